This design comes from an exercise in tuning for small area, a short achievable clock period and few clock cycles per item on the open sky130 flow, not from production work.
Where RTL was checked, it was by simulation tests only, not by an equivalence proof against the original.
Runs are listed by start time; runs that overlapped did not see each other's results, and the first one shown may already differ from the original design.
Not every run is shown, and edits may drop behaviour that the tests do not exercise.
For runs 1, 4 and 5, only the layout was checked, not whether the RTL still works.

==> design.v <==
module sha256_round_ctrl (
   input  logic        clk,
   input  logic        rst_n,
   input  logic        blk_valid,
   output logic        blk_ready,
   output logic        accept,
   output logic        run,
   output logic        last,
   output logic        prelast,
   output logic        busy,
   output logic        digest_valid,
   input  logic        digest_ready,
   output logic [31:0] k_nx    
);
   function automatic logic [31:0] k_next2(input logic [5:0] t);
      case (t)
         6'd0: k_next2 = 32'hb5c0fbcf;
         6'd1: k_next2 = 32'he9b5dba5;
         6'd2: k_next2 = 32'h3956c25b;
         6'd3: k_next2 = 32'h59f111f1;
         6'd4: k_next2 = 32'h923f82a4;
         6'd5: k_next2 = 32'hab1c5ed5;
         6'd6: k_next2 = 32'hd807aa98;
         6'd7: k_next2 = 32'h12835b01;
         6'd8: k_next2 = 32'h243185be;
         6'd9: k_next2 = 32'h550c7dc3;
         6'd10: k_next2 = 32'h72be5d74;
         6'd11: k_next2 = 32'h80deb1fe;
         6'd12: k_next2 = 32'h9bdc06a7;
         6'd13: k_next2 = 32'hc19bf174;
         6'd14: k_next2 = 32'he49b69c1;
         6'd15: k_next2 = 32'hefbe4786;
         6'd16: k_next2 = 32'h0fc19dc6;
         6'd17: k_next2 = 32'h240ca1cc;
         6'd18: k_next2 = 32'h2de92c6f;
         6'd19: k_next2 = 32'h4a7484aa;
         6'd20: k_next2 = 32'h5cb0a9dc;
         6'd21: k_next2 = 32'h76f988da;
         6'd22: k_next2 = 32'h983e5152;
         6'd23: k_next2 = 32'ha831c66d;
         6'd24: k_next2 = 32'hb00327c8;
         6'd25: k_next2 = 32'hbf597fc7;
         6'd26: k_next2 = 32'hc6e00bf3;
         6'd27: k_next2 = 32'hd5a79147;
         6'd28: k_next2 = 32'h06ca6351;
         6'd29: k_next2 = 32'h14292967;
         6'd30: k_next2 = 32'h27b70a85;
         6'd31: k_next2 = 32'h2e1b2138;
         6'd32: k_next2 = 32'h4d2c6dfc;
         6'd33: k_next2 = 32'h53380d13;
         6'd34: k_next2 = 32'h650a7354;
         6'd35: k_next2 = 32'h766a0abb;
         6'd36: k_next2 = 32'h81c2c92e;
         6'd37: k_next2 = 32'h92722c85;
         6'd38: k_next2 = 32'ha2bfe8a1;
         6'd39: k_next2 = 32'ha81a664b;
         6'd40: k_next2 = 32'hc24b8b70;
         6'd41: k_next2 = 32'hc76c51a3;
         6'd42: k_next2 = 32'hd192e819;
         6'd43: k_next2 = 32'hd6990624;
         6'd44: k_next2 = 32'hf40e3585;
         6'd45: k_next2 = 32'h106aa070;
         6'd46: k_next2 = 32'h19a4c116;
         6'd47: k_next2 = 32'h1e376c08;
         6'd48: k_next2 = 32'h2748774c;
         6'd49: k_next2 = 32'h34b0bcb5;
         6'd50: k_next2 = 32'h391c0cb3;
         6'd51: k_next2 = 32'h4ed8aa4a;
         6'd52: k_next2 = 32'h5b9cca4f;
         6'd53: k_next2 = 32'h682e6ff3;
         6'd54: k_next2 = 32'h748f82ee;
         6'd55: k_next2 = 32'h78a5636f;
         6'd56: k_next2 = 32'h84c87814;
         6'd57: k_next2 = 32'h8cc70208;
         6'd58: k_next2 = 32'h90befffa;
         6'd59: k_next2 = 32'ha4506ceb;
         6'd60: k_next2 = 32'hbef9a3f7;
         6'd61: k_next2 = 32'hc67178f2;
         6'd62: k_next2 = 32'h00000000;
         6'd63: k_next2 = 32'h00000000;
         default: k_next2 = 32'h0;
      endcase
   endfunction
   logic [5:0] cnt;
   logic       dv;
   assign blk_ready    = ~run & (~dv | digest_ready);
   assign accept       = blk_valid & blk_ready;
   assign busy         = run;
   assign digest_valid = dv;
   always_ff @(posedge clk or negedge rst_n) begin
      if (!rst_n) begin
         last    <= 1'b0;
         prelast <= 1'b0;
      end else begin
         last    <= run & prelast;
         prelast <= run & (cnt == 6'd61);
      end
   end
   assign k_nx = k_next2(cnt);
   always_ff @(posedge clk or negedge rst_n) begin
      if (!rst_n) begin
         run <= 1'b0;
         dv  <= 1'b0;
         cnt <= '0;
      end else if (accept) begin
         run <= 1'b1;
         dv  <= 1'b0;
         cnt <= '0;
      end else if (run) begin
         cnt <= cnt + 6'd1;
         if (last) begin
            run <= 1'b0;
            dv  <= 1'b1;
         end
      end else if (digest_ready) begin
         dv <= 1'b0;
      end
   end
endmodule
module sha256_round (
   input  logic [31:0] a_q,
   input  logic [31:0] b_q,
   input  logic [31:0] c_q,
   input  logic [31:0] e_q,
   input  logic [31:0] f_q,
   input  logic [31:0] g_q,
   input  logic [31:0] p_in,
   input  logic [31:0] q_in,
   output logic [31:0] a_nx,
   output logic [31:0] e_nx
);
   logic [31:0] s1, ch, s0, maj;
   logic [31:0] x1, y1, x2, y2, x3, y3, xe, ye;
   assign s1  = {e_q[5:0], e_q[31:6]} ^ {e_q[10:0], e_q[31:11]} ^ {e_q[24:0], e_q[31:25]};
   assign ch  = (e_q & f_q) ^ (~e_q & g_q);
   assign s0  = {a_q[1:0], a_q[31:2]} ^ {a_q[12:0], a_q[31:13]} ^ {a_q[21:0], a_q[31:22]};
   assign maj = (a_q & b_q) ^ (a_q & c_q) ^ (b_q & c_q);
   assign xe = q_in ^ s1 ^ ch;
   assign ye = {(q_in[30:0] & s1[30:0]) | (q_in[30:0] & ch[30:0]) | (s1[30:0] & ch[30:0]), 1'b0};
   assign e_nx = xe + ye;
   assign x1 = p_in ^ ch ^ maj;
   assign y1 = {(p_in[30:0] & ch[30:0]) | (p_in[30:0] & maj[30:0]) | (ch[30:0] & maj[30:0]), 1'b0};
   assign x2 = x1 ^ y1 ^ s1;
   assign y2 = {(x1[30:0] & y1[30:0]) | (x1[30:0] & s1[30:0]) | (y1[30:0] & s1[30:0]), 1'b0};
   assign x3 = x2 ^ y2 ^ s0;
   assign y3 = {(x2[30:0] & y2[30:0]) | (x2[30:0] & s0[30:0]) | (y2[30:0] & s0[30:0]), 1'b0};
   assign a_nx = x3 + y3;
endmodule
module add32_bk (
   input  logic [31:0] x,
   input  logic [31:0] y,
   output logic [31:0] s
);
   logic [31:0] p, gg, pp;
   always_comb begin
      p  = x ^ y;
      gg = x & y;
      pp = p;
      for (int l = 0; l < 5; l++) begin
         for (int i = (2 << l) - 1; i < 32; i += (2 << l)) begin
            gg[i] = gg[i] | (pp[i] & gg[i - (1 << l)]);
            pp[i] = pp[i] & pp[i - (1 << l)];
         end
      end
      for (int l = 3; l >= 0; l--) begin
         for (int i = 3 * (1 << l) - 1; i < 32; i += (2 << l)) begin
            gg[i] = gg[i] | (pp[i] & gg[i - (1 << l)]);
            pp[i] = pp[i] & pp[i - (1 << l)];
         end
      end
      s = p ^ {gg[30:0], 1'b0};
   end
endmodule
module csa32 (
   input  logic [31:0] x,
   input  logic [31:0] y,
   input  logic [31:0] z,
   output logic [31:0] s,
   output logic [31:0] c
);
   assign s = x ^ y ^ z;
   assign c = {(x[30:0] & y[30:0]) | (x[30:0] & z[30:0]) | (y[30:0] & z[30:0]), 1'b0};
endmodule
module sha256_core (
   input  logic         clk,
   input  logic         rst_n,
   input  logic         blk_valid,
   output logic         blk_ready,
   input  logic [511:0] blk_data,
   input  logic [255:0] hash_in,
   output logic         busy,
   output logic         digest_valid,
   input  logic         digest_ready,
   output logic [255:0] digest_out
);
   localparam logic [31:0] K0 = 32'h428a2f98;
   localparam logic [31:0] K1 = 32'h71374491;
   function automatic logic [31:0] ror(input logic [31:0] x, input int n);
      ror = (x >> n) | (x << (32 - n));
   endfunction
   function automatic logic [31:0] sig0(input logic [31:0] x);
      sig0 = ror(x, 7) ^ ror(x, 18) ^ (x >> 3);
   endfunction
   function automatic logic [31:0] sig1(input logic [31:0] x);
      sig1 = ror(x, 17) ^ ror(x, 19) ^ (x >> 10);
   endfunction
   logic        accept, run, last, prelast;
   logic [31:0] k_nx;
   sha256_round_ctrl u_ctrl (
      .clk(clk), .rst_n(rst_n),
      .blk_valid(blk_valid), .blk_ready(blk_ready),
      .accept(accept), .run(run), .last(last), .prelast(prelast),
      .busy(busy), .digest_valid(digest_valid), .digest_ready(digest_ready),
      .k_nx(k_nx)
   );
   logic [31:0] a_q, b_q, c_q, e_q, f_q, g_q, p_q, q_q;
   logic [31:0] chain [8];
   logic [31:0] w [16];
   logic [31:0] a_nx, e_nx;
   sha256_round u_round (
      .a_q(a_q), .b_q(b_q), .c_q(c_q), .e_q(e_q), .f_q(f_q), .g_q(g_q),
      .p_in(p_q), .q_in(q_q), .a_nx(a_nx), .e_nx(e_nx)
   );
   logic [31:0] ws0, wc0, ws1, wc1, w_new;
   csa32   u_wc0 (.x(sig1(w[14])), .y(w[9]), .z(w[0]), .s(ws0), .c(wc0));
   csa32   u_wc1 (.x(ws0), .y(wc0), .z(sig0(w[1])), .s(ws1), .c(wc1));
   assign w_new = ws1 + wc1;
   logic [31:0] kw_q, kw_nx, kw0;
   assign kw_nx = prelast ? chain[7] : (k_nx + w[2]);
   assign kw0   = K1 + blk_data[479:448];
   logic [31:0] ps0, pc0, qs0, qc0, qs1, qc1, q_op;
   logic [31:0] p_nx, q_nx;
   assign q_op = prelast ? chain[4] : (last ? chain[3] : 32'h0);
   csa32 u_pc0 (.x(g_q), .y(kw_q), .z(prelast ? chain[0] : 32'h0), .s(ps0), .c(pc0));
   assign p_nx = ps0 + pc0;
   csa32 u_qc0 (.x(c_q), .y(last ? 32'h0 : g_q), .z(last ? 32'h0 : kw_q), .s(qs0), .c(qc0));
   csa32 u_qc1 (.x(qs0), .y(qc0), .z(q_op), .s(qs1), .c(qc1));
   assign q_nx = qs1 + qc1;
   logic [31:0] p0, q0;
   assign p0 = hash_in[31:0] + K0 + blk_data[511:480];
   assign q0 = hash_in[159:128] + hash_in[31:0] + K0 + blk_data[511:480];
   logic [31:0] d1, d2, d5, d6;
   add32_bk u_d1 (.x(a_q), .y(chain[1]), .s(d1));
   add32_bk u_d2 (.x(b_q), .y(chain[2]), .s(d2));
   add32_bk u_d5 (.x(e_q), .y(chain[5]), .s(d5));
   add32_bk u_d6 (.x(f_q), .y(chain[6]), .s(d6));
   always_ff @(posedge clk) begin
      if (accept) begin
         {a_q, b_q, c_q} <= hash_in[255:160];
         {e_q, f_q, g_q} <= hash_in[127:32];
         p_q  <= p0;
         q_q  <= q0;
         kw_q <= kw0;
      end else begin
         a_q  <= a_nx;
         b_q  <= a_q;
         c_q  <= b_q;
         e_q  <= e_nx;
         f_q  <= e_q;
         g_q  <= f_q;
         p_q  <= p_nx;
         q_q  <= q_nx;
         kw_q <= kw_nx;
      end
   end
   always_ff @(posedge clk) begin
      if (accept) begin
         for (int i = 0; i < 16; i++) w[i] <= blk_data[(15 - i) * 32 +: 32];
      end else begin
         for (int i = 0; i < 15; i++) w[i] <= w[i + 1];
         w[15] <= w_new;
      end
   end
   always_ff @(posedge clk) begin
      if (accept) begin
         for (int i = 0; i < 8; i++) chain[i] <= hash_in[(7 - i) * 32 +: 32];
      end else if (last) begin
         chain[0] <= a_nx;
         chain[1] <= d1;
         chain[2] <= d2;
         chain[3] <= q_nx;
         chain[4] <= e_nx;
         chain[5] <= d5;
         chain[6] <= d6;
         chain[7] <= p_nx;
      end
   end
   assign digest_out = {chain[0], chain[1], chain[2], chain[3],
                        chain[4], chain[5], chain[6], chain[7]};
endmodule
==> flow/run.sh <==
#!/bin/bash
set -euo pipefail
export BUFFER_PORTS_ARGS="-buffer_cell sky130_fd_sc_hd__buf_1"
bash standard.sh > standard_flow.log 2>&1
==> standard.sh <==
#!/bin/bash
# synth_recipe.tcl (not shown) runs the flow's synth.tcl, then flattens the netlist and writes it again
# the make line also repeats each setting of config.mk as NAME=value (left out here)
make -C /OpenROAD-flow-scripts/flow DESIGN_CONFIG=/design/flow/config.mk WORK_HOME=/design/flow/orfs CLKGATE_MAP_FILE= SYNTH_SCRIPT=/design/flow/synth_recipe.tcl "${@:-finish}"
==> config.mk <==
export PLATFORM = sky130hd
export DESIGN_NAME = sha256_core
export DESIGN_NICKNAME = sha256_core
export VERILOG_FILES = /design/flow/design.v
export SDC_FILE = /design/flow/constraint.sdc
export NUM_CORES = 4
export LEC_CHECK = 0
export CAP_MARGIN = 20
export CORE_MARGIN = 2
export CORE_UTILIZATION = 40
export SETUP_SLACK_MARGIN = 5
export SLEW_MARGIN = 20
==> constraint.sdc <==
create_clock -name core_clock -period 10.0 [get_ports {clk}]
set_input_delay 2.0000 -clock core_clock [delete_from_list [all_inputs] [get_ports {clk}]]
set_output_delay 2.0000 -clock core_clock [all_outputs]
set_load 0.01 [all_outputs]
==> summary.txt, run 1 <==
- Min Hold Slack: 0.411 ns
- Total GRT Usage: 0.350
- Rows: 150
- XOR/XNOR Fraction of Synth Area: 0.0718
- Sink Count: 1,066
- Wire per inst: 27.8 um
- Crit path capture type: register
- Worst r2r src: e_q[1]
- Setup CP Type: register to register
- Routed vias: 60,700
- Total grt overflow: 0
- HP Class: register to register
- CTS buffer count: 130
- Met2 Use GR: 0.563
- Setup crit start: e_q[1]
- Die W: 415 um
- Status: timing/DRC/antenna clean
- Max-capacitance violation count: 0
- Mapped cell area: 67,600 um2
- Hold Buf Count CTS: 0
- First-pass GRT wire length: 431 mm
- Most instantiated library cell after synthesis: nand2_1
- Clk root buf: clkbuf_16
- Max-slew headroom: 0.247
- Warnings, synthesis: 7
- Largest family of logic cells by synthesized area: adder cells
- Final setup viols: 0
- RSZ-0062 raised after global routing: true
- Core Area: 167,000 um2
- Critical path launch point type: register
- EDFF count, synth: 256
- Fmax: 201 MHz
- TritonRoute pass-1 iters: 6
- Post-synth top cells: nand2_1, dfxtp_1, inv_1
- Synthesized area per cell: 8.55 um2
- Port bufs: 1,030
- Yosys reg bits: 1,066
- Post-synth top area cell: dfxtp_1
- Critical Path End: chain[0][27]
- Mux share of post-synthesis cell area: 0.0112
- Max clock buf depth: 3
- Synth top area cells: dfxtp_1, nand2_1, edfxtp_1
- Final setup TNS: 0 ns
- Simple-Gate Fraction of Synth Area: 0.184
- Initial DRC count: 5,832
- GR met3 Demand/Resource: 0.0557
- Area Overhead vs Synth: 18.6%
- Synth Net Count: 9,481
- DRT Wirelength: 310 mm
- Synth unique cells: 89
- Worst r2r path cells: 22
- Synth Flop Type: dfxtp_1
- Largest net degree at the start of global routing: 189
- Detailed-placement wirelength estimate: 253 mm
- Die ar.: 172,000 um2
- # IOs: 1,031
- DRC Markers: 0
- RePlAce Congestion: 1.03
- Post-layout nets: 10,400
- GR Util met1: 0.427
- Setup Skew: 0.0275 ns
- Crit Path Max Fanout: 3
- Post-synthesis sequential area ratio: 0.355
- Slew Limit Fails: 0
- Initial antenna violation count: 74
- Vias in the first global route: 59,700
- Fraction of layout cells with a size suffix above 1: 0.0689
- Async set-or-reset flop fraction in the synthesized netlist: 0.00938
- Initial core utilization: 0.404
- Die H: 415 um
- Crit path required time: 10.52 ns
- Final antenna-violating net count: 0
- Reg2reg setup slack: 5.02 ns
- CTS tree: done
- Top-area cell type share of the netlist area: 0.237
- Tmin final: 4.98 ns
- Post-synthesis adder-cell area fraction: 0.196
- Post-synthesis compound-gate area fraction: 0.128
- GRT busiest layer: met2
- Final Hold Viols: 0
- Clock slew at reported path FFs: 0.06 ns
- CTS H-tree lvls: 4
- Worst slew pin tran: 1.13 ns
- Drt via density: 5.43
- Reg2reg end: chain[0][27]
- Final period util: 0.498
- Fillers: 16,700
- Post-Synthesis Cells: 7,900
- Arrival @ worst endpoint: 5.50 ns
- Worst-skew pair later-pin latency: 0.81 ns
==> layout make-up <==
class                      count  area, um2  area share
multi-input combinational   5852      41300       0.515
sequential                  1066      24000       0.300
timing repair buffer        1145       5100      0.0636
clock buffer                 179       3680      0.0459
tap                         2204       2760      0.0344
inverter                     625       2360      0.0295
clock inverter                55        832      0.0104
antenna                       44        110     0.00137
==> through the flow <==
stage | util | setup WS [ns] | cell area, um2 | cells
3_3_place_gp | 0.439 | 3.83 | 73400 | 10800
6_report | 0.479 | 5.02 | 80100 | 11200
4_1_cts | 0.472 | 4.90 | 79000 | 11100
2_1_floorplan | - | 4.93 | 67700 | 7900
3_5_place_dp | 0.439 | 3.77 | 73400 | 10800
5_1_grt | 0.478 | 4.83 | 80100 | 11200
==> sequential cells by signal, summed over array words and instances, names as in the netlist, 6 cells and up <==
register,count
a_q,32
b_q,32
c_q,32
chain,256
e_q,32
f_q,32
g_q,32
kw_q,32
p_q,32
q_q,32
u_ctrl.cnt,6
w,512
==> how the worst min path moves through the flow <==
| stage | slack, ns | depth (start not counted) | start | to |
|---|---|---|---|---|
| 2_1_floorplan | 0.40 | 2 | w[11][0] | w[10][0] |
| 3_3_place_gp | 0.40 | 2 | w[12][31] | w[11][31] |
| 3_5_place_dp | 0.40 | 2 | w[4][24] | w[3][24] |
| 4_1_cts | 0.41 | 2 | w[7][6] | w[6][6] |
| 5_1_grt | 0.41 | 2 | w[4][6] | w[3][6] |
| 6_report | 0.41 | 2 | w[4][6] | w[3][6] |
==> critical path, cell delays in order, from the launching register on <==
cell,delay [ns]
dfxtp_4,0.36
mux2i_4,0.28
inv_2,0.12
fa_1,0.52
inv_2,0.05
fa_1,0.48
inv_1,0.05
fa_1,0.44
ha_2,0.20
inv_2,0.05
fa_2,0.18
nor2b_1,0.04
o21a_1,0.20
o211ai_1,0.26
a41oi_2,0.23
o2111ai_2,0.32
a21oi_2,0.12
o41ai_2,0.21
buf_4,0.19
buf_6,0.09
buf_6,0.08
xor2_2,0.16
a21oi_2,0.07
==> cells in the final DEF (no fill, tap or decap), types with 30 or more instances in the layout <==
cell type  instances
a22oi_1           31
o211ai_1          30
edfxtp_1         256
a21o_1           192
and2_1            43
nor2b_1           64
a31oi_1           41
inv_1            615
xnor2_1          357
fa_1             371
xor2_1           188
a211oi_1          53
clkbuf_16        137
buf_4             83
dfxtp_1          770
a21oi_1          308
o21bai_1          40
diode_2           44
o21a_1            33
nand3_1           81
nor2_1           268
o21ai_0          392
nor3_1            50
buf_1           1022
ha_1             404
nand2_1         2272
nand2b_1          83
==> cell families after synthesis <==
group	count (synthesis)
AO/OA/AOI/OAI	1371
XOR/XNOR	554
adder cells (fa/ha/maj)	838
multiplexers	65
flip-flops	1066
AND/OR/NAND/NOR	3024
buffers and inverters	982
==> repair_timing <==
action,CTS,global route
endpoints found under the setup margin,133,64
resized for setup,200,153
setup buffers,26,34
gates cloned,1,4
pin swaps,19,43
==> layer usage <==
| metal | wire length [um] | part of all wire | vias to the layer above |
|---|---|---|---|
| met1 | 121000 | 0.39 | 29500 |
| met3 | 21500 | 0.069 | 639 |
| li1 | - | - | 27800 |
| met4 | 24600 | 0.079 | 4 |
| met2 | 144000 | 0.46 | 2716 |
| met5 | 16 | 0.000052 | - |
Power of run 1 is not shown: default switching activity piles up to over one toggle a cycle in this logic, so the estimate is an artifact.
==> run 2: changes to the inputs <==
==> design.v (replaced) <==
module sha256_round_ctrl (
   input  logic        clk,
   input  logic        rst_n,
   input  logic        blk_valid,
   output logic        blk_ready,
   output logic        accept,
   output logic        first,
   output logic        prelast,
   output logic        last,
   output logic        busy,
   output logic        digest_valid,
   input  logic        digest_ready,
   output logic [31:0] k_nx    
);
   function automatic logic [31:0] k_tab1(input logic [5:0] c);
      case (c)
         6'd0: k_tab1 = 32'h71374491;
         6'd1: k_tab1 = 32'hb5c0fbcf;
         6'd2: k_tab1 = 32'he9b5dba5;
         6'd3: k_tab1 = 32'h3956c25b;
         6'd4: k_tab1 = 32'h59f111f1;
         6'd5: k_tab1 = 32'h923f82a4;
         6'd6: k_tab1 = 32'hab1c5ed5;
         6'd7: k_tab1 = 32'hd807aa98;
         6'd8: k_tab1 = 32'h12835b01;
         6'd9: k_tab1 = 32'h243185be;
         6'd10: k_tab1 = 32'h550c7dc3;
         6'd11: k_tab1 = 32'h72be5d74;
         6'd12: k_tab1 = 32'h80deb1fe;
         6'd13: k_tab1 = 32'h9bdc06a7;
         6'd14: k_tab1 = 32'hc19bf174;
         6'd15: k_tab1 = 32'he49b69c1;
         6'd16: k_tab1 = 32'hefbe4786;
         6'd17: k_tab1 = 32'h0fc19dc6;
         6'd18: k_tab1 = 32'h240ca1cc;
         6'd19: k_tab1 = 32'h2de92c6f;
         6'd20: k_tab1 = 32'h4a7484aa;
         6'd21: k_tab1 = 32'h5cb0a9dc;
         6'd22: k_tab1 = 32'h76f988da;
         6'd23: k_tab1 = 32'h983e5152;
         6'd24: k_tab1 = 32'ha831c66d;
         6'd25: k_tab1 = 32'hb00327c8;
         6'd26: k_tab1 = 32'hbf597fc7;
         6'd27: k_tab1 = 32'hc6e00bf3;
         6'd28: k_tab1 = 32'hd5a79147;
         6'd29: k_tab1 = 32'h06ca6351;
         6'd30: k_tab1 = 32'h14292967;
         6'd31: k_tab1 = 32'h27b70a85;
         6'd32: k_tab1 = 32'h2e1b2138;
         6'd33: k_tab1 = 32'h4d2c6dfc;
         6'd34: k_tab1 = 32'h53380d13;
         6'd35: k_tab1 = 32'h650a7354;
         6'd36: k_tab1 = 32'h766a0abb;
         6'd37: k_tab1 = 32'h81c2c92e;
         6'd38: k_tab1 = 32'h92722c85;
         6'd39: k_tab1 = 32'ha2bfe8a1;
         6'd40: k_tab1 = 32'ha81a664b;
         6'd41: k_tab1 = 32'hc24b8b70;
         6'd42: k_tab1 = 32'hc76c51a3;
         6'd43: k_tab1 = 32'hd192e819;
         6'd44: k_tab1 = 32'hd6990624;
         6'd45: k_tab1 = 32'hf40e3585;
         6'd46: k_tab1 = 32'h106aa070;
         6'd47: k_tab1 = 32'h19a4c116;
         6'd48: k_tab1 = 32'h1e376c08;
         6'd49: k_tab1 = 32'h2748774c;
         6'd50: k_tab1 = 32'h34b0bcb5;
         6'd51: k_tab1 = 32'h391c0cb3;
         6'd52: k_tab1 = 32'h4ed8aa4a;
         6'd53: k_tab1 = 32'h5b9cca4f;
         6'd54: k_tab1 = 32'h682e6ff3;
         6'd55: k_tab1 = 32'h748f82ee;
         6'd56: k_tab1 = 32'h78a5636f;
         6'd57: k_tab1 = 32'h84c87814;
         6'd58: k_tab1 = 32'h8cc70208;
         6'd59: k_tab1 = 32'h90befffa;
         6'd60: k_tab1 = 32'ha4506ceb;
         6'd61: k_tab1 = 32'hbef9a3f7;
         6'd62: k_tab1 = 32'hc67178f2;
         6'd63: k_tab1 = 32'h00000000;
         default: k_tab1 = 32'h0;
      endcase
   endfunction
   logic [5:0] cnt;
   logic       run, dv;
   assign blk_ready    = ~first & ~run & (~dv | digest_ready);
   assign accept       = blk_valid & blk_ready;
   assign busy         = first | run;
   assign digest_valid = dv;
   assign k_nx         = k_tab1(cnt);
   always_ff @(posedge clk or negedge rst_n) begin
      if (!rst_n) begin
         first   <= 1'b0;
         run     <= 1'b0;
         dv      <= 1'b0;
         prelast <= 1'b0;
         last    <= 1'b0;
         cnt     <= '0;
      end else begin
         first   <= accept;
         prelast <= run & (cnt == 6'd62);
         last    <= prelast;
         if (accept) begin
            cnt <= '0;
            dv  <= 1'b0;
         end else begin
            cnt <= cnt + 6'd1;
            if (last) dv <= 1'b1;
            else if (digest_ready) dv <= 1'b0;
         end
         if (first) run <= 1'b1;
         else if (last) run <= 1'b0;
      end
   end
endmodule
module sha256_round (
   input  logic [31:0] a_q,
   input  logic [31:0] b_q,
   input  logic [31:0] c_q,
   input  logic [31:0] e_q,
   input  logic [31:0] f_q,
   input  logic [31:0] g_q,
   input  logic [31:0] p_in,
   input  logic [31:0] q_in,
   output logic [31:0] a_nx,
   output logic [31:0] e_nx
);
   logic [31:0] s1, ch, s0, maj;
   logic [31:0] x1, y1, x2, y2, x3, y3, xe, ye;
   assign s1  = {e_q[5:0], e_q[31:6]} ^ {e_q[10:0], e_q[31:11]} ^ {e_q[24:0], e_q[31:25]};
   assign ch  = (e_q & f_q) ^ (~e_q & g_q);
   assign s0  = {a_q[1:0], a_q[31:2]} ^ {a_q[12:0], a_q[31:13]} ^ {a_q[21:0], a_q[31:22]};
   assign maj = (a_q & b_q) ^ (a_q & c_q) ^ (b_q & c_q);
   assign xe = q_in ^ s1 ^ ch;
   assign ye = {(q_in[30:0] & s1[30:0]) | (q_in[30:0] & ch[30:0]) | (s1[30:0] & ch[30:0]), 1'b0};
   assign e_nx = xe + ye;
   assign x1 = p_in ^ ch ^ maj;
   assign y1 = {(p_in[30:0] & ch[30:0]) | (p_in[30:0] & maj[30:0]) | (ch[30:0] & maj[30:0]), 1'b0};
   assign x2 = x1 ^ y1 ^ s1;
   assign y2 = {(x1[30:0] & y1[30:0]) | (x1[30:0] & s1[30:0]) | (y1[30:0] & s1[30:0]), 1'b0};
   assign x3 = x2 ^ y2 ^ s0;
   assign y3 = {(x2[30:0] & y2[30:0]) | (x2[30:0] & s0[30:0]) | (y2[30:0] & s0[30:0]), 1'b0};
   assign a_nx = x3 + y3;
endmodule
module add32_bk (
   input  logic [31:0] x,
   input  logic [31:0] y,
   output logic [31:0] s
);
   logic [31:0] p, gg, pp;
   always_comb begin
      p  = x ^ y;
      gg = x & y;
      pp = p;
      for (int l = 0; l < 5; l++) begin
         for (int i = (2 << l) - 1; i < 32; i += (2 << l)) begin
            gg[i] = gg[i] | (pp[i] & gg[i - (1 << l)]);
            pp[i] = pp[i] & pp[i - (1 << l)];
         end
      end
      for (int l = 3; l >= 0; l--) begin
         for (int i = 3 * (1 << l) - 1; i < 32; i += (2 << l)) begin
            gg[i] = gg[i] | (pp[i] & gg[i - (1 << l)]);
            pp[i] = pp[i] & pp[i - (1 << l)];
         end
      end
      s = p ^ {gg[30:0], 1'b0};
   end
endmodule
module csa32 (
   input  logic [31:0] x,
   input  logic [31:0] y,
   input  logic [31:0] z,
   output logic [31:0] s,
   output logic [31:0] c
);
   assign s = x ^ y ^ z;
   assign c = {(x[30:0] & y[30:0]) | (x[30:0] & z[30:0]) | (y[30:0] & z[30:0]), 1'b0};
endmodule
module sha256_core (
   input  logic         clk,
   input  logic         rst_n,
   input  logic         blk_valid,
   output logic         blk_ready,
   input  logic [511:0] blk_data,
   input  logic [255:0] hash_in,
   output logic         busy,
   output logic         digest_valid,
   input  logic         digest_ready,
   output logic [255:0] digest_out
);
   localparam logic [31:0] K0 = 32'h428a2f98;
   function automatic logic [31:0] ror(input logic [31:0] x, input int n);
      ror = (x >> n) | (x << (32 - n));
   endfunction
   function automatic logic [31:0] sig0(input logic [31:0] x);
      sig0 = ror(x, 7) ^ ror(x, 18) ^ (x >> 3);
   endfunction
   function automatic logic [31:0] sig1(input logic [31:0] x);
      sig1 = ror(x, 17) ^ ror(x, 19) ^ (x >> 10);
   endfunction
   logic        accept, first, prelast, last, fin;
   logic [31:0] k_nx;
   sha256_round_ctrl u_ctrl (
      .clk(clk), .rst_n(rst_n),
      .blk_valid(blk_valid), .blk_ready(blk_ready),
      .accept(accept), .first(first), .prelast(prelast), .last(last),
      .busy(busy), .digest_valid(digest_valid), .digest_ready(digest_ready),
      .k_nx(k_nx)
   );
   assign fin = prelast | last;
   logic [31:0] a_q, b_q, c_q, e_q, f_q, g_q, p_q, q_q, kw_q;
   logic [31:0] chain [8];
   logic [31:0] w [16];
   logic [31:0] a_nx, e_nx;
   sha256_round u_round (
      .a_q(a_q), .b_q(b_q), .c_q(c_q), .e_q(e_q), .f_q(f_q), .g_q(g_q),
      .p_in(p_q), .q_in(q_q), .a_nx(a_nx), .e_nx(e_nx)
   );
   logic [31:0] ws0, wc0, ws1, wc1, wx, wy, w_new;
   csa32 u_wc0 (.x(sig1(w[14])), .y(w[9]), .z(w[0]), .s(ws0), .c(wc0));
   csa32 u_wc1 (.x(ws0), .y(wc0), .z(sig0(w[1])), .s(ws1), .c(wc1));
   assign wx    = fin ? a_q : ws1;
   assign wy    = fin ? (last ? chain[1] : chain[2]) : wc1;
   assign w_new = wx + wy;
   logic [31:0] kx, ky, k_sum, kw_nx;
   assign kx    = fin ? e_q : k_nx;
   assign ky    = fin ? (last ? chain[5] : chain[6]) : w[1];
   assign k_sum = kx + ky;
   assign kw_nx = prelast ? chain[7] : k_sum;
   logic [31:0] p_g, p_x, q_c, q_g, q_kw, q_y;
   logic [31:0] ps0, pc0, qs0, qc0, qs1, qc1, p_nx, q_nx;
   assign p_g  = first ? chain[7] : g_q;
   assign p_x  = first ? K0 : (prelast ? chain[0] : 32'h0);
   assign q_c  = first ? chain[3] : c_q;
   assign q_g  = first ? chain[7] : (last ? 32'h0 : g_q);
   assign q_kw = last ? 32'h0 : kw_q;
   assign q_y  = first ? K0 : (prelast ? chain[4] : (last ? chain[3] : 32'h0));
   csa32 u_pc0 (.x(p_g), .y(kw_q), .z(p_x), .s(ps0), .c(pc0));
   assign p_nx = ps0 + pc0;
   csa32 u_qc0 (.x(q_c), .y(q_g), .z(q_kw), .s(qs0), .c(qc0));
   csa32 u_qc1 (.x(qs0), .y(qc0), .z(q_y), .s(qs1), .c(qc1));
   assign q_nx = qs1 + qc1;
   always_ff @(posedge clk) begin
      if (first) begin
         {a_q, b_q, c_q} <= {chain[0], chain[1], chain[2]};
         {e_q, f_q, g_q} <= {chain[4], chain[5], chain[6]};
      end else begin
         a_q <= a_nx;
         b_q <= a_q;
         c_q <= b_q;
         e_q <= e_nx;
         f_q <= e_q;
         g_q <= f_q;
      end
      p_q <= p_nx;
      q_q <= q_nx;
   end
   always_ff @(posedge clk) begin
      if (accept) kw_q <= blk_data[511:480];
      else        kw_q <= kw_nx;
   end
   always_ff @(posedge clk) begin
      if (accept) begin
         for (int i = 0; i < 16; i++) w[i] <= blk_data[(15 - i) * 32 +: 32];
      end else begin
         for (int i = 0; i < 15; i++) w[i] <= w[i + 1];
         w[15] <= w_new;
      end
   end
   always_ff @(posedge clk) begin
      if (accept) begin
         for (int i = 0; i < 8; i++) chain[i] <= hash_in[(7 - i) * 32 +: 32];
      end else if (prelast) begin
         chain[2] <= w_new;
         chain[6] <= k_sum;
      end else if (last) begin
         chain[0] <= a_nx;
         chain[1] <= w_new;
         chain[3] <= q_nx;
         chain[4] <= e_nx;
         chain[5] <= k_sum;
         chain[7] <= p_nx;
      end
   end
   assign digest_out = {chain[0], chain[1], chain[2], chain[3],
                        chain[4], chain[5], chain[6], chain[7]};
endmodule
--- a/config.mk
+++ b/config.mk
@@ -5,6 +5,7 @@
 export SDC_FILE = /design/flow/constraint.sdc
 export NUM_CORES = 4
 export LEC_CHECK = 0
+export ABC_AREA = 1
 export CAP_MARGIN = 20
 export CORE_MARGIN = 2
 export CORE_UTILIZATION = 40
==> run 2 against run 1 <==
  * Still clean on timing, DRC and antenna
  * Global-route usage is 10 points higher
  * Final area is 7.0% lower
  * Sequential cell count is 1 higher
  * Routed wire length is 25% higher
  * Worst hold slack worse by 0.0046 ns
  * Via count is 12% higher
  * Clock skew is 0.050 ns higher
  * Core utilization is 1.4 points lower
  * Synthesized cell count is 12% higher
  * Critical endpoint is now chain[0][14]
  * Highest routed layer unchanged
==> summary.txt, run 2 <==
- Status: timing/DRC/antenna clean
- CTS H-tree lvls: 3
- # IOs: 1,031
- Synth top area cells: dfxtp_1, nand2_1, edfxtp_1
- Worst r2r src: e_q[15]
- Biggest regs: w (512), chain (256)
- Most instantiated library cell after synthesis: nand2_1
- Post-synth top cells: nand2_1, inv_1, dfxtp_1
- HP Class: register to register
- Post-Synthesis Cells: 8,837
- Critical-path cell list: xnor2_1 > xor2_1 > fa_1 > inv_1 > fa_1 > ha_1 > a21oi_1 > o21ai_0 > a21oi_1 > nand2_1 > or2_2 > nand3_1 > nand2_1
- CTS tree: done
- Wire per inst: 32.3 um
- Hold wc startpoint: w[4][3]
- Post-synth top area cell: dfxtp_1
- Mapped cell area: 64,600 um2
- Initial core utilization: 0.403
- Post-layout nets: 10,900
- Cells on Worst Hold Path: 2
- Yosys reg bits: 1,067
- Commonest non-fill, non-tap cell in the layout: nand2_1
- Die W: 406 um
- Synth Net Count: 10,100
- Synth Flop Type: dfxtp_1
- Crit path capture type: register
- Rows: 147
- Crit path required time: 10.52 ns
- Placed Area: 69,900 um2
- EDFF count, synth: 256
- DRC Markers: 0
- Async set-or-reset flop fraction in the synthesized netlist: 0.0103
- TritonRoute pass-1 iters: 9
- Final setup viols: 0
- Warnings, synthesis: 6
- Most frequent cells in the layout: nand2_1, inv_1, buf_1
- Top reg by flops: w
- Total GRT Usage: 0.453
- Tmin final: 5.16 ns
- Area Overhead vs Synth: 15.3%
- RePlAce Congestion: 1.11
- Final setup TNS: 0 ns
- Post-synthesis sequential area ratio: 0.371
- Largest net degree at the start of global routing: 231
- Final period util: 0.516
- Crit Path Max Fanout: 6
- Fillers: 16,900
- Non-Filler Instances: 12,000
- Arrival @ worst endpoint: 5.68 ns
- Core Area: 160,000 um2
- Fmax: 194 MHz
- Worst Hold Endpoint: w[3][3]
- Final Hold Viols: 0
- Slowest cell on crit path: xor2_1
- Worst-skew pair later-pin latency: 0.82 ns
- Synth unique cells: 54
- Finished Cell Area: 74,500 um2
- Reg2reg end: chain[0][14]
- Reg2reg setup slack: 4.84 ns
- Die ar.: 165,000 um2
- Worst r2r path cells: 13
- Fraction of layout cells with a size suffix above 1: 0.0388
- Clk root buf: clkbuf_16
- Max-capacitance violation count: 0
- Setup Skew: 0.0776 ns
- Die H: 406 um
- DRT Wirelength: 387 mm
- Vias in the first global route: 62,500
- Top-area cell type share of the netlist area: 0.248
- CTS buffer count: 118
- Synthesized area per cell: 7.31 um2
- Port bufs: 1,030
- First-pass GRT wire length: 508 mm
- Drt via density: 5.66
- Initial antenna violation count: 40
- Worst slew pin tran: 1.21 ns
- Detailed-placement wirelength estimate: 321 mm
- Sink Count: 1,067
- Final antenna-violating net count: 0
- Initial DRC count: 9,753
- Min Hold Slack: 0.407 ns
- Max stage delay on crit path: 0.79 ns
- Total grt overflow: 0
- RSZ-0062 raised after global routing: true
- Max-slew headroom: 0.189
- Routed vias: 67,800
- Largest register FFs: 512
- Critical path launch point type: register
- Clock slew at reported path FFs: 0.06 ns
- Max clock buf depth: 3
- Post-Place Cells: 11,700
- Slew Limit Fails: 0
- Setup CP Type: register to register
-- run 2: worst max-delay path by stage --
stage / startpoint / endpoint / cells past startpoint
finish: e_q[15] / chain[0][14] / 13
global route: e_q[13] / chain[0][12] / 14
CTS: u_ctrl.first / chain[3][27] / 21
detailed placement: digest_ready / chain[1][15] / 11
global placement: u_ctrl.first / chain[3][15] / 17
floorplan: digest_ready / chain[0][0] / 8
-- run 2: final cells by class --
| type | count | area (um2) | share of cell area |
|---|---|---|---|
| diodes | 29 | 72.6 | 0.000974 |
| clock buffers | 173 | 3400 | 0.0456 |
| clock inverters | 52 | 638 | 0.00857 |
| inverters | 1104 | 4180 | 0.0561 |
| multi-input cells | 6287 | 34800 | 0.467 |
| flip-flops and latches | 1067 | 24000 | 0.322 |
| well taps | 2160 | 2700 | 0.0363 |
| repair buffers | 1106 | 4670 | 0.0627 |
-- run 2: logic make-up after synthesis --
family                   Yosys count  synth area share
flip-flops                      1067             0.371
XOR/XNOR                         305            0.0414
multiplexers                      17           0.00263
adder cells (fa/ha/maj)          491             0.128
AND/OR/NAND/NOR                 4344             0.268
buffers and inverters           1483            0.0931
AO/OA/AOI/OAI                   1130            0.0958
-- run 2: what timing repair did --
item                                    CTS  global route
hold buffers                              0             0
resized for setup                        24            76
cloned                                    1             3
endpoints found under the setup margin   90           179
endpoints found under the hold margin     0             0
setup buffers                             0             4
-- run 2: critical path, delay by kind of cell (launching register included) --
family	cells	cell delay [ns]
adders and majority gates	3	1.44
xor gates and xnor gates	2	0.99
AOI/OAI and AO/OA	3	0.87
and+or+nand+nor	4	0.79
DFF	1	0.73
buffers and inverters	1	0.08
-- run 2: stage by stage --
stage | util | setup slack (ns)
finish | 0.465 | 4.84
global route | 0.464 | 4.92
CTS | 0.462 | 5.00
detailed placement | 0.436 | 4.50
global placement | 0.436 | 4.55
floorplan | - | 5.32
-- run 2: metal layers --
metal,GRT usage,part of all wire,wire (um)
met4,0.265,0.069,26800
met3,0.140,0.13,48800
met1,0.601,0.39,152000
met2,0.645,0.41,159000
met5,0,0.00020,78
Testbench counts for the RTL of run 2, summed over its fixed seeds: cycles 16,904, blocks 256.
Power of run 2 is left out for the same reason.
==> run 3: changes to the inputs <==
--- a/config.mk
+++ b/config.mk
@@ -5,7 +5,6 @@
 export SDC_FILE = /design/flow/constraint.sdc
 export NUM_CORES = 4
 export LEC_CHECK = 0
-export ABC_AREA = 1
 export CAP_MARGIN = 20
 export CORE_MARGIN = 2
 export CORE_UTILIZATION = 40
==> run 3 against run 2 <==
  * Count of clock-buffer cells in the layout shrank 22
  * Final area increased by 1.4%
  * Clock skew shrank 0.033 ns
  * Via count fell by 16%
  * Still clean
  * Register-to-register slack better by 0.17 ns
  * Sequential cell count unchanged
==> summary.txt, run 3 <==
- Max clock buf depth: 3
- RSZ-0062 raised after global routing: true
- Routed vias: 57,200
- Crit Path Max Fanout: 4
- CP most frequent cell: fa_1
- Status: timing/DRC/antenna clean
- Mapped cell area: 61,300 um2
- Largest net degree at the start of global routing: 244
- Final setup viols: 0
- Slowest cell on crit path: fa_1
- Met1 wire length: 127 mm
- Critical path launch point type: register
- HP Class: register to register
- Highest layer used for signal routing: met5
- Die H: 396 um
- Final setup TNS: 0 ns
- Post-synth top cells: nand2_1, dfxtp_1, inv_1
- Worst slew pin tran: 1.26 ns
- Die W: 396 um
- CP bufs+invs: 3
- CTS buffer count: 117
- Setup Skew: 0.0446 ns
- Hold Buf Count CTS: 0
- Non-Filler Instances: 10,200
- Post-synth top area cell: dfxtp_1
- Cell family with most CP delay: adder cells
- Synth unique cells: 87
- Slew Limit Fails: 0
- Synth top area cells: dfxtp_1, nand2_1, edfxtp_1
- Most frequent cells in the layout: nand2_1, buf_1, dfxtp_1
- Final Hold Viols: 0
- Final Util: 0.497
- Simple-Gate Fraction of Synth Area: 0.171
- Crit path capture type: register
- Core Area: 152,000 um2
- Post-Synthesis Cells: 7,045
- Fmax: 200 MHz
- Initial DRC count: 6,245
- Post-synthesis adder-cell area fraction: 0.139
- XOR/XNOR Fraction of Synth Area: 0.0601
- Final antenna-violating net count: 0
- Crit path required time: 10.53 ns
- Total GRT Usage: 0.399
- Critical-path cell list: buf_12 > maj3_2 > fa_1 > inv_1 > fa_1 > inv_2 > fa_1 > ha_4 > a21o_1 > or3_4 > o221a_4 > a21oi_4 > o21bai_1 > a21oi_2 > o21ai_2 > xor2_2 > mux2_4
- Most instantiated library cell after synthesis: nand2_1
- Post-synthesis sequential area ratio: 0.391
- Max stage delay on crit path: 0.54 ns
- Rows: 143
- Vias in the first global route: 55,400
- CTS tree: done
- Post-synthesis compound-gate area fraction: 0.114
- Total grt overflow: 0
- Sink Count: 1,067
- Met2 WL: 143 mm
- Clock slew at reported path FFs: 0.07 ns
- Clk root buf: clkbuf_16
- Commonest non-fill, non-tap cell in the layout: nand2_1
- Top-area cell type share of the netlist area: 0.261
- Yosys reg bits: 1,067
- Async set-or-reset flop fraction in the synthesized netlist: 0.0103
- Port bufs: 1,030
- Mux share of post-synthesis cell area: 0.0670
- Setup CP Type: register to register
- Top reg by flops: w
- Fraction of layout cells with a size suffix above 1: 0.132
- Initial antenna violation count: 60
- Multi-input combinational cell area: 35,900 um2
- Detailed-placement wirelength estimate: 251 mm
- Initial core utilization: 0.403
- DRT Wirelength: 322 mm
- Post-Place Cells: 9,775
- Max-capacitance violation count: 0
- Die ar.: 156,000 um2
- Biggest regs: w (512), chain (256)
- Tmin final: 4.99 ns
- Arrival @ worst endpoint: 5.52 ns
- Fillers: 15,000
- Wire per inst: 31.5 um
- Max-slew headroom: 0.157
- Synthesized area per cell: 8.71 um2
- Post-layout nets: 9,298
- Warnings, synthesis: 6
- Met3 wire len: 32.8 mm
- Drt via density: 5.60
- DRC Markers: 0
- Largest register FFs: 512
- RePlAce Congestion: 0.999
- TritonRoute pass-1 iters: 6
- Synth Net Count: 8,307
- Worst-skew pair later-pin latency: 0.81 ns
- Area Overhead vs Synth: 23.2%
- EDFF count, synth: 256
- Sequential cell area: 24,100 um2
- # IOs: 1,031
- CTS H-tree lvls: 3
- Synth Flop Type: dfxtp_1
- Final period util: 0.499
- First-pass GRT wire length: 436 mm
- Largest family of logic cells by synthesized area: simple AND/OR/NAND/NOR gates
run 3: cell count changes after synthesis, sizes merged, moves of 64 or more:
cell | previous run | this run
o22ai | 73 | 9
nand3 | 431 | 46
nor2 | 347 | 251
mux2i | 17 | 157
nand2 | 3380 | 2106
inv | 1102 | 508
a21oi | 391 | 202
clkbuf | 220 | 325
o21ai | 499 | 434
xnor2 | 153 | 272
buf | 159 | 89
a21o | 8 | 120
mux2 | 0 | 205
run 3: layer usage:
layer / global-route usage / vias to the layer above
met5: 0 / -
met4: 0.191 / 42
met3: 0.103 / 744
li1: - / 25000
met1: 0.512 / 28100
met2: 0.627 / 3254
run 3: worst register-to-register path, cell delays in order, from the launching register on:
cell and delay (ns):
dfxtp_2 0.33, buf_12 0.12, maj3_2 0.34, fa_1 0.50
inv_1 0.05, fa_1 0.49, inv_2 0.04, fa_1 0.54
ha_4 0.22, a21o_1 0.17, or3_4 0.34, o221a_4 0.28
a21oi_4 0.33, o21bai_1 0.14, a21oi_2 0.28, o21ai_2 0.12
xor2_2 0.19, mux2_4 0.28
run 3: kinds of logic after synthesis:
group | Yosys count
mux | 372
buf+inv | 926
simple gates | 2631
compound gates | 1108
flops | 1067
fa+ha+maj | 520
xor+xnor | 421
run 3: worst paths after layout:
path | from | endpoint | slack [ns] | cells after the start
max in group asynchronous | rst_n | u_ctrl.cnt[4] | 8.38 | 1
worst max-delay path | a_q[6] | chain[0][19] | 5.01 | 17
worst max register to register | a_q[6] | chain[0][19] | 5.01 | 17
worst min-delay path | w[10][1] | w[9][1] | 0.41 | 2
min in group asynchronous | rst_n | u_ctrl.cnt[2] | 1.20 | 1
worst min register to register | w[10][1] | w[9][1] | 0.41 | 2
run 3: layout make-up:
cell class              instances  share of cell area
multi-input cells            5054               0.475
flip-flops and latches       1067               0.319
repair buffers               1284              0.0886
clock buffers                 151              0.0437
well taps                    2030              0.0336
inverters                     512              0.0259
clock inverters                72              0.0130
diodes                         29            0.000960
run 3: repair_timing:
action | in CTS | in global routing
cloned | 16 | 3
pin swaps | 51 | 127
endpoints found under the setup margin | 311 | 148
gates resized for setup | 372 | 242
setup buffers | 80 | 73
run 3: through the flow:
stage | worst slack, ns | instance area, um2 | hold WS, ns
6_report | 5.01 | 75600 | 0.410
5_1_grt | 4.93 | 75500 | 0.398
4_1_cts | 4.95 | 74000 | 0.400
3_5_place_dp | 3.30 | 66900 | 0.404
3_3_place_gp | 3.39 | 66900 | 0.403
2_1_floorplan | 5.03 | 61400 | 0.352
Power of run 3 is left out for the same reason.
==> run 4: changes to the inputs <==
--- a/design.v
+++ b/design.v
@@ -5,8 +5,10 @@
    output logic        blk_ready,
    output logic        accept,
    output logic        first,
+   output logic        pre2,
    output logic        prelast,
    output logic        last,
+   output logic        dv1,
    output logic        busy,
    output logic        digest_valid,
    input  logic        digest_ready,
@@ -81,16 +83,21 @@
          default: k_tab1 = 32'h0;
       endcase
    endfunction
-   logic [5:0] cnt;
+   logic [5:0] cnt, cnt_nx;
    logic       run, dv;
    assign blk_ready    = ~first & ~run & (~dv | digest_ready);
    assign accept       = blk_valid & blk_ready;
    assign busy         = first | run;
    assign digest_valid = dv;
-   assign k_nx         = k_tab1(cnt);
+   assign cnt_nx       = accept ? 6'd0 : cnt + 6'd1;
+   always_ff @(posedge clk) begin
+      k_nx <= k_tab1(cnt_nx);
+   end
    always_ff @(posedge clk or negedge rst_n) begin
       if (!rst_n) begin
          first   <= 1'b0;
+         pre2    <= 1'b0;
+         dv1     <= 1'b0;
          run     <= 1'b0;
          dv      <= 1'b0;
          prelast <= 1'b0;
@@ -98,13 +105,14 @@
          cnt     <= '0;
       end else begin
          first   <= accept;
-         prelast <= run & (cnt == 6'd62);
+         pre2    <= run & (cnt == 6'd61);
+         prelast <= pre2;
+         dv1     <= last;
          last    <= prelast;
+         cnt     <= cnt_nx;
          if (accept) begin
-            cnt <= '0;
             dv  <= 1'b0;
          end else begin
-            cnt <= cnt + 6'd1;
             if (last) dv <= 1'b1;
             else if (digest_ready) dv <= 1'b0;
          end
@@ -199,16 +207,18 @@
    function automatic logic [31:0] sig1(input logic [31:0] x);
       sig1 = ror(x, 17) ^ ror(x, 19) ^ (x >> 10);
    endfunction
-   logic        accept, first, prelast, last, fin;
+   logic        accept, first, pre2, prelast, last, dv1, fin, kfin;
    logic [31:0] k_nx;
    sha256_round_ctrl u_ctrl (
       .clk(clk), .rst_n(rst_n),
       .blk_valid(blk_valid), .blk_ready(blk_ready),
-      .accept(accept), .first(first), .prelast(prelast), .last(last),
+      .accept(accept), .first(first), .pre2(pre2), .prelast(prelast),
+      .last(last), .dv1(dv1),
       .busy(busy), .digest_valid(digest_valid), .digest_ready(digest_ready),
       .k_nx(k_nx)
    );
-   assign fin = prelast | last;
+   assign fin  = pre2 | prelast | last;
+   assign kfin = prelast | last;
    logic [31:0] a_q, b_q, c_q, e_q, f_q, g_q, p_q, q_q, kw_q;
    logic [31:0] chain [8];
    logic [31:0] w [16];
@@ -221,24 +231,19 @@
    csa32 u_wc0 (.x(sig1(w[14])), .y(w[9]), .z(w[0]), .s(ws0), .c(wc0));
    csa32 u_wc1 (.x(ws0), .y(wc0), .z(sig0(w[1])), .s(ws1), .c(wc1));
    assign wx    = fin ? a_q : ws1;
-   assign wy    = fin ? (last ? chain[1] : chain[2]) : wc1;
+   assign wy    = fin ? (last ? chain[1] : (prelast ? chain[2] : chain[3])) : wc1;
    assign w_new = wx + wy;
    logic [31:0] kx, ky, k_sum, kw_nx;
-   assign kx    = fin ? e_q : k_nx;
-   assign ky    = fin ? (last ? chain[5] : chain[6]) : w[1];
+   assign kx    = kfin ? e_q : k_nx;
+   assign ky    = kfin ? (last ? chain[5] : chain[6]) : w[1];
    assign k_sum = kx + ky;
    assign kw_nx = prelast ? chain[7] : k_sum;
-   logic [31:0] p_g, p_x, q_c, q_g, q_kw, q_y;
-   logic [31:0] ps0, pc0, qs0, qc0, qs1, qc1, p_nx, q_nx;
-   assign p_g  = first ? chain[7] : g_q;
-   assign p_x  = first ? K0 : (prelast ? chain[0] : 32'h0);
-   assign q_c  = first ? chain[3] : c_q;
-   assign q_g  = first ? chain[7] : (last ? 32'h0 : g_q);
-   assign q_kw = last ? 32'h0 : kw_q;
-   assign q_y  = first ? K0 : (prelast ? chain[4] : (last ? chain[3] : 32'h0));
-   csa32 u_pc0 (.x(p_g), .y(kw_q), .z(p_x), .s(ps0), .c(pc0));
+   logic [31:0] p_x, q_y, ps0, pc0, qs0, qc0, qs1, qc1, p_nx, q_nx;
+   assign p_x = first ? K0 : (prelast ? chain[0] : 32'h0);
+   assign q_y = first ? K0 : (prelast ? chain[4] : 32'h0);
+   csa32 u_pc0 (.x(g_q), .y(kw_q), .z(p_x), .s(ps0), .c(pc0));
    assign p_nx = ps0 + pc0;
-   csa32 u_qc0 (.x(q_c), .y(q_g), .z(q_kw), .s(qs0), .c(qc0));
+   csa32 u_qc0 (.x(c_q), .y(g_q), .z(kw_q), .s(qs0), .c(qc0));
    csa32 u_qc1 (.x(qs0), .y(qc0), .z(q_y), .s(qs1), .c(qc1));
    assign q_nx = qs1 + qc1;
    always_ff @(posedge clk) begin
@@ -248,10 +253,15 @@
       end else begin
          a_q <= a_nx;
          b_q <= a_q;
-         c_q <= b_q;
          e_q <= e_nx;
          f_q <= e_q;
-         g_q <= f_q;
+         if (accept) begin
+            c_q <= hash_in[159:128];
+            g_q <= hash_in[31:0];
+         end else begin
+            c_q <= b_q;
+            g_q <= f_q;
+         end
       end
       p_q <= p_nx;
       q_q <= q_nx;
@@ -271,18 +281,20 @@
    always_ff @(posedge clk) begin
       if (accept) begin
          for (int i = 0; i < 8; i++) chain[i] <= hash_in[(7 - i) * 32 +: 32];
+      end else if (pre2) begin
+         chain[3] <= w_new;
       end else if (prelast) begin
          chain[2] <= w_new;
          chain[6] <= k_sum;
       end else if (last) begin
-         chain[0] <= a_nx;
          chain[1] <= w_new;
-         chain[3] <= q_nx;
-         chain[4] <= e_nx;
          chain[5] <= k_sum;
          chain[7] <= p_nx;
-      end
-   end
-   assign digest_out = {chain[0], chain[1], chain[2], chain[3],
-                        chain[4], chain[5], chain[6], chain[7]};
-endmodule
+      end else if (dv1) begin
+         chain[0] <= a_q;
+         chain[4] <= e_q;
+      end
+   end
+   assign digest_out = {dv1 ? a_q : chain[0], chain[1], chain[2], chain[3],
+                        dv1 ? e_q : chain[4], chain[5], chain[6], chain[7]};
+endmodule
==> flow/run.sh (replaced) <==
#!/bin/bash
set -euo pipefail
export BUFFER_PORTS_ARGS="-buffer_cell sky130_fd_sc_hd__buf_1"
bash standard.sh SETUP_SLACK_MARGIN=5.4 finish > standard_flow.log 2>&1
--- a/config.mk
+++ b/config.mk
@@ -8,5 +8,5 @@
 export CAP_MARGIN = 20
 export CORE_MARGIN = 2
 export CORE_UTILIZATION = 40
-export SETUP_SLACK_MARGIN = 5
+export CTS_BUF_LIST = sky130_fd_sc_hd__clkbuf_4 sky130_fd_sc_hd__clkbuf_8
 export SLEW_MARGIN = 20
==> run 4 against run 3 <==
  * Area after synthesis grew 2.1%
  * Die area grew 2.1%
  * Count of clock-buffer cells in the layout grew 155
  * Core utilization shrank 0.69 points
  * Worst hold slack gained 0.0021 ns
  * Routed wire length grew 5.4%
  * Worst setup slack lost 0.066 ns
  * Global-route usage grew 0.56 points
==> summary.txt, run 4 <==
- Final antenna-violating net count: 0
- Worst r2r src: e_q[3]
- Fmax: 198 MHz
- Crit path capture type: register
- Post-layout nets: 9,485
- Post-Place Cells: 9,942
- Tmin final: 5.06 ns
- Total grt overflow: 0
- Synthesized area per cell: 8.73 um2
- Final Util: 0.490
- Slowest cell on crit path: fa_1
- Vias in the first global route: 55,000
- # IOs: 1,031
- Top-area cell type share of the netlist area: 0.266
- Synth Net Count: 8,439
- Max-capacitance violation count: 0
- Worst slew pin tran: 1.05 ns
- Slew Limit Fails: 0
- Non-Filler Instances: 10,500
- CTS buffer count: 197
- Critical Path Stages: 19
- RePlAce Congestion: 1.06
- Initial DRC count: 7,574
- Fillers: 15,200
- Most frequent cells in the layout: nand2_1, buf_1, dfxtp_1
- Crit Path Max Fanout: 5
- Warnings, synthesis: 6
- Synth Flop Type: dfxtp_1
- CTS tree: done
- Top reg by flops: w
- Sink Count: 1,101
- Initial antenna violation count: 53
- Clk root buf: clkbuf_8
- Wire per inst: 32.4 um
- Max clock buf depth: 3
- TritonRoute pass-1 iters: 9
- Status: timing/DRC/antenna clean
- Cells on Worst Hold Path: 2
- Port bufs: 1,030
- CTS H-tree lvls: 4
- Cell family with most CP delay: compound AO/OA/AOI/OAI gates
- Setup CP Type: register to register
- Largest net degree at the start of global routing: 190
- Clock slew at reported path FFs: 0.07 ns
- Critical-path cell list: o21a_1 > inv_1 > fa_1 > inv_1 > fa_1 > inv_1 > fa_1 > ha_4 > nor2b_4 > o31a_1 > o311ai_4 > buf_12 > o41ai_4 > o21a_1 > a21o_1 > a221o_1 > o31ai_2 > xnor2_1 > mux2_2
- Crit path required time: 10.84 ns
- Arrival @ worst endpoint: 5.90 ns
- Post-synth top cells: nand2_1, dfxtp_1, inv_1
- Final setup TNS: 0 ns
- Post-Synthesis Cells: 7,178
- Post-synthesis sequential area ratio: 0.394
- Die W: 400 um
- Detailed-placement wirelength estimate: 269 mm
- Drt via density: 5.66
- Commonest non-fill, non-tap cell in the layout: nand2_1
- Final setup viols: 0
- Die ar.: 160,000 um2
- Post-synth top area cell: dfxtp_1
- Total GRT Usage: 0.405
- Critical path launch point type: register
- Rows: 145
- Largest register FFs: 512
- Mapped cell area: 62,700 um2
- Setup Skew: 0.0659 ns
- Async set-or-reset flop fraction in the synthesized netlist: 0.0118
- Final period util: 0.506
- DRC Markers: 0
- DRT Wirelength: 339 mm
- Worst r2r path cells: 19
- HP Class: register to register
- Hold wc startpoint: w[10][25]
- Final Hold Viols: 0
- Die H: 400 um
- Routed vias: 59,300
- Core Area: 156,000 um2
- Max-slew headroom: 0.294
- RSZ-0062 raised after global routing: true
- Biggest regs: w (512), chain (256)
- EDFF count, synth: 256
- Fraction of layout cells with a size suffix above 1: 0.145
- Worst-skew pair later-pin latency: 0.97 ns
- Initial core utilization: 0.402
- Yosys reg bits: 1,101
- First-pass GRT wire length: 446 mm
- Setup crit start: e_q[3]
- Synth unique cells: 80
- Max stage delay on crit path: 0.53 ns
- Area Overhead vs Synth: 21.9%
- CP bufs+invs: 4
- Most instantiated library cell after synthesis: nand2_1
- Synth top area cells: dfxtp_1, edfxtp_1, nand2_1
==> run 4: cell count changes in the layout (fill, tap and decap cells not counted), moves of 49 or more <==
cell / change
o211ai_1: +49
o21a_1: +56
a21o_1: +61
clkbuf_8: +231
clkbuf_4: +61
a21oi_1: +50
clkbuf_16: -121
nand2_1: -114
==> run 4: cell families after synthesis <==
logic type	Yosys count	share of synthesized area
buffers and inverters	968	0.0584
adders and majority gates	519	0.136
xor gates and xnor gates	424	0.0594
AOI/OAI and AO/OA	1304	0.130
muxes	365	0.0633
DFF	1101	0.394
and+or+nand+nor	2497	0.159
==> run 4: area by class of cell <==
type	count	area (um2)	share of cell area
multi-input combinational	5112	36000	0.472
sequential	1101	24900	0.326
timing repair buffer	1265	6240	0.0817
clock buffer	306	3830	0.0501
tap	2058	2570	0.0337
inverter	546	2090	0.0273
clock inverter	60	649	0.00850
antenna	28	70.1	0.000917
timing repair inverter	1	8.76	0.000115
==> run 4: path summary, 6_finish.rpt <==
path                            slack, ns            end
worst max-delay path                 4.94        a_q[31]
worst min-delay path                 0.41       w[9][25]
worst max register to register       4.94        a_q[31]
worst min register to register       0.41       w[9][25]
max in group asynchronous            8.03     u_ctrl.dv1
min in group asynchronous            1.17  u_ctrl.cnt[0]
==> run 4: worst register-to-register path, delay by kind of cell, from the launching register on <==
family	cells	cell delay, ns
multiplexers	1	0.26
XOR/XNOR	1	0.09
AO/OA/AOI/OAI	8	1.94
flip-flops	1	0.47
buffers and inverters	4	0.36
AND/OR/NAND/NOR	1	0.13
adder cells (fa/ha/maj)	4	1.71
==> run 4: routing by layer <==
layer,share of wire,global-route usage,vias up
li1,-,-,25700
met1,0.41,0.555,29200
met2,0.42,0.582,3624
met3,0.11,0.108,734
met4,0.063,0.211,30
met5,0.00054,0,-
==> run 4: what timing repair did <==
action,4_1_cts,5_1_grt
hold buffers,0,0
pin swaps,82,120
gates cloned,4,6
setup buffers,64,67
gates resized for setup,323,227
endpoints found under the setup margin,669,190
==> run 4: stage by stage <==
| stage | setup WS [ns] | cell area [um2] | hold slack [ns] |
|---|---|---|---|
| after CTS | 4.95 | 74800 | 0.405 |
| after global placement | 3.70 | 68400 | 0.402 |
| final | 4.94 | 76400 | 0.412 |
| after floorplan | 5.26 | 62700 | 0.352 |
| after global routing | 4.83 | 76300 | 0.423 |
| after detailed placement | 3.59 | 68400 | 0.404 |
Power of run 4 is left out for the same reason.
==> run 5: changes to the inputs <==
--- a/design.v
+++ b/design.v
@@ -83,16 +83,13 @@
          default: k_tab1 = 32'h0;
       endcase
    endfunction
-   logic [5:0] cnt, cnt_nx;
+   logic [5:0] cnt;
    logic       run, dv;
    assign blk_ready    = ~first & ~run & (~dv | digest_ready);
    assign accept       = blk_valid & blk_ready;
    assign busy         = first | run;
    assign digest_valid = dv;
-   assign cnt_nx       = accept ? 6'd0 : cnt + 6'd1;
-   always_ff @(posedge clk) begin
-      k_nx <= k_tab1(cnt_nx);
-   end
+   assign k_nx         = k_tab1(cnt);
    always_ff @(posedge clk or negedge rst_n) begin
       if (!rst_n) begin
          first   <= 1'b0;
@@ -109,10 +106,11 @@
          prelast <= pre2;
          dv1     <= last;
          last    <= prelast;
-         cnt     <= cnt_nx;
          if (accept) begin
+            cnt <= '0;
             dv  <= 1'b0;
          end else begin
+            cnt <= cnt + 6'd1;
             if (last) dv <= 1'b1;
             else if (digest_ready) dv <= 1'b0;
          end
==> flow/run.sh (replaced) <==
#!/bin/bash
set -euo pipefail
export BUFFER_PORTS_ARGS="-buffer_cell sky130_fd_sc_hd__buf_1"
bash standard.sh > standard_flow.log 2>&1
--- a/config.mk
+++ b/config.mk
@@ -9,4 +9,5 @@
 export CORE_MARGIN = 2
 export CORE_UTILIZATION = 40
 export CTS_BUF_LIST = sky130_fd_sc_hd__clkbuf_4 sky130_fd_sc_hd__clkbuf_8
+export SETUP_SLACK_MARGIN = 5
 export SLEW_MARGIN = 20
==> run 5 against run 4 <==
  * Global-route usage up 1.7 points
  * Now fails the layout checks on capacitance limit, slew limit
  * Critical path depth down 3
  * Worst hold slack worse by 0.020 ns
  * Largest cell class unchanged
  * Maximum frequency about the same
  * Register-to-register slack about the same
  * Via count down 0.99%
  * Synthesized cell count down 0.53%
  * Non-clock buffer count down 37
  * Cell count down 1.1%
  * Sequential share of layout area down 0.16 points
  * Area after synthesis down 1.3%
  * Routed wire length up 1.3%
==> summary.txt, run 5 <==
- CTS H-tree lvls: 4
- Crit Path Max Fanout: 4
- Mapped cell area: 61,900 um2
- Arrival @ worst endpoint: 5.87 ns
- Crit path capture type: register
- HP Class: register to register
- Status: failed layout checks
- Sink Count: 1,069
- Die ar.: 158,000 um2
- Largest net degree at the start of global routing: 183
- Critical-path cell list: xor2_2 > xnor2_2 > fa_1 > fa_1 > a21oi_2 > ha_1 > a211oi_2 > o211ai_1 > and4_4 > o2111ai_4 > o211ai_1 > a221o_1 > o21bai_2 > mux2i_4 > o21ai_0 > buf_4
- Warnings, synthesis: 6
- # IOs: 1,031
- GR Util met1: 0.518
- Slew Limit Fails: 1
- GRT busiest layer: met2
- TritonRoute pass-1 iters: 8
- CTS buffer count: 189
- Synth Flop Type: dfxtp_1
- Min Hold Slack: 0.392 ns
- Slowest cell on crit path: fa_1
- Wire per inst: 33.1 um
- Synthesized area per cell: 8.66 um2
- Worst slew pin tran: 1.49 ns
- Biggest regs: w (512), chain (256)
- Finished Cell Area: 74,600 um2
- Placed Area: 67,600 um2
- Clock slew at reported path FFs: 0.07 ns
- Met2 Use GR: 0.637
- Final setup viols: 0
- Synth top area cells: dfxtp_1, edfxtp_1, nand2_1
- Max clock buf depth: 3
- Final Hold Viols: 0
- Initial DRC count: 6,733
- Yosys reg bits: 1,069
- Drt via density: 5.67
- Layout check faults: capacitance limit, slew limit
- First-pass GRT wire length: 456 mm
- Post-synth top cells: nand2_1, dfxtp_1, inv_1
- Setup CP Type: register to register
- Area Overhead vs Synth: 20.6%
- Largest register FFs: 512
- RSZ-0062 raised after global routing: true
- Die W: 397 um
- GR met3 Demand/Resource: 0.0982
- Most frequent cells in the layout: nand2_1, buf_1, dfxtp_1
- Post-Synthesis Cells: 7,140
- Cell family with most CP delay: compound AO/OA/AOI/OAI gates
- Max stage delay on crit path: 0.63 ns
- Die H: 397 um
- Critical path launch point type: register
- Max-capacitance violation count: 1
- Final setup TNS: 0 ns
- Crit path required time: 10.82 ns
- CP bufs+invs: 1
- Final antenna-violating net count: 0
- Fmax: 198 MHz
- Final Util: 0.485
- Synth Net Count: 8,406
- Synth unique cells: 79
- Vias in the first global route: 56,300
- Initial core utilization: 0.402
- Max-slew headroom: -0.00205
- CTS tree: done
- Routed vias: 58,700
- Commonest non-fill, non-tap cell in the layout: nand2_1
- Total GRT Usage: 0.422
- Setup Skew: 0.0569 ns
- Top-area cell type share of the netlist area: 0.259
- Clk root buf: clkbuf_8
- Core Area: 154,000 um2
- Fraction of layout cells with a size suffix above 1: 0.133
- Post-layout nets: 9,401
- Async set-or-reset flop fraction in the synthesized netlist: 0.0122
- Final period util: 0.505
- Total grt overflow: 0
- Rows: 144
- RePlAce Congestion: 1.07
- Tmin final: 5.05 ns
- Detailed-placement wirelength estimate: 275 mm
- Worst-skew pair later-pin latency: 1.00 ns
- DRT Wirelength: 343 mm
- DRC Markers: 0
- Top reg by flops: w
- Port bufs: 1,030
- EDFF count, synth: 256
- Initial antenna violation count: 54
- Post-synth top area cell: dfxtp_1
- Most instantiated library cell after synthesis: nand2_1
- Post-synthesis sequential area ratio: 0.388
## run 5: final timing paths
kind	startpoint	depth (start not counted)	slack (ns)	to
min in group asynchronous	rst_n	2	1.01	u_ctrl.last
worst max-delay path	w[14][11]	16	4.95	w[15][31]
worst min register to register	w[10][8]	2	0.39	w[9][8]
max in group asynchronous	rst_n	2	8.62	u_ctrl.cnt[5]
worst min-delay path	w[10][8]	2	0.39	w[9][8]
worst max register to register	w[14][11]	16	4.95	w[15][31]
## run 5: stage by stage
stage | setup slack, ns | std cells
floorplan | 5.15 | 7140
global placement | 3.64 | 9880
detailed placement | 3.69 | 9881
CTS | 4.98 | 10300
global route | 4.87 | 10300
finish | 4.95 | 10400
## run 5: repair_timing
item,4_1_cts,5_1_grt
pin swaps,35,80
gates resized for setup,263,201
setup buffers,53,51
endpoints found under the setup margin,203,115
endpoints found under the hold margin,0,0
gates cloned,2,1
hold buffers,0,0
## run 5: routing by layer
| layer | routed length, um | share of wire |
|---|---|---|
| met5 | 256 | 0.00075 |
| met4 | 32400 | 0.094 |
| met3 | 31800 | 0.093 |
| met2 | 149000 | 0.43 |
| met1 | 130000 | 0.38 |
## run 5: cell type report
type / instances / area (um2)
clock inverter: 62 / 706
multi-input combinational: 5094 / 35700
sequential: 1069 / 24200
timing repair buffer: 1228 / 5770
antenna: 26 / 65.1
fill: 15300 / 79300
inverter: 553 / 2110
clock buffer: 287 / 3560
tap: 2044 / 2560
## run 5: worst register-to-register path, cell delays in order (launching register included)
cell and delay, ns:
dfxtp_4 0.38, xor2_2 0.19, xnor2_2 0.15, fa_1 0.63
fa_1 0.46, a21oi_2 0.17, ha_1 0.27, a211oi_2 0.28
o211ai_1 0.19, and4_4 0.26, o2111ai_4 0.21, o211ai_1 0.21
a221o_1 0.43, o21bai_2 0.24, mux2i_4 0.37, o21ai_0 0.18
buf_4 0.26
## run 5: logic make-up after synthesis
group	Yosys count	share of synthesized area
fa+ha+maj	524	0.139
compound gates	1297	0.131
simple gates	2529	0.165
mux	338	0.0601
flops	1069	0.388
xor+xnor	406	0.0575
buf+inv	977	0.0594
Power of run 5 is left out for the same reason.
==> run 6: changes to the inputs <==
==> design.v: back to that of run 2 <==
--- a/config.mk
+++ b/config.mk
@@ -7,7 +7,6 @@
 export LEC_CHECK = 0
 export CAP_MARGIN = 20
 export CORE_MARGIN = 2
-export CORE_UTILIZATION = 40
-export CTS_BUF_LIST = sky130_fd_sc_hd__clkbuf_4 sky130_fd_sc_hd__clkbuf_8
+export CORE_UTILIZATION = 50
 export SETUP_SLACK_MARGIN = 5
 export SLEW_MARGIN = 20
==> run 6 against run 5 <==
  * Now clean on timing, DRC and antenna
  * Clock skew increased by 0.0074 ns
  * Register-to-register slack got worse by 0.12 ns
  * Via count decreased by 2.0%
  * Count of clock-buffer cells in the layout decreased by 136
  * Worst setup slack got worse by 0.12 ns
  * Worst hold slack improved by 0.013 ns
  * Critical path type unchanged
==> summary.txt, run 6 <==
- Setup CP Type: register to register
- Synth Net Count: 8,307
- Largest net degree at the start of global routing: 190
- Clock slew at reported path FFs: 0.06 ns
- Core Area: 122,000 um2
- Max clock buf depth: 3
- Final setup viols: 0
- Die H: 354 um
- Non-Filler Instances: 9,723
- Drt via density: 5.92
- Crit path required time: 10.48 ns
- Die W: 354 um
- TritonRoute pass-1 iters: 7
- HP Class: register to register
- Clk root buf: clkbuf_16
- EDFF count, synth: 256
- Final setup TNS: 0 ns
- Top reg by flops: w
- Max-slew headroom: 0.122
- Largest register FFs: 512
- Fmax: 193 MHz
- Synth top area cells: dfxtp_1, nand2_1, edfxtp_1
- DRT Wirelength: 305 mm
- Top-area cell type share of the netlist area: 0.261
- Commonest non-fill, non-tap cell in the layout: nand2_1
- Async set-or-reset flop fraction in the synthesized netlist: 0.0103
- Final antenna-violating net count: 0
- Critical path launch point type: register
- First-pass GRT wire length: 410 mm
- Most instantiated library cell after synthesis: nand2_1
- Initial core utilization: 0.504
- Yosys reg bits: 1,067
- Post-synthesis sequential area ratio: 0.391
- Most frequent cells in the layout: nand2_1, buf_1, dfxtp_1
- Synth unique cells: 87
- Total grt overflow: 0
- Max-capacitance violation count: 0
- RSZ-0062 raised after global routing: true
- Warnings, synthesis: 6
- Post-synth top cells: nand2_1, dfxtp_1, inv_1
- Hold Buf Count CTS: 0
- Final Hold Viols: 0
- Setup Skew: 0.0643 ns
- Die ar.: 125,000 um2
- Arrival @ worst endpoint: 5.64 ns
- Detailed-placement wirelength estimate: 240 mm
- Synthesized area per cell: 8.71 um2
- Area Overhead vs Synth: 19.7%
- # IOs: 1,031
- Total GRT Usage: 0.468
- Worst-skew pair later-pin latency: 0.79 ns
- Reg2reg setup slack: 4.83 ns
- Vias in the first global route: 54,000
- Status: timing/DRC/antenna clean
- Biggest regs: w (512), chain (256)
- Crit path capture type: register
- Sink Count: 1,067
- Post-Place Cells: 9,354
- Worst slew pin tran: 1.31 ns
- Tmin final: 5.17 ns
- Initial DRC count: 7,797
- Rows: 128
- CTS tree: done
- CTS buffer count: 113
- DRC Markers: 0
- Mapped cell area: 61,300 um2
- Initial antenna violation count: 51
- RePlAce Congestion: 1.08
- Synth Flop Type: dfxtp_1
- Fillers: 11,000
- Post-layout nets: 9,236
- Fraction of layout cells with a size suffix above 1: 0.117
- Slew Limit Fails: 0
- Post-Synthesis Cells: 7,045
- Crit Path Max Fanout: 6
- Wire per inst: 31.4 um
- Port bufs: 1,030
- Routed vias: 57,500
- Final period util: 0.517
- CTS H-tree lvls: 3
- Post-synth top area cell: dfxtp_1
## run 6: cell type report
type / count / area (um2) / area share
diodes: 32 / 80.1 / 0.00109
clock buffers: 151 / 3130 / 0.0427
clock inverters: 56 / 707 / 0.00963
inverters: 512 / 1940 / 0.0265
multi-input cells: 5054 / 35500 / 0.483
flip-flops and latches: 1067 / 24100 / 0.329
well taps: 1625 / 2030 / 0.0277
repair buffers: 1226 / 5900 / 0.0804
## run 6: path summary, 6_finish.rpt
kind	depth (start not counted)	to	start
max	17	chain[0][28]	a_q[3]
min	2	w[4][13]	w[5][13]
max reg2reg	17	chain[0][28]	a_q[3]
min reg2reg	2	w[4][13]	w[5][13]
max in group asynchronous	1	u_ctrl.first	rst_n
min in group asynchronous	1	u_ctrl.cnt[1]	rst_n
## run 6: logic make-up after synthesis
family / synth area share
AO/OA/AOI/OAI: 0.114
XOR/XNOR: 0.0601
adder cells (fa/ha/maj): 0.139
buffers and inverters: 0.0578
flip-flops: 0.391
multiplexers: 0.0670
AND/OR/NAND/NOR: 0.171
## run 6: stage by stage
| stage | area (um2) | util | hold slack (ns) | setup slack [ns] |
|---|---|---|---|---|
| after floorplan | 61400 | - | 0.352 | 5.03 |
| after global placement | 66300 | 0.544 | 0.404 | 3.83 |
| after detailed placement | 66300 | 0.544 | 0.405 | 3.77 |
| after CTS | 71600 | 0.588 | 0.389 | 4.93 |
| after global routing | 73400 | 0.603 | 0.427 | 4.68 |
| final | 73400 | 0.603 | 0.405 | 4.83 |
## run 6: metal layers
| metal | track usage | share of wire | vias to the layer above |
|---|---|---|---|
| met4 | 0.314 | 0.080 | 52 |
| met3 | 0.170 | 0.13 | 997 |
| met5 | 0 | 0.0018 | - |
| li1 | - | - | 24900 |
| met2 | 0.678 | 0.42 | 3942 |
| met1 | 0.584 | 0.37 | 27600 |
## run 6: critical path: stages, from the launching register on
cell and delay [ns]:
dfxtp_2 0.42, maj3_2 0.44, fa_1 0.53, inv_1 0.05
fa_1 0.47, inv_1 0.06, fa_1 0.45, ha_1 0.40
o21ai_0 0.12, o21bai_1 0.35, o2111ai_2 0.21, a21o_4 0.30
a21oi_2 0.21, a41o_1 0.28, buf_4 0.16, nor2_4 0.04
xor2_2 0.24, o21ai_0 0.12
## run 6: repair_timing
item / in CTS / in global routing
setup buffers: 47 / 74
setup endpoints to repair: 267 / 154
pin swaps: 39 / 75
gates resized for setup: 263 / 253
gates cloned: 5 / 3
Testbench counts for the RTL of run 6, summed over its fixed seeds: cycles 16,904, blocks 256.
Power of run 6 is left out for the same reason.

[port drivers added, routing unchanged]
Ports are ideal in the flow. The routed layouts listed here were re-timed in OpenROAD.
Step 1 (the two cells are an assumption about what drives the block):
set clk [get_ports {clk}]
set_driving_cell -lib_cell sky130_fd_sc_hd__clkbuf_16 $clk
set_driving_cell -lib_cell sky130_fd_sc_hd__buf_2 [delete_from_list [all_inputs] $clk]
Step 2 adds t to the input delays and takes it off the output delays; t is the mean of the earliest and latest rising clock arrival at the registers after step 1. Input paths then give back, and output paths get back, about the clock's delay inside the block.
Three values: no drivers, after step 1, after step 2; two values: the first two.
| run | shift t [ns] | setup WS [ns] | worst hold slack (ns) | latest minus earliest clock arrival (ns) |
|---|---|---|---|---|
| run 1 | 0.878 | 5.021 / 5.021 / 4.204 | 0.411 / 0.411 / 0.411 | 0.028 / 0.028 |
| run 2 | 0.871 | 4.835 / 4.835 / 4.390 | 0.407 / 0.407 / 0.407 | 0.080 / 0.080 |
| run 3 | 0.876 | 5.008 / 4.956 / 4.326 | 0.410 / 0.410 / 0.410 | 0.046 / 0.046 |
| run 4 | 1.028 | 4.942 / 4.942 / 4.397 | 0.412 / 0.412 / 0.412 | 0.077 / 0.077 |
| run 5 | 1.058 | 4.947 / 4.947 / 4.427 | 0.392 / 0.392 / 0.392 | 0.060 / 0.060 |
| run 6 | 0.846 | 4.831 / 4.831 / 4.400 | 0.405 / 0.405 / 0.405 | 0.064 / 0.064 |
The setup slack of run 1, which loses most, moves by 0.000 ns with the drivers and by -0.817 ns with both steps.
